Context: an optimization exercise on an open-source flow, tuned for small area, a short achievable clock period and few clock cycles per item. The choices shown serve that exercise and are no tape-out recipe. RTL that was checked went through simulation tests only; none was proved equivalent to the original. Runs are listed by start time; runs that overlapped did not see each other's results, and the first one shown may already differ from the original design. Some runs may be left out. An edit can pass the tests and still lose a function that they never use. Function not checked in runs 4, 6 and 9: the RTL went through the layout flow alone. No activity file was given, so power comes from the tool's default toggle rates.

[run.sh]
#!/bin/bash
# synth_recipe.tcl (not shown) runs the flow's synth.tcl, then flattens the netlist and writes it again
# the make line also repeats each setting of config.mk as NAME=value (left out here)
make -C /OpenROAD-flow-scripts/flow DESIGN_CONFIG=/design/flow/config.mk WORK_HOME=/design/flow/orfs CLKGATE_MAP_FILE= SYNTH_SCRIPT=/design/flow/synth_recipe.tcl finish
[constraint.sdc]
create_clock -name core_clock -period 10.0 [get_ports {i_clk}]
set_input_delay 2.0000 -clock core_clock [delete_from_list [all_inputs] [get_ports {i_clk}]]
set_output_delay 2.0000 -clock core_clock [all_outputs]
set_load 0.01 [all_outputs]
[config.mk]
export PLATFORM = sky130hd
export DESIGN_NAME = dfs_topological_sort_unit
export DESIGN_NICKNAME = dfs_topological_sort_unit
export VERILOG_FILES = /design/flow/design.v
export SDC_FILE = /design/flow/constraint.sdc
export NUM_CORES = 4
export LEC_CHECK = 0
export CAP_MARGIN = 20
export CORE_MARGIN = 2
export CORE_UTILIZATION = 40
export SLEW_MARGIN = 20
[design.v]
package dfs_pkg;
    typedef enum logic [1:0] {
        REQ_EDGE = 2'd0,
        REQ_VERTEX = 2'd1,
        REQ_SORT = 2'd2,
        REQ_NONE = 2'd3
    } t_req;
    typedef enum logic [1:0] {
        KIND_VERTEX = 2'd0,
        KIND_BACK = 2'd1,
        KIND_FULL = 2'd2,
        KIND_ABORT = 2'd3
    } t_kind;
    typedef enum logic [1:0] {
        COL_WHITE = 2'd0,
        COL_GRAY = 2'd1,
        COL_BLACK = 2'd2
    } t_color;
    typedef enum logic [3:0] {
        ST_IDLE,
        ST_ROOT,      
        ST_SCAN,      
        ST_EDGE,      
        ST_EMIT,      
        ST_CLEAR
    } t_state;
    typedef struct packed {
        logic load;        
        logic sort_init;   
        logic root_step;   
        logic scan_rd;     
        logic edge_step;   
        logic emit_step;   
        logic clear;       
    } t_cmd;
    typedef struct packed {
        logic roots_done;
        logic root_white;
        logic stack_empty;
        logic aborted;
        logic emit_done;
    } t_sts;
endpackage
module dfs_ctrl (
    input  logic          i_clk,
    input  logic          i_rst_n,
    input  logic          i_start,
    input  logic [1:0]    i_req_type,
    input  dfs_pkg::t_sts i_sts,
    output dfs_pkg::t_cmd o_cmd,
    output logic          o_busy
);
    dfs_pkg::t_state r_state, n_state;
    always_ff @(posedge i_clk) begin
        if (!i_rst_n) begin
            r_state <= dfs_pkg::ST_IDLE;
        end else begin
            r_state <= n_state;
        end
    end
    always_comb begin
        n_state = r_state;
        case (r_state)
            dfs_pkg::ST_IDLE: begin
                if (i_start && i_req_type == dfs_pkg::REQ_SORT) n_state = dfs_pkg::ST_ROOT;
            end
            dfs_pkg::ST_ROOT: begin
                if (i_sts.roots_done) n_state = dfs_pkg::ST_EMIT;
                else if (i_sts.root_white) n_state = dfs_pkg::ST_SCAN;
            end
            dfs_pkg::ST_SCAN: n_state = dfs_pkg::ST_EDGE;
            dfs_pkg::ST_EDGE: begin
                if (i_sts.aborted) n_state = dfs_pkg::ST_CLEAR;
                else if (i_sts.stack_empty) n_state = dfs_pkg::ST_ROOT;
                else n_state = dfs_pkg::ST_SCAN;
            end
            dfs_pkg::ST_EMIT: begin
                if (i_sts.emit_done) n_state = dfs_pkg::ST_CLEAR;
            end
            dfs_pkg::ST_CLEAR: n_state = dfs_pkg::ST_IDLE;
            default: n_state = dfs_pkg::ST_IDLE;
        endcase
    end
    always_comb begin
        o_cmd = '0;
        o_busy = 1'b1;
        case (r_state)
            dfs_pkg::ST_IDLE: begin
                o_busy = 1'b0;
                o_cmd.load = i_start && i_req_type != dfs_pkg::REQ_SORT;
                o_cmd.sort_init = i_start && i_req_type == dfs_pkg::REQ_SORT;
            end
            dfs_pkg::ST_ROOT: o_cmd.root_step = 1'b1;
            dfs_pkg::ST_SCAN: o_cmd.scan_rd = 1'b1;
            dfs_pkg::ST_EDGE: o_cmd.edge_step = 1'b1;
            dfs_pkg::ST_EMIT: o_cmd.emit_step = 1'b1;
            dfs_pkg::ST_CLEAR: o_cmd.clear = 1'b1;
            default: o_busy = 1'b1;
        endcase
    end
endmodule
module dfs_dp #(
    parameter int MAX_VERTICES = 16,
    parameter int MAX_EDGES = 32,
    parameter int KEY_BITS = 16
) (
    input  logic                i_clk,
    input  logic                i_rst_n,
    input  logic                i_abort_on_cycle,
    input  logic [1:0]          i_req_type,
    input  logic [KEY_BITS-1:0] i_from_key,
    input  logic [KEY_BITS-1:0] i_to_key,
    input  dfs_pkg::t_cmd       i_cmd,
    output dfs_pkg::t_sts       o_sts,
    output logic                o_valid,
    output logic [1:0]          o_kind,
    output logic [15:0]         o_first_key,
    output logic [15:0]         o_second_key,
    output logic                o_last
);
    localparam int VB = (MAX_VERTICES > 1) ? $clog2(MAX_VERTICES) : 1;
    localparam int EB = (MAX_EDGES > 1) ? $clog2(MAX_EDGES) : 1;
    localparam int VC = $clog2(MAX_VERTICES + 1);
    localparam int EC = $clog2(MAX_EDGES + 1);
    logic [KEY_BITS-1:0] r_keys [MAX_VERTICES];
    logic [VC-1:0]       r_vcnt;
    logic [EC-1:0]       r_ecnt;
    logic [1:0]          r_color [MAX_VERTICES];
    logic [VB-1:0]       r_stk_v [MAX_VERTICES];
    logic [EC-1:0]       r_stk_p [MAX_VERTICES];
    logic [VB-1:0]       r_fin [MAX_VERTICES];
    logic [VC-1:0]       r_sp, r_nfin, r_root;
    logic                r_abort;
    logic [2*VB-1:0]     r_emem [MAX_EDGES];
    logic [2*VB-1:0]     r_erd;
    logic                r_epast;   
    logic                r_valid, r_last;
    logic [1:0]          r_kind;
    logic [15:0]         r_k1, r_k2;
    logic            a_hit, b_hit;
    logic [VB-1:0]   a_idx, b_idx;
    always_comb begin
        a_hit = 1'b0; b_hit = 1'b0; a_idx = '0; b_idx = '0;
        for (int i = 0; i < MAX_VERTICES; i++) begin
            if (VC'(i) < r_vcnt && r_keys[i] == i_from_key && !a_hit) begin
                a_hit = 1'b1; a_idx = VB'(i);
            end
            if (VC'(i) < r_vcnt && r_keys[i] == i_to_key && !b_hit) begin
                b_hit = 1'b1; b_idx = VB'(i);
            end
        end
    end
    logic          same;
    logic [1:0]    need;
    logic          e_full, v_full;
    assign same = i_from_key == i_to_key;
    assign need = {1'b0, !a_hit} + {1'b0, !b_hit && !(!a_hit && same)};
    assign e_full = ({1'b0, r_vcnt} + {{VC-1{1'b0}}, need} > (VC+1)'(MAX_VERTICES))
                    || r_ecnt >= EC'(MAX_EDGES);
    assign v_full = r_vcnt >= VC'(MAX_VERTICES);
    logic [VB-1:0] w_src, w_dst, w_next;
    assign w_next = VB'(r_vcnt + VC'(!a_hit));
    assign w_src = a_hit ? a_idx : VB'(r_vcnt);
    assign w_dst = b_hit ? b_idx : (same ? w_src : w_next);
    logic [VB-1:0] top_v, e_src, e_dst, sp_idx;
    logic [EC-1:0] top_p;
    assign sp_idx = VB'(r_sp - 1'b1);
    assign top_v = r_stk_v[sp_idx];
    assign top_p = r_stk_p[sp_idx];
    assign e_src = r_erd[2*VB-1:VB];
    assign e_dst = r_erd[VB-1:0];
    logic [VB-1:0] fin_idx;
    assign fin_idx = VB'(r_nfin - 1'b1);
    assign o_sts.roots_done  = r_root >= r_vcnt || r_abort;
    assign o_sts.root_white  = r_root < r_vcnt && r_color[VB'(r_root)] == dfs_pkg::COL_WHITE;
    assign o_sts.stack_empty = r_sp == '0 || (r_sp == VC'(1) && r_epast);
    assign o_sts.aborted     = r_abort || (!r_epast && e_src == top_v
        && r_color[e_dst] == dfs_pkg::COL_GRAY && i_abort_on_cycle);
    assign o_sts.emit_done   = r_nfin <= VC'(1) || r_abort;
    always_ff @(posedge i_clk) begin
        if (i_cmd.scan_rd) begin
            r_erd   <= r_emem[EB'(top_p)];
            r_epast <= top_p >= r_ecnt;
        end
        if (i_cmd.load && i_req_type == dfs_pkg::REQ_EDGE && !e_full)
            r_emem[EB'(r_ecnt)] <= {w_src, w_dst};
    end
    always_ff @(posedge i_clk) begin
        if (!i_rst_n) begin
            r_vcnt <= '0; r_ecnt <= '0; r_valid <= 1'b0;
            r_sp <= '0; r_nfin <= '0; r_root <= '0; r_abort <= 1'b0;
            for (int i = 0; i < MAX_VERTICES; i++) r_color[i] <= dfs_pkg::COL_WHITE;
        end else begin
            r_valid <= 1'b0;
            if (i_cmd.load) begin
                if (i_req_type == dfs_pkg::REQ_EDGE) begin
                    if (e_full) begin
                        r_valid <= 1'b1; r_kind <= dfs_pkg::KIND_FULL; r_last <= 1'b1;
                        r_k1 <= '0; r_k2 <= '0;
                    end else begin
                        if (!a_hit) r_keys[VB'(r_vcnt)] <= i_from_key;
                        if (!b_hit && !same)
                            r_keys[VB'(r_vcnt + VC'(!a_hit))] <= i_to_key;
                        r_vcnt <= r_vcnt + VC'(need);
                        r_ecnt <= r_ecnt + 1'b1;
                    end
                end else if (i_req_type == dfs_pkg::REQ_VERTEX && !a_hit) begin
                    if (v_full) begin
                        r_valid <= 1'b1; r_kind <= dfs_pkg::KIND_FULL; r_last <= 1'b1;
                        r_k1 <= '0; r_k2 <= '0;
                    end else begin
                        r_keys[VB'(r_vcnt)] <= i_from_key;
                        r_vcnt <= r_vcnt + 1'b1;
                    end
                end
            end
            if (i_cmd.sort_init) begin
                r_sp <= '0; r_nfin <= '0; r_root <= '0; r_abort <= 1'b0;
                for (int i = 0; i < MAX_VERTICES; i++) r_color[i] <= dfs_pkg::COL_WHITE;
            end
            if (i_cmd.root_step && !o_sts.roots_done) begin
                r_root <= r_root + 1'b1;
                if (o_sts.root_white) begin
                    r_color[VB'(r_root)] <= dfs_pkg::COL_GRAY;
                    r_stk_v[0] <= VB'(r_root);
                    r_stk_p[0] <= '0;
                    r_sp <= VC'(1);
                end
            end
            if (i_cmd.edge_step) begin
                if (r_epast) begin
                    r_color[top_v] <= dfs_pkg::COL_BLACK;
                    r_fin[VB'(r_nfin)] <= top_v;
                    r_nfin <= r_nfin + 1'b1;
                    r_sp <= r_sp - 1'b1;
                end else if (e_src != top_v) begin
                    r_stk_p[sp_idx] <= top_p + 1'b1;
                end else begin
                    r_stk_p[sp_idx] <= top_p + 1'b1;
                    if (r_color[e_dst] == dfs_pkg::COL_WHITE) begin
                        r_color[e_dst] <= dfs_pkg::COL_GRAY;
                        r_stk_v[VB'(r_sp)] <= e_dst;
                        r_stk_p[VB'(r_sp)] <= '0;
                        r_sp <= r_sp + 1'b1;
                    end else if (r_color[e_dst] == dfs_pkg::COL_GRAY) begin
                        r_valid <= 1'b1;
                        r_k1 <= 16'(r_keys[top_v]);
                        r_k2 <= 16'(r_keys[e_dst]);
                        if (i_abort_on_cycle) begin
                            r_kind <= dfs_pkg::KIND_ABORT; r_last <= 1'b1; r_abort <= 1'b1;
                        end else begin
                            r_kind <= dfs_pkg::KIND_BACK;
                            r_last <= r_vcnt == '0;
                        end
                    end
                end
            end
            if (i_cmd.emit_step && !r_abort && r_nfin != '0) begin
                r_valid <= 1'b1; r_kind <= dfs_pkg::KIND_VERTEX;
                r_k1 <= 16'(r_keys[r_fin[fin_idx]]); r_k2 <= '0;
                r_last <= r_nfin == VC'(1);
                r_nfin <= r_nfin - 1'b1;
            end
            if (i_cmd.clear) begin
                r_vcnt <= '0; r_ecnt <= '0; r_nfin <= '0;
                for (int i = 0; i < MAX_VERTICES; i++) r_color[i] <= dfs_pkg::COL_WHITE;
            end
        end
    end
    assign o_valid = r_valid;
    assign o_kind = r_kind;
    assign o_first_key = r_k1;
    assign o_second_key = r_k2;
    assign o_last = r_last;
endmodule
module dfs_topological_sort_unit #(
    parameter int MAX_VERTICES = 16,
    parameter int MAX_EDGES = 32,
    parameter int KEY_BITS = 16
) (
    input  logic                i_clk,
    input  logic                i_rst_n,
    input  logic                start,
    output logic                busy,
    input  logic [1:0]          i_req_type,
    input  logic [KEY_BITS-1:0] i_from_key,
    input  logic [KEY_BITS-1:0] i_to_key,
    input  logic                i_cfg_valid,
    output logic                o_cfg_ready,
    input  logic                i_cfg_data,
    output logic                o_valid,
    output logic [1:0]          o_kind,
    output logic [15:0]         o_first_key,
    output logic [15:0]         o_second_key,
    output logic                o_last
);
    dfs_pkg::t_cmd w_cmd;
    dfs_pkg::t_sts w_sts;
    logic r_abort_mode;
    assign o_cfg_ready = 1'b1;
    always_ff @(posedge i_clk) begin
        if (!i_rst_n) begin
            r_abort_mode <= 1'b0;
        end else if (i_cfg_valid) begin
            r_abort_mode <= i_cfg_data;
        end
    end
    dfs_ctrl u_ctrl (
        .i_clk(i_clk), .i_rst_n(i_rst_n), .i_start(start),
        .i_req_type(i_req_type), .i_sts(w_sts), .o_cmd(w_cmd), .o_busy(busy)
    );
    dfs_dp #(
        .MAX_VERTICES(MAX_VERTICES), .MAX_EDGES(MAX_EDGES), .KEY_BITS(KEY_BITS)
    ) u_dp (
        .i_clk(i_clk), .i_rst_n(i_rst_n), .i_abort_on_cycle(r_abort_mode),
        .i_req_type(i_req_type), .i_from_key(i_from_key), .i_to_key(i_to_key),
        .i_cmd(w_cmd), .o_sts(w_sts), .o_valid(o_valid), .o_kind(o_kind),
        .o_first_key(o_first_key), .o_second_key(o_second_key), .o_last(o_last)
    );
endmodule
==> results of run 1 <==
through the flow:
stage          utilization, %  cell area, sq um  total power [mW]
2_1_floorplan               -             51700              4.31
3_3_place_gp             42.2             54000              4.53
3_5_place_dp             42.2             54100              4.54
4_1_cts                  44.8             57300              8.21
5_1_grt                  44.8             57300              8.37
6_report                 44.8             57300              8.16
placed cells by master, fill, tap and decap left out, types with 56 or more instances in the layout:
cell type	netlist	layout
edfxtp_1	716	716
mux2_2	375	375
mux2i_1	314	311
xnor2_1	300	300
nor2_1	283	279
xor2_1	249	249
nand2_1	231	231
buf_4	39	149
mux4_2	148	146
dfxtp_1	132	131
a21oi_1	129	126
o21ai_0	127	113
nand4_1	103	103
a211oi_1	99	99
clkbuf_16	0	97
nor3_1	67	65
nand3_1	59	59
nor2b_1	60	59
nor4_1	56	56
routing by layer:
metal	global-route usage (%)	vias to the layer above	wire length (um)
li1	-	16200	-
met1	39.9	19400	82700
met2	47.4	2032	91900
met3	7.23	543	17900
met4	15.2	10	11500
met5	0	-	56
power by group:
part / switching [mW] / total (mW) / internal (mW)
clock: 1.58 / 3.69 / 2.11
combinational: 0.367 / 0.576 / 0.209
sequential: 0.0380 / 3.90 / 3.86
total: 1.98 / 8.16 / 6.18
worst min-delay path by stage:
stage                                            endpoint  slack (ps)
after floorplan           u_dp.r_stk_p[9][0]$_SDFFE_PP0P_         450
after global placement    u_dp.r_stk_p[8][5]$_SDFFE_PP0P_         460
after detailed placement  u_dp.r_stk_p[9][2]$_SDFFE_PP0P_         470
after CTS                 u_dp.r_stk_p[9][2]$_SDFFE_PP0P_         470
after global routing      u_dp.r_stk_p[9][1]$_SDFFE_PP0P_         500
final                     u_dp.r_stk_p[2][3]$_SDFFE_PP0P_         480
tightest hold or removal path: stages, from the launching register on:
cell     delay, ps
dfxtp_1        300
o21ai_0         60
a21oi_1         60
flip-flops by register name, summed over array words and instances (netlist names), 8 cells and up, named ones only:
| name | count |
|---|---|
| u_dp.r_color | 32 |
| u_dp.r_emem | 256 |
| u_dp.r_erd | 8 |
| u_dp.r_fin | 64 |
| u_dp.r_k1 | 16 |
| u_dp.r_k2 | 16 |
| u_dp.r_keys | 256 |
| u_dp.r_stk_p | 96 |
| u_dp.r_stk_v | 64 |
kinds of logic (layout without fill, tap and decap cells):
family	after synthesis	after routing
multiplexers	851	851
flip-flops	848	848
adder cells (fa/ha/maj)	35	35
other	1	5
XOR/XNOR	553	553
buffers and inverters	416	431
AND/OR/NAND/NOR	1001	1001
AO/OA/AOI/OAI	627	627
final cells by class:
| cell class | instances | share of cell area [%] |
|---|---|---|
| clock buffers | 113 | 4.34 |
| well taps | 1729 | 3.77 |
| repair buffers | 229 | 3.19 |
| flip-flops and latches | 848 | 42.1 |
| clock inverters | 59 | 1.31 |
| inverters | 30 | 0.196 |
| diodes | 4 | 0.0175 |
| multi-input cells | 3068 | 45.0 |
==> impl_metrics.ini, run 1 <==
[status]
outcome = timing/DRC/antenna clean

[finish]
area_growth_pct = 10.8
seqCellArea_sq_mm = 0.0241
multiInputGateArea_sq_mm = 0.0258
stdcell_count = 6080
final_nets = 4348
fillers = 11900
drive_above_1_share_pct = 21.7

[critical_path]
crit_path_top_delay_cell = nor4_1
arrival_ps = 9040
crit_start = i_from_key[12]
endpoint = u_dp.r_keys[14][15]$_DFFE_PP_
critPathLaunchType = primary input
crit_family = simple AND/OR/NAND/NOR gates
cp_num_buf_inv = 4
cpPeakStageDelay_ps = 700
r2r_setup_slack_ps = 2570
path_class = in -> reg
ff2ff_path_depth = 21
cp.required_ps = 10480
cp_cell_sequence = buf_2, xor2_1, nor4_1, nand2_1, nor4_1, a311o_1, nor4_4, buf_4, a21oi_1, ha_1, ha_1, fa_1, o311ai_0, a21oi_1, a2111oi_4, buf_4, and3_1, and3_1, nand4_1, nor2_1, buf_4, mux2_2
worst_setup_path_end_kind = flop
cpMostUsedCell = buf_4
r2r_start = u_dp.r_vcnt[0]$_SDFFE_PP0P_
crit_fanout = 20
path_depth = 22
worstReg2RegEnd = u_dp.r_keys[14][15]$_DFFE_PP_

[sta]
final_max_slew_viol_count = 0
period_share_pct = 85.6
fin_worst_skew_ps = 50.7
whs_ps = 477
setup_viol = 0
rsz0062_at_grt = false
min_period_ps = 8560
fmax_ghz = 0.117
hold_viol = 0
setup_tns_ps = 0
slew_headroom_pct = 24.6
tightest_slew_ps = 1130
final.setup.worst_slack_ps = 1440

[floorplan]
die_y_um = 364
fp.dieW_um = 364
pin_count = 77
start_util_pct = 40.4
core-area_sq_mm = 0.128
std_cell_rows = 131
die-area_sq_mm = 0.132

[logic_synthesis]
synth.distinct_cells = 100
syn_area_per_cell_sq_um = 11.9
syn_inst = 4332
syn_nets = 4406
yosys.area_share.simple_pct = 9.87
synthXorXnorAreaFrac_pct = 9.44
synthTopCellsByArea = edfxtp_1, mux2_2, mux4_2
yosys_warnings = 3
synth_comb_area_leader = multiplexers
synth_compound_area_share_pct = 8.19
synth_fa_ha_area_share_pct = 0.875
synth_top_area_share_pct = 41.6
synth_common_cells = edfxtp_1, mux2_2, mux2i_1
synth-edff-count = 716
synthesis.area_sq_mm = 0.0517
ys_ff_latch = 848
synthFlopType = edfxtp_1
yosysMostFrequentCell = edfxtp_1
synth.area.mux_share_pct = 21.1
synthArstFlopShare_pct = 0
yosysTopAreaCell = edfxtp_1
yosysSeqAreaShare_pct = 46.7

[power]
p_leak_nw = 19.1
ir_drop_uv = 132
power_density_mw_per_mm2 = 142

[clock_network]
cts_resized = 0
clkSinkCount = 848
cts_setup_buffers = 0
cts_buffers = 97
clockBufferDepth = 3
clock_latency_ps = 760
path_clk_slew_ps = 60
htree_levels = 3
cts_tree = done
clock-root-buffer = clkbuf_16
hold_buffers = 0

[route]
via_per_inst = 6.28
route.detailed.drc = 0
vias = 38200
drt_iter0_drc = 4921
drt_pass1_iterations = 5
wl_per_cell_um = 33.6
drt_wl_total_um = 204000
drtAntennaViolNets = 0

[grt]
grt_antenna_before_repair = 12
grt_overflow_total = 0
grt_max_degree = 118
grt_pass1_wl_um = 286000
track_usage_pct = 30.5
grt_pass1_vias = 36900

[hold_path]
min_path_cells = 2
hold_class = reg -> reg
hp-start = u_dp.r_stk_p[2][3]$_SDFFE_PP0P_

[placement]
hpwl_um = 145000
io_buffers = 75
gp_congestion = 1.09
dpl.cell_count = 5904
pre_cts_ws_ps = 775

[run]
drv_cap = 0
Testbench counts, summed over its fixed seeds: cycles 74,040, sorts 160.
==> inputs of run 2 (changes only) <==
==> design.v (replaced) <==
package dfs_pkg;
    localparam logic [1:0] REQ_EDGE   = 2'd0;
    localparam logic [1:0] REQ_VERTEX = 2'd1;
    localparam logic [1:0] REQ_SORT   = 2'd2;
    localparam logic [1:0] REQ_NONE   = 2'd3;
    localparam logic [1:0] KIND_VERTEX = 2'd0;
    localparam logic [1:0] KIND_BACK   = 2'd1;
    localparam logic [1:0] KIND_FULL   = 2'd2;
    localparam logic [1:0] KIND_ABORT  = 2'd3;
endpackage
module dfs_topological_sort_unit #(
    parameter int MAX_VERTICES = 16,
    parameter int MAX_EDGES = 32,
    parameter int KEY_BITS = 16
) (
    input  logic                i_clk,
    input  logic                i_rst_n,
    input  logic                start,
    output logic                busy,
    input  logic [1:0]          i_req_type,
    input  logic [KEY_BITS-1:0] i_from_key,
    input  logic [KEY_BITS-1:0] i_to_key,
    input  logic                i_cfg_valid,
    output logic                o_cfg_ready,
    input  logic                i_cfg_data,
    output logic                o_valid,
    output logic [1:0]          o_kind,
    output logic [15:0]         o_first_key,
    output logic [15:0]         o_second_key,
    output logic                o_last
);
    localparam int NV = 16;
    localparam int NE = 32;
    logic r_mode;
    assign o_cfg_ready = 1'b1;
    always_ff @(posedge i_clk) begin
        if (!i_rst_n) r_mode <= 1'b0;
        else if (i_cfg_valid) r_mode <= i_cfg_data;
    end
    logic        q_v;
    logic [1:0]  q_type;
    logic [15:0] q_from, q_to;
    always_ff @(posedge i_clk) begin
        q_v    <= i_rst_n && start && !busy;
        q_type <= i_req_type;
        q_from <= i_from_key;
        q_to   <= i_to_key;
    end
    logic [15:0] r_keys [NV];
    logic [4:0]  r_vcnt;
    logic [5:0]  r_ecnt;
    logic [3:0]  r_esrc [NE];
    logic [3:0]  r_edst [NE];
    logic [NV-1:0] vmask;
    logic [NV-1:0] a_m, b_m;
    logic          a_hit, b_hit, same;
    logic [3:0]    a_idx, b_idx;
    always_comb begin
        a_idx = '0; b_idx = '0;
        for (int i = 0; i < NV; i++) begin
            vmask[i] = 5'(i) < r_vcnt;
            a_m[i] = vmask[i] && r_keys[i] == q_from;
            b_m[i] = vmask[i] && r_keys[i] == q_to;
            if (a_m[i]) a_idx = a_idx | 4'(i);
            if (b_m[i]) b_idx = b_idx | 4'(i);
        end
        a_hit = |a_m;
        b_hit = |b_m;
    end
    assign same = q_from == q_to;
    logic       ld_edge, ld_vtx, q_sort;
    logic       add_a, add_b, e_full, v_full, e_ok, v_ok;
    logic [5:0] need_tot;
    assign ld_edge = q_v && q_type == dfs_pkg::REQ_EDGE;
    assign ld_vtx  = q_v && q_type == dfs_pkg::REQ_VERTEX;
    assign q_sort  = q_v && q_type == dfs_pkg::REQ_SORT;
    assign add_a   = !a_hit;
    assign add_b   = !b_hit && !same;
    assign need_tot = {1'b0, r_vcnt} + 6'(add_a) + 6'(add_b);
    assign e_full  = need_tot > 6'(NV) || r_ecnt[5];
    assign v_full  = r_vcnt[4];
    assign e_ok    = ld_edge && !e_full;
    assign v_ok    = ld_vtx && !a_hit && !v_full;
    logic [3:0] w_src, w_dst, slot_b;
    assign slot_b = r_vcnt[3:0] + 4'(add_a);
    assign w_src = a_hit ? a_idx : r_vcnt[3:0];
    assign w_dst = b_hit ? b_idx : (same ? w_src : slot_b);
    logic          r_walk, r_emit;
    logic [3:0]    r_cur, r_sp;
    logic [4:0]    r_fcnt;
    logic [3:0]    r_arr [NV];
    logic [NV-1:0] r_vis;
    logic [NE-1:0] r_used, r_dgray;
    logic       x_v, x_last;
    logic [1:0] x_kind;
    logic [3:0] x_i1, x_i2;
    logic          walk_act;
    logic [NE-1:0] eq_src, eq_dst, m, pick;
    logic          any, isback;
    logic [3:0]    w;
    always_comb begin
        w = '0;
        isback = 1'b0;
        for (int e = 0; e < NE; e++) begin
            eq_src[e] = r_esrc[e] == r_cur;
            eq_dst[e] = r_edst[e] == r_cur;
            m[e] = eq_src[e] && !r_used[e] && 6'(e) < r_ecnt;
        end
        pick = m & (~m + 32'd1);
        any = |m;
        for (int e = 0; e < NE; e++) begin
            if (pick[e]) w = w | r_edst[e];
            if (pick[e] && (r_dgray[e] || eq_dst[e])) isback = 1'b1;
        end
    end
    assign walk_act = r_walk || (q_sort && r_vcnt != '0);
    logic [NV-1:0] white, rpick;
    logic          has_root;
    logic [3:0]    root;
    always_comb begin
        white = vmask & ~r_vis;
        rpick = white & (~white + 16'd1);
        has_root = |white;
        root = '0;
        for (int i = 0; i < NV; i++) if (rpick[i]) root = root | 4'(i);
    end
    logic          stk_empty;
    logic [3:0]    parent;
    assign stk_empty = r_sp == 4'd15;
    assign parent = r_arr[r_sp + 4'd1];
    logic [3:0] fin_top;
    assign fin_top = r_arr[4'(r_fcnt - 5'd1)];
    assign busy = q_sort || r_walk || (r_emit && r_fcnt != 5'd1);
    always_ff @(posedge i_clk) begin
        if (e_ok) begin
            r_esrc[r_ecnt[4:0]] <= w_src;
            r_edst[r_ecnt[4:0]] <= w_dst;
        end
        for (int i = 0; i < NV; i++) begin
            if ((e_ok || v_ok) && add_a && 4'(i) == r_vcnt[3:0])
                r_keys[i] <= q_from;
            else if (e_ok && add_b && 4'(i) == slot_b)
                r_keys[i] <= q_to;
        end
    end
    logic sort_end;
    always_comb begin
        sort_end = 1'b0;
        if (q_sort && r_vcnt == '0) sort_end = 1'b1;
        if (walk_act) begin
            if (any) begin
                if (isback && r_mode) sort_end = 1'b1;
            end else if (stk_empty && !has_root && r_fcnt == '0) begin
                sort_end = 1'b1;
            end
        end
        if (r_emit && r_fcnt == 5'd1) sort_end = 1'b1;
    end
    always_ff @(posedge i_clk) begin
        if (!i_rst_n) begin
            r_vcnt <= '0; r_ecnt <= '0;
            r_walk <= 1'b0; r_emit <= 1'b0;
            r_cur <= '0; r_sp <= 4'd15; r_fcnt <= '0;
            r_vis <= 16'd1; r_used <= '0; r_dgray <= '0;
            x_v <= 1'b0;
        end else begin
            x_v <= 1'b0;
            if (e_ok) begin
                r_vcnt <= need_tot[4:0];
                r_ecnt <= r_ecnt + 6'd1;
            end
            if (v_ok) r_vcnt <= r_vcnt + 5'd1;
            if ((ld_edge && e_full) || (ld_vtx && !a_hit && v_full)) begin
                x_v <= 1'b1; x_kind <= dfs_pkg::KIND_FULL; x_last <= 1'b1;
            end
            if (walk_act) begin
                r_walk <= 1'b1;
                r_dgray <= r_dgray | eq_dst;
                if (any) begin
                    r_used <= r_used | pick;
                    if (isback) begin
                        x_v <= 1'b1; x_i1 <= r_cur; x_i2 <= w;
                        x_kind <= r_mode ? dfs_pkg::KIND_ABORT : dfs_pkg::KIND_BACK;
                        x_last <= r_mode;
                    end else begin
                        r_arr[r_sp] <= r_cur;
                        r_sp <= r_sp - 4'd1;
                        r_cur <= w;
                        r_vis[w] <= 1'b1;
                    end
                end else begin
                    r_used <= r_used | eq_dst;
                    if (!stk_empty) begin
                        r_arr[r_fcnt[3:0]] <= r_cur;
                        r_fcnt <= r_fcnt + 5'd1;
                        r_cur <= parent;
                        r_sp <= r_sp + 4'd1;
                    end else if (has_root) begin
                        r_arr[r_fcnt[3:0]] <= r_cur;
                        r_fcnt <= r_fcnt + 5'd1;
                        r_cur <= root;
                        r_vis[root] <= 1'b1;
                    end else begin
                        x_v <= 1'b1; x_i1 <= r_cur;
                        x_kind <= dfs_pkg::KIND_VERTEX;
                        x_last <= r_fcnt == '0;
                        r_walk <= 1'b0;
                        r_emit <= 1'b1;
                    end
                end
            end
            if (r_emit) begin
                x_v <= 1'b1; x_i1 <= fin_top;
                x_kind <= dfs_pkg::KIND_VERTEX;
                x_last <= r_fcnt == 5'd1;
                r_fcnt <= r_fcnt - 5'd1;
            end
            if (sort_end) begin
                r_vcnt <= '0; r_ecnt <= '0;
                r_walk <= 1'b0; r_emit <= 1'b0;
                r_cur <= '0; r_sp <= 4'd15; r_fcnt <= '0;
                r_vis <= 16'd1; r_used <= '0; r_dgray <= '0;
            end
        end
    end
    always_ff @(posedge i_clk) begin
        if (!i_rst_n) begin
            o_valid <= 1'b0;
        end else begin
            o_valid <= x_v;
        end
        o_kind <= x_kind;
        o_last <= x_last;
        o_first_key <= (x_kind == dfs_pkg::KIND_FULL) ? 16'h0 : r_keys[x_i1];
        o_second_key <= x_kind[0] ? r_keys[x_i2] : 16'h0;
    end
endmodule
==> run 2 against run 1 <==
Clock skew up 11 ps. Still clean. Cell area down 13%. Largest power group unchanged. Utilization up 0.81 points. Total power down 12%. Highest routed layer unchanged.
==> impl_metrics.ini, run 2 <==
[status]
outcome = timing/DRC/antenna clean

[sta]
rsz0062_at_grt = false
min_period_ps = 7550
fmax_ghz = 0.133
period_share_pct = 75.5
setup_tns_ps = 0
fin_worst_skew_ps = 61.5
hold_viol = 0
slew_headroom_pct = 14.3
tightest_slew_ps = 1280
setup_viol = 0
final_max_slew_viol_count = 0
final.setup.worst_slack_ps = 2450

[clock_network]
cts_tree = done
clock-root-buffer = clkbuf_16
clkSinkCount = 766
htree_levels = 3
cts_buffers = 88
cts_resized = 0
hold_buffers = 0
clock_latency_ps = 750
path_clk_slew_ps = 60
cts_setup_buffers = 0
clockBufferDepth = 3

[placement]
hpwl_um = 137000
io_buffers = 75
pre_cts_ws_ps = 2740
gp_congestion = 1.13

[floorplan]
die_y_um = 336
core-area_sq_mm = 0.109
die-area_sq_mm = 0.113
pin_count = 77
fp.dieW_um = 336
std_cell_rows = 121
start_util_pct = 40.4

[route]
wl_per_cell_um = 36.3
drt_iter0_drc = 5560
drt_wl_total_um = 197000
via_per_inst = 6.65
drt_pass1_iterations = 7
drtAntennaViolNets = 0
route.detailed.drc = 0
vias = 36100

[grt]
grt_antenna_before_repair = 8
grt_pass1_vias = 34200
grt_max_degree = 75
track_usage_pct = 34.4
grt_pass1_wl_um = 274000
grt_overflow_total = 0

[logic_synthesis]
yosysTopAreaCell = edfxtp_1
syn_nets = 4001
synthTopCellsByArea = edfxtp_1, xor2_1, dfxtp_1
yosys_warnings = 2
synthArstFlopShare_pct = 0
ys_ff_latch = 766
synth-edff-count = 587
yosysMostFrequentCell = edfxtp_1
syn_area_per_cell_sq_um = 11.2
syn_inst = 3936
yosysSeqAreaShare_pct = 48.2
synth_top_area_share_pct = 40.0
synthesis.area_sq_mm = 0.0440
synth_common_cells = edfxtp_1, xor2_1, mux2_2
synth.distinct_cells = 87
synthFlopType = edfxtp_1

[critical_path]
arrival_ps = 7930
cpMostUsedCell = buf_4
cpPeakStageDelay_ps = 640
cp.required_ps = 10390
crit_fanout = 24
path_class = reg -> reg
critPathLaunchType = flop
worst_setup_path_end_kind = flop
crit_path_top_delay_cell = nand2_1

[power]
ir_drop_uv = 144
p_leak_nw = 17.3
power_density_mw_per_mm2 = 145

[finish]
drive_above_1_share_pct = 18.2
final_nets = 4012
fillers = 10100
top_register = r_keys
mostFrequentLayoutCell = edfxtp_1
area_growth_pct = 12.9
layout_common_cells = edfxtp_1, xor2_1, mux2_2
largest_register_ff_count = 256

[run]
drv_cap = 0

[hold_path]
hold_class = reg -> reg
## run 2: metal layers
layer | up-vias | track usage [%] | wire, um
met1 | 18000 | 44.6 | 75600
li1 | 14700 | - | -
met3 | 675 | 11.5 | 24900
met2 | 2669 | 49.3 | 81600
met5 | - | 0 | 102
met4 | 14 | 21.2 | 14900
## run 2: worst paths after layout
path	from	to	slack (ps)	depth (start not counted)
max reg2reg	q_to[4]$_DFF_P_	r_keys[7][15]$_DFFE_PP_	2450	25
max	q_to[4]$_DFF_P_	r_keys[7][15]$_DFFE_PP_	2450	25
min reg2reg	x_last$_DFFE_PP_	o_last$_DFF_P_	400	0
min	x_last$_DFFE_PP_	o_last$_DFF_P_	400	0
## run 2: area by class of cell
type | count | area (sq um) | area share, %
tap | 1414 | 1770 | 3.56
clock inverter | 48 | 556 | 1.12
timing repair buffer | 217 | 1830 | 3.68
sequential | 766 | 21300 | 42.8
multi-input combinational | 2834 | 21700 | 43.7
clock buffer | 115 | 2400 | 4.82
inverter | 40 | 150 | 0.302
antenna | 2 | 5.00 | 0.0101
## run 2: metrics by stage
step / hold WS (ps) / cell area [sq um] / util (%) / power, mW / std cells
floorplan: 343 / 44000 / - / 3.75 / 3936
global placement: 402 / 46700 / 42.8 / 3.92 / 5271
detailed placement: 377 / 46700 / 42.8 / 3.92 / 5271
CTS: 406 / 49600 / 45.5 / 7.21 / 5434
global route: 421 / 49700 / 45.6 / 7.36 / 5434
finish: 403 / 49700 / 45.6 / 7.20 / 5436
## run 2: power by group
part / leakage (nW) / internal (mW) / switching, mW
Combinational: 9.20 / 0.150 / 0.203
Clock: 1.39 / 1.87 / 1.46
Sequential: 6.69 / 3.43 / 0.0917
## run 2: cells by family (layout without fill, tap and decap cells)
group,Yosys count,in the layout,synth area share (%)
mux,313,313,8.89
other cells,1,3,0.00852
compound gates,670,670,10.9
fa+ha+maj,26,26,0.756
flops,766,766,48.2
simple gates,1026,1026,12.1
buf+inv,336,420,3.22
xor+xnor,798,798,15.9
## run 2: critical path: cells and delay by family, from the launching register on
kind	cells	cell delay, ps
xor+xnor	1	210
buf+inv	4	1150
fa+ha+maj	2	690
compound gates	4	910
flops	1	510
simple gates	14	3700
Testbench counts for the RTL of run 2, summed over its fixed seeds: cycles 7,678, sorts 160.
==> inputs of run 3 (changes only) <==
--- a/design.v
+++ b/design.v
@@ -41,8 +41,8 @@
     logic [1:0]  q_type;
     logic [15:0] q_from, q_to;
     always_ff @(posedge i_clk) begin
-        q_v    <= i_rst_n && start && !busy;
-        q_type <= i_req_type;
+        q_v    <= i_rst_n && (busy || start);
+        if (!busy) q_type <= i_req_type;
         q_from <= i_from_key;
         q_to   <= i_to_key;
     end
@@ -85,6 +85,13 @@
     assign slot_b = r_vcnt[3:0] + 4'(add_a);
     assign w_src = a_hit ? a_idx : r_vcnt[3:0];
     assign w_dst = b_hit ? b_idx : (same ? w_src : slot_b);
+    logic [15:0] w_keys [NV];
+    logic [4:0]  w_vcnt;
+    logic [5:0]  w_ecnt;
+    logic [3:0]  w_esrc [NE];
+    logic [3:0]  w_edst [NE];
+    logic        sort_go;
+    logic [6:0]  r_pend;    
     logic          r_walk, r_emit;
     logic [3:0]    r_cur, r_sp;
     logic [4:0]    r_fcnt;
@@ -102,23 +109,24 @@
         w = '0;
         isback = 1'b0;
         for (int e = 0; e < NE; e++) begin
-            eq_src[e] = r_esrc[e] == r_cur;
-            eq_dst[e] = r_edst[e] == r_cur;
-            m[e] = eq_src[e] && !r_used[e] && 6'(e) < r_ecnt;
+            eq_src[e] = w_esrc[e] == r_cur;
+            eq_dst[e] = w_edst[e] == r_cur;
+            m[e] = eq_src[e] && !r_used[e] && 6'(e) < w_ecnt;
         end
         pick = m & (~m + 32'd1);
         any = |m;
         for (int e = 0; e < NE; e++) begin
-            if (pick[e]) w = w | r_edst[e];
+            if (pick[e]) w = w | w_edst[e];
             if (pick[e] && (r_dgray[e] || eq_dst[e])) isback = 1'b1;
         end
     end
-    assign walk_act = r_walk || (q_sort && r_vcnt != '0);
+    assign walk_act = r_walk;
+    assign sort_go = q_sort && !r_walk && !r_emit && r_pend == '0;
     logic [NV-1:0] white, rpick;
     logic          has_root;
     logic [3:0]    root;
     always_comb begin
-        white = vmask & ~r_vis;
+        for (int i = 0; i < NV; i++) white[i] = 5'(i) < w_vcnt && !r_vis[i];
         rpick = white & (~white + 16'd1);
         has_root = |white;
         root = '0;
@@ -130,8 +138,16 @@
     assign parent = r_arr[r_sp + 4'd1];
     logic [3:0] fin_top;
     assign fin_top = r_arr[4'(r_fcnt - 5'd1)];
-    assign busy = q_sort || r_walk || (r_emit && r_fcnt != 5'd1);
-    always_ff @(posedge i_clk) begin
+    assign busy = q_sort && !sort_go;
+    always_ff @(posedge i_clk) begin
+        if (sort_go) begin
+            for (int i = 0; i < NV; i++) w_keys[i] <= r_keys[i];
+            for (int e = 0; e < NE; e++) begin
+                w_esrc[e] <= r_esrc[e];
+                w_edst[e] <= r_edst[e];
+            end
+            w_vcnt <= r_vcnt; w_ecnt <= r_ecnt;
+        end
         if (e_ok) begin
             r_esrc[r_ecnt[4:0]] <= w_src;
             r_edst[r_ecnt[4:0]] <= w_dst;
@@ -146,7 +162,6 @@
     logic sort_end;
     always_comb begin
         sort_end = 1'b0;
-        if (q_sort && r_vcnt == '0) sort_end = 1'b1;
         if (walk_act) begin
             if (any) begin
                 if (isback && r_mode) sort_end = 1'b1;
@@ -162,7 +177,7 @@
             r_walk <= 1'b0; r_emit <= 1'b0;
             r_cur <= '0; r_sp <= 4'd15; r_fcnt <= '0;
             r_vis <= 16'd1; r_used <= '0; r_dgray <= '0;
-            x_v <= 1'b0;
+            x_v <= 1'b0; r_pend <= '0;
         end else begin
             x_v <= 1'b0;
             if (e_ok) begin
@@ -170,9 +185,15 @@
                 r_ecnt <= r_ecnt + 6'd1;
             end
             if (v_ok) r_vcnt <= r_vcnt + 5'd1;
-            if ((ld_edge && e_full) || (ld_vtx && !a_hit && v_full)) begin
+            if (sort_go) begin
+                r_vcnt <= '0; r_ecnt <= '0;
+                r_walk <= r_vcnt != '0;
+            end
+            if (!r_walk && !r_emit && r_pend != '0) begin
                 x_v <= 1'b1; x_kind <= dfs_pkg::KIND_FULL; x_last <= 1'b1;
             end
+            r_pend <= r_pend + 7'((ld_edge && e_full) || (ld_vtx && !a_hit && v_full))
+                      - 7'(!r_walk && !r_emit && r_pend != '0);
             if (walk_act) begin
                 r_walk <= 1'b1;
                 r_dgray <= r_dgray | eq_dst;
@@ -216,7 +237,6 @@
                 r_fcnt <= r_fcnt - 5'd1;
             end
             if (sort_end) begin
-                r_vcnt <= '0; r_ecnt <= '0;
                 r_walk <= 1'b0; r_emit <= 1'b0;
                 r_cur <= '0; r_sp <= 4'd15; r_fcnt <= '0;
                 r_vis <= 16'd1; r_used <= '0; r_dgray <= '0;
@@ -231,7 +251,7 @@
         end
         o_kind <= x_kind;
         o_last <= x_last;
-        o_first_key <= (x_kind == dfs_pkg::KIND_FULL) ? 16'h0 : r_keys[x_i1];
-        o_second_key <= x_kind[0] ? r_keys[x_i2] : 16'h0;
+        o_first_key <= (x_kind == dfs_pkg::KIND_FULL) ? 16'h0 : w_keys[x_i1];
+        o_second_key <= x_kind[0] ? w_keys[x_i2] : 16'h0;
     end
 endmodule
==> run 3 against run 2 <==
Cell area is 40% higher. Via count up 18%. Critical path depth is 3 lower. Setup slack got worse by 210 ps. Clock skew decreased by 16 ps. Highest routed layer unchanged. Global-route usage shrank 4.4 points. Largest power group unchanged. Maximum frequency shrank 2.6%. Clock power up 58%. Critical path type unchanged.
==> impl_metrics.ini, run 3 <==
[floorplan]
core-area_sq_mm = 0.152
die_y_um = 395
start_util_pct = 40.2
pin_count = 77
die-area_sq_mm = 0.156
std_cell_rows = 143
fp.dieW_um = 395

[sta]
min_period_ps = 7750
fin_worst_skew_ps = 45.5
setup_tns_ps = 0
hold_viol = 0
fmax_ghz = 0.129
period_share_pct = 77.5
final.setup.worst_slack_ps = 2250
setup_viol = 0
final_max_slew_viol_count = 0
rsz0062_at_grt = false
tightest_slew_ps = 1190
slew_headroom_pct = 20.9
whs_ps = 404

[critical_path]
crit_family = simple AND/OR/NAND/NOR gates
critPathLaunchType = flop
path_class = reg -> reg
arrival_ps = 8240
cp_num_buf_inv = 4
crit_fanout = 20
cpPeakStageDelay_ps = 810
cp_cell_sequence = and2_0, nor2_1, nor2_1, nand4_1, o31ai_1, nor4_1, nand2_1, fa_1, inv_1, ha_1, nor2b_1, o2111ai_1, o22ai_1, o21bai_1, nor3_2, buf_4, nor2_1, nor4b_2, buf_4, nand2_1, o21ai_1, buf_4
crit_path_top_delay_cell = nor4_1
worst_setup_path_end_kind = flop
cp.required_ps = 10490

[grt]
grt.met2_usage_pct = 45.2
top_usage_layer = met2
grt_antenna_before_repair = 11
track_usage_pct = 30.0
grt_pass1_wl_um = 328000
grt_pass1_vias = 40400
grt_max_degree = 159
grt_overflow_total = 0
grtUsageMet3_pct = 6.52
met1_usage_pct = 41.5

[run]
drv_cap = 0

[logic_synthesis]
synthTopCellsByArea = edfxtp_1, xor2_1, dfxtp_1
yosysMostFrequentCell = edfxtp_1
ys_ff_latch = 1296
synth-edff-count = 1112
synthArstFlopShare_pct = 0
syn_inst = 4624
synthesis.area_sq_mm = 0.0610
yosys_warnings = 5
synth_common_cells = edfxtp_1, xor2_1, xnor2_1
syn_area_per_cell_sq_um = 13.2
yosysTopAreaCell = edfxtp_1
synth.distinct_cells = 95
syn_nets = 4699
synthFlopType = edfxtp_1
yosysSeqAreaShare_pct = 60.8
synth_top_area_share_pct = 54.7

[route]
via_per_inst = 6.20
drtAntennaViolNets = 0
drt_iter0_drc = 5880
wl_per_cell_um = 34.8
vias = 42500
drt_pass1_iterations = 6
drt_wl_total_um = 238000
route.detailed.drc = 0

[clock_network]
clock_latency_ps = 820
clock-root-buffer = clkbuf_16
hold_buffers = 0
cts_tree = done
htree_levels = 4
cts_buffers = 142
clockBufferDepth = 3
clkSinkCount = 1296
path_clk_slew_ps = 60
cts_resized = 0
cts_setup_buffers = 0

[finish]
fillers = 13700
final_nets = 4768
multiInputGateArea_sq_mm = 0.0227
area_growth_pct = 13.7
post-route-cell-area_sq_mm = 0.0693
mostFrequentLayoutCell = edfxtp_1
stdcell_count = 6849
drive_above_1_share_pct = 17.4
seqCellArea_sq_mm = 0.0371
layout_common_cells = edfxtp_1, xor2_1, xnor2_1
final_core_util_pct = 45.7

[placement]
dpl.cell_count = 6578
place_area_sq_mm = 0.0646
hpwl_um = 165000
pre_cts_ws_ps = 2480
io_buffers = 75
gp_congestion = 1.04

[power]
p_leak_nw = 23.5
p_switching_mw = 2.87
p_comb_share_pct = 5.7
p_clk_share_pct = 43.9
seqPwrFrac_pct = 50.4
power_density_mw_per_mm2 = 173
p_sw_share_pct = 23.9
ir_drop_uv = 165
power_mw = 12.0
intPower_mw = 9.14

[hold_path]
hold_class = reg -> reg

[status]
outcome = timing/DRC/antenna clean
==> run 3: changes by cell type after synthesis, moves of 12 or more <==
cell / delta
edfxtp_1: +525
xnor2_1: +59
xor2_1: -51
nand3_1: +26
buf_2: +23
inv_1: +16
nor4_1: -12
==> run 3: logic make-up (layout without fill, tap and decap cells) <==
| logic type | Yosys count | in the layout | share of synthesized area (%) |
|---|---|---|---|
| simple gates | 1084 | 1084 | 9.45 |
| buf+inv | 364 | 552 | 2.55 |
| other cells | 1 | 8 | 0.00615 |
| fa+ha+maj | 36 | 36 | 0.763 |
| compound gates | 721 | 721 | 8.40 |
| xor+xnor | 806 | 806 | 11.6 |
| flops | 1296 | 1296 | 60.8 |
| mux | 316 | 316 | 6.47 |
==> run 3: area by class of cell <==
class / instances / share of cell area (%)
flip-flops and latches: 1296 / 53.6
multi-input cells: 2964 / 32.7
clock buffers: 183 / 5.50
well taps: 2030 / 3.66
repair buffers: 233 / 2.97
clock inverters: 80 / 1.28
inverters: 56 / 0.309
diodes: 7 / 0.0253
==> run 3: worst reg2reg max path: stages (launching register included) <==
cell and delay [ps]:
dfxtp_1 600, and2_0 420, nor2_1 560, nor2_1 140, nand4_1 230, o31ai_1 210
nor4_1 810, nand2_1 360, fa_1 490, inv_1 80, ha_1 230, nor2b_1 200
o2111ai_1 130, o22ai_1 200, o21bai_1 120, nor3_2 100, buf_4 250, nor2_1 150
nor4b_2 290, buf_4 230, nand2_1 530, o21ai_1 770, buf_4 340
==> run 3: path summary, 6_finish.rpt <==
path                           startpoint                       to  slack [ps]  depth (start not counted)
hold / removal    r_edst[14][0]$_DFFE_PP_  w_edst[14][0]$_DFFE_PP_         400                          0
setup / recovery   r_vcnt[3]$_SDFFE_PP0N_  r_keys[10][3]$_DFFE_PP_        2250                         22
hold reg to reg   r_edst[14][0]$_DFFE_PP_  w_edst[14][0]$_DFFE_PP_         400                          0
setup reg to reg   r_vcnt[3]$_SDFFE_PP0N_  r_keys[10][3]$_DFFE_PP_        2250                         22
==> run 3: power groups by stage <==
stage / logic (mW) / registers [mW] / clock network [mW]
after floorplan: 0.453 / 6.08 / 0
after global placement: 0.670 / 6.16 / 0
after detailed placement: 0.677 / 6.16 / 0
after CTS: 0.681 / 6.05 / 5.35
after global routing: 0.734 / 6.05 / 5.55
final: 0.687 / 6.05 / 5.27
==> run 3: routing by layer <==
| metal | vias up | part of all wire (%) |
|---|---|---|
| met5 | - | 0.0096 |
| met4 | 4 | 5.3 |
| met3 | 563 | 9.8 |
| met2 | 2574 | 44 |
| met1 | 21700 | 41 |
| li1 | 17700 | - |
Testbench counts for the RTL of run 3, summed over its fixed seeds: cycles 4,978, sorts 160.
==> inputs of run 4 (changes only) <==
--- a/design.v
+++ b/design.v
@@ -30,6 +30,18 @@
     output logic                o_last
 );
     localparam int NV = 16;
+    function automatic [31:0] first32(input [31:0] x);
+        reg [31:0] p;
+        begin
+            p = x;
+            p = p | (p << 1);
+            p = p | (p << 2);
+            p = p | (p << 4);
+            p = p | (p << 8);
+            p = p | (p << 16);
+            first32 = x & ~(p << 1);
+        end
+    endfunction
     localparam int NE = 32;
     logic r_mode;
     assign o_cfg_ready = 1'b1;
@@ -70,14 +82,13 @@
     assign same = q_from == q_to;
     logic       ld_edge, ld_vtx, q_sort;
     logic       add_a, add_b, e_full, v_full, e_ok, v_ok;
-    logic [5:0] need_tot;
     assign ld_edge = q_v && q_type == dfs_pkg::REQ_EDGE;
     assign ld_vtx  = q_v && q_type == dfs_pkg::REQ_VERTEX;
     assign q_sort  = q_v && q_type == dfs_pkg::REQ_SORT;
     assign add_a   = !a_hit;
     assign add_b   = !b_hit && !same;
-    assign need_tot = {1'b0, r_vcnt} + 6'(add_a) + 6'(add_b);
-    assign e_full  = need_tot > 6'(NV) || r_ecnt[5];
+    assign e_full  = r_ecnt[5] || (r_vcnt[4] && (add_a || add_b))
+                     || (r_vcnt == 5'd15 && add_a && add_b);
     assign v_full  = r_vcnt[4];
     assign e_ok    = ld_edge && !e_full;
     assign v_ok    = ld_vtx && !a_hit && !v_full;
@@ -86,8 +97,6 @@
     assign w_src = a_hit ? a_idx : r_vcnt[3:0];
     assign w_dst = b_hit ? b_idx : (same ? w_src : slot_b);
     logic [15:0] w_keys [NV];
-    logic [4:0]  w_vcnt;
-    logic [5:0]  w_ecnt;
     logic [3:0]  w_esrc [NE];
     logic [3:0]  w_edst [NE];
     logic        sort_go;
@@ -111,9 +120,9 @@
         for (int e = 0; e < NE; e++) begin
             eq_src[e] = w_esrc[e] == r_cur;
             eq_dst[e] = w_edst[e] == r_cur;
-            m[e] = eq_src[e] && !r_used[e] && 6'(e) < w_ecnt;
-        end
-        pick = m & (~m + 32'd1);
+            m[e] = eq_src[e] && !r_used[e];
+        end
+        pick = first32(m);
         any = |m;
         for (int e = 0; e < NE; e++) begin
             if (pick[e]) w = w | w_edst[e];
@@ -126,8 +135,8 @@
     logic          has_root;
     logic [3:0]    root;
     always_comb begin
-        for (int i = 0; i < NV; i++) white[i] = 5'(i) < w_vcnt && !r_vis[i];
-        rpick = white & (~white + 16'd1);
+        white = ~r_vis;
+        rpick = 16'(first32(32'(white)));
         has_root = |white;
         root = '0;
         for (int i = 0; i < NV; i++) if (rpick[i]) root = root | 4'(i);
@@ -146,16 +155,15 @@
                 w_esrc[e] <= r_esrc[e];
                 w_edst[e] <= r_edst[e];
             end
-            w_vcnt <= r_vcnt; w_ecnt <= r_ecnt;
-        end
-        if (e_ok) begin
+        end
+        if (ld_edge && !r_ecnt[5]) begin
             r_esrc[r_ecnt[4:0]] <= w_src;
             r_edst[r_ecnt[4:0]] <= w_dst;
         end
         for (int i = 0; i < NV; i++) begin
-            if ((e_ok || v_ok) && add_a && 4'(i) == r_vcnt[3:0])
+            if ((ld_edge || ld_vtx) && add_a && 5'(i) == r_vcnt)
                 r_keys[i] <= q_from;
-            else if (e_ok && add_b && 4'(i) == slot_b)
+            else if (ld_edge && add_b && (add_a ? 5'(i) == r_vcnt + 5'd1 : 5'(i) == r_vcnt))
                 r_keys[i] <= q_to;
         end
     end
@@ -176,18 +184,20 @@
             r_vcnt <= '0; r_ecnt <= '0;
             r_walk <= 1'b0; r_emit <= 1'b0;
             r_cur <= '0; r_sp <= 4'd15; r_fcnt <= '0;
-            r_vis <= 16'd1; r_used <= '0; r_dgray <= '0;
             x_v <= 1'b0; r_pend <= '0;
         end else begin
             x_v <= 1'b0;
             if (e_ok) begin
-                r_vcnt <= need_tot[4:0];
+                r_vcnt <= r_vcnt + 5'(add_a) + 5'(add_b);
                 r_ecnt <= r_ecnt + 6'd1;
             end
             if (v_ok) r_vcnt <= r_vcnt + 5'd1;
             if (sort_go) begin
                 r_vcnt <= '0; r_ecnt <= '0;
                 r_walk <= r_vcnt != '0;
+                r_vis <= ~vmask | 16'd1;
+                for (int e = 0; e < NE; e++) r_used[e] <= 6'(e) >= r_ecnt;
+                r_dgray <= '0;
             end
             if (!r_walk && !r_emit && r_pend != '0) begin
                 x_v <= 1'b1; x_kind <= dfs_pkg::KIND_FULL; x_last <= 1'b1;
@@ -239,19 +249,12 @@
             if (sort_end) begin
                 r_walk <= 1'b0; r_emit <= 1'b0;
                 r_cur <= '0; r_sp <= 4'd15; r_fcnt <= '0;
-                r_vis <= 16'd1; r_used <= '0; r_dgray <= '0;
-            end
-        end
-    end
-    always_ff @(posedge i_clk) begin
-        if (!i_rst_n) begin
-            o_valid <= 1'b0;
-        end else begin
-            o_valid <= x_v;
-        end
-        o_kind <= x_kind;
-        o_last <= x_last;
-        o_first_key <= (x_kind == dfs_pkg::KIND_FULL) ? 16'h0 : w_keys[x_i1];
-        o_second_key <= x_kind[0] ? w_keys[x_i2] : 16'h0;
-    end
+            end
+        end
+    end
+    assign o_valid = x_v;
+    assign o_kind = x_kind;
+    assign o_last = x_last;
+    assign o_first_key = (x_kind == dfs_pkg::KIND_FULL) ? 16'h0 : w_keys[x_i1];
+    assign o_second_key = x_kind[0] ? w_keys[x_i2] : 16'h0;
 endmodule
--- a/config.mk
+++ b/config.mk
@@ -5,7 +5,9 @@
 export SDC_FILE = /design/flow/constraint.sdc
 export NUM_CORES = 4
 export LEC_CHECK = 0
+export ABC_CLOCK_PERIOD_IN_PS = 4000
 export CAP_MARGIN = 20
 export CORE_MARGIN = 2
-export CORE_UTILIZATION = 40
+export CORE_UTILIZATION = 55
+export SETUP_SLACK_MARGIN = 5
 export SLEW_MARGIN = 20
==> run 4 against run 3 <==
First-iteration DRC count rose by 24%. Clock skew fell by 3.0 ps. Total power is 3.5% lower. Sequential power decreased by 3.5%. Critical path depth is 13 lower. Global-route usage is 11 points higher. Count of clock-buffer cells in the layout shrank 17. Still clean. Sequential share of layout area is 1.7 points lower. Hold slack worse by 5.3 ps.
==> impl_metrics.ini, run 4 <==
[route]
route.detailed.drc = 0
via_per_inst = 6.99
vias = 43800
drt_iter0_drc = 7293
drt_pass1_iterations = 7
wl_per_cell_um = 37.7
drt_wl_total_um = 236000
drtAntennaViolNets = 0

[critical_path]
cpMostUsedCell = buf_6
cpPeakStageDelay_ps = 540
cp_cell_sequence = nand2b_4, buf_6, nor2_4, buf_6, a22o_1, a221oi_1, nand3_1, o221a_4, dlygate4sd2_1
worst_setup_path_end_kind = output pin
crit_start = x_i2[0]$_DFFE_PP_
r2r_start = r_cur[3]$_SDFFE_PP0P_
path_class = reg -> out
crit_path_top_delay_cell = edfxtp_1
r2r_setup_slack_ps = 5100
critPathLaunchType = flop
arrival_ps = 3120
crit_fanout = 13
cp.required_ps = 8000
ff2ff_path_depth = 14
worstReg2RegEnd = r_vis[7]$_DFFE_PP_

[sta]
final_max_slew_viol_count = 0
fin_worst_skew_ps = 42.6
final.setup.worst_slack_ps = 4880
period_share_pct = 51.2
slew_headroom_pct = 19.3
hold_viol = 0
setup_tns_ps = 0
min_period_ps = 5120
tightest_slew_ps = 1200
setup_viol = 0
rsz0062_at_grt = true
fmax_ghz = 0.195

[clock_network]
cts_buffers = 133
clock-root-buffer = clkbuf_16
cts_tree = done
hold_buffers = 0
clockBufferDepth = 3
clkSinkCount = 1249
path_clk_slew_ps = 60
clock_latency_ps = 780
htree_levels = 4

[status]
outcome = timing/DRC/antenna clean

[logic_synthesis]
yosysMostFrequentCell = edfxtp_1
synthArstFlopShare_pct = 0
yosysTopAreaCell = edfxtp_1
synth_common_cells = edfxtp_1, xor2_1, xnor2_1
synthTopCellsByArea = edfxtp_1, xor2_1, mux2_2
yosys_warnings = 5
synth-edff-count = 1181
synthesis.area_sq_mm = 0.0602
synth_top_area_share_pct = 58.9
syn_area_per_cell_sq_um = 13.4
synth.distinct_cells = 97
syn_nets = 4555
syn_inst = 4479
ys_ff_latch = 1249
yosysSeqAreaShare_pct = 61.1
synthFlopType = edfxtp_1

[finish]
seqCellArea_sq_mm = 0.0369
mostFrequentLayoutCell = edfxtp_1
post-route-cell-area_sq_mm = 0.0713
fillers = 7987
multiInputGateArea_sq_mm = 0.0233
final_nets = 4822
area_growth_pct = 18.3
stdcell_count = 6267
drive_above_1_share_pct = 23.7
layout_common_cells = edfxtp_1, xor2_1, xnor2_1

[placement]
pre_cts_ws_ps = 3570
io_buffers = 75
gp_congestion = 1.04
place_area_sq_mm = 0.0628
hpwl_um = 155000
dpl.cell_count = 5788

[hold_path]
hp-start = r_esrc[29][0]$_DFFE_PP_
min_path_cells = 0
hold_class = reg -> reg
holdPathEnd = w_esrc[29][0]$_DFFE_PP_

[power]
p_leak_nw = 24.5
ir_drop_uv = 220
power_density_mw_per_mm2 = 163

[floorplan]
start_util_pct = 55.4
std_cell_rows = 121
core-area_sq_mm = 0.109
fp.dieW_um = 335
die-area_sq_mm = 0.112
pin_count = 77
die_y_um = 335

[grt]
track_usage_pct = 40.7
grt_overflow_total = 0
grt_antenna_before_repair = 14
grt_pass1_wl_um = 318000
grt_max_degree = 154
grt_pass1_vias = 40400

[run]
drv_cap = 0
## run 4: cell types whose count changed in the layout (fill, tap and decap cells not counted), moves of 19 or more
| cell | change |
|---|---|
| a21oi_1 | -58 |
| buf_6 | +27 |
| nor3_1 | -19 |
| nand2_1 | -20 |
| clkdlybuf4s50_1 | -33 |
| buf_4 | +80 |
| xor2_1 | +23 |
| nor4_1 | -20 |
| xnor2_1 | -23 |
| dfxtp_1 | -121 |
| edfxtp_1 | +69 |
| buf_12 | +66 |
## run 4: power by group
part           internal, mW  switching (mW)  leakage [nW]  total, mW
registers              5.76          0.0866          11.6       5.84
clock network          2.80            2.17          2.10       4.97
logic                 0.304           0.477          10.9      0.781
total                  8.86            2.73          24.5       11.6
## run 4: logic make-up after synthesis
| kind of cell | count (synthesis) | share of synthesized area [%] |
|---|---|---|
| xor gates and xnor gates | 807 | 11.7 |
| adders and majority gates | 37 | 0.793 |
| AOI/OAI and AO/OA | 647 | 7.89 |
| DFF | 1249 | 61.1 |
| muxes | 320 | 6.62 |
| and+or+nand+nor | 1065 | 9.34 |
| other | 1 | 0.00623 |
| buffers and inverters | 353 | 2.48 |
## run 4: repair_timing
item	4_1_cts	5_1_grt
pin swaps	36	39
resized for setup	256	162
setup endpoints to repair	804	205
setup buffers	132	94
gates cloned	4	7
## run 4: metrics by stage
stage | hold WS (ps) | utilization, % | power, mW
floorplan | 400 | - | 6.35
global placement | 400 | 57.7 | 6.62
detailed placement | 405 | 57.8 | 6.63
CTS | 390 | 64.0 | 11.5
global route | 406 | 65.6 | 11.8
finish | 399 | 65.6 | 11.6
## run 4: final cells by class
type                    instances  area share, %
flip-flops and latches       1249           51.8
multi-input cells            2879           32.6
repair buffers                426           6.54
clock buffers                 166           4.99
well taps                    1414           2.48
clock inverters                73           1.18
inverters                      54          0.316
repair inverters                3         0.0369
diodes                          3         0.0105
## run 4: critical path, delay by kind of cell, from the launching register on
family	cells	cell delay [ps]
and+or+nand+nor	3	460
AOI/OAI and AO/OA	3	760
DFF	1	540
buffers and inverters	3	590
## run 4: per-layer routing
metal	GRT usage (%)	share of wire, %	up-vias
met5	0	0.021	-
met3	16.5	16	641
met1	58.8	40	22200
li1	-	-	17600
met4	16.3	4.7	8
met2	54.2	40	3376
## run 4: worst max path at each step
stage / end / slack (ps) / cells past startpoint
global placement: r_pend[6]$_SDFF_PN0_ / 3310 / 20
floorplan: busy / 4920 / 9
global route: o_second_key[2] / 4860 / 9
detailed placement: r_arr[13][1]$_DFFE_PP_ / 3570 / 14
CTS: o_second_key[0] / 4830 / 8
finish: o_second_key[2] / 4880 / 9
==> inputs of run 5 (changes only) <==
--- a/design.v
+++ b/design.v
@@ -50,10 +50,12 @@
         else if (i_cfg_valid) r_mode <= i_cfg_data;
     end
     logic        q_v;
+    logic        q_s;       
     logic [1:0]  q_type;
     logic [15:0] q_from, q_to;
     always_ff @(posedge i_clk) begin
         q_v    <= i_rst_n && (busy || start);
+        q_s    <= i_rst_n && (busy || (start && i_req_type == dfs_pkg::REQ_SORT));
         if (!busy) q_type <= i_req_type;
         q_from <= i_from_key;
         q_to   <= i_to_key;
@@ -101,6 +103,7 @@
     logic [3:0]  w_edst [NE];
     logic        sort_go;
     logic [6:0]  r_pend;    
+    logic        r_fullev;  
     logic          r_walk, r_emit;
     logic [3:0]    r_cur, r_sp;
     logic [4:0]    r_fcnt;
@@ -130,7 +133,8 @@
         end
     end
     assign walk_act = r_walk;
-    assign sort_go = q_sort && !r_walk && !r_emit && r_pend == '0;
+    logic r_free;
+    assign sort_go = q_s && r_free;
     logic [NV-1:0] white, rpick;
     logic          has_root;
     logic [3:0]    root;
@@ -147,7 +151,7 @@
     assign parent = r_arr[r_sp + 4'd1];
     logic [3:0] fin_top;
     assign fin_top = r_arr[4'(r_fcnt - 5'd1)];
-    assign busy = q_sort && !sort_go;
+    assign busy = q_s && !r_free;
     always_ff @(posedge i_clk) begin
         if (sort_go) begin
             for (int i = 0; i < NV; i++) w_keys[i] <= r_keys[i];
@@ -179,12 +183,35 @@
         end
         if (r_emit && r_fcnt == 5'd1) sort_end = 1'b1;
     end
+    logic       final_pop, drain, n_walk, n_emit, n_fullev;
+    logic [6:0] n_pend;
+    assign final_pop = walk_act && !any && stk_empty && !has_root;
+    assign drain = !r_walk && !r_emit && r_pend != '0;
+    always_comb begin
+        n_walk = r_walk;
+        n_emit = r_emit;
+        if (sort_go) n_walk = r_vcnt != '0;
+        if (final_pop) begin
+            n_walk = 1'b0;
+            n_emit = 1'b1;
+        end
+        if (sort_end) begin
+            n_walk = 1'b0;
+            n_emit = 1'b0;
+        end
+        n_fullev = (ld_edge && e_full) || (ld_vtx && !a_hit && v_full);
+        n_pend = r_pend + 7'(r_fullev) - 7'(drain);
+    end
+    always_ff @(posedge i_clk) begin
+        if (!i_rst_n) r_free <= 1'b1;
+        else r_free <= !n_walk && !n_emit && n_pend == '0 && !n_fullev;
+    end
     always_ff @(posedge i_clk) begin
         if (!i_rst_n) begin
             r_vcnt <= '0; r_ecnt <= '0;
             r_walk <= 1'b0; r_emit <= 1'b0;
             r_cur <= '0; r_sp <= 4'd15; r_fcnt <= '0;
-            x_v <= 1'b0; r_pend <= '0;
+            x_v <= 1'b0; r_pend <= '0; r_fullev <= 1'b0;
         end else begin
             x_v <= 1'b0;
             if (e_ok) begin
@@ -202,8 +229,8 @@
             if (!r_walk && !r_emit && r_pend != '0) begin
                 x_v <= 1'b1; x_kind <= dfs_pkg::KIND_FULL; x_last <= 1'b1;
             end
-            r_pend <= r_pend + 7'((ld_edge && e_full) || (ld_vtx && !a_hit && v_full))
-                      - 7'(!r_walk && !r_emit && r_pend != '0);
+            r_fullev <= n_fullev;
+            r_pend <= n_pend;
             if (walk_act) begin
                 r_walk <= 1'b1;
                 r_dgray <= r_dgray | eq_dst;
@@ -252,9 +279,15 @@
             end
         end
     end
-    assign o_valid = x_v;
-    assign o_kind = x_kind;
-    assign o_last = x_last;
-    assign o_first_key = (x_kind == dfs_pkg::KIND_FULL) ? 16'h0 : w_keys[x_i1];
-    assign o_second_key = x_kind[0] ? w_keys[x_i2] : 16'h0;
+    always_ff @(posedge i_clk) begin
+        if (!i_rst_n) begin
+            o_valid <= 1'b0;
+        end else begin
+            o_valid <= x_v;
+        end
+        o_kind <= x_kind;
+        o_last <= x_last;
+        o_first_key <= (x_kind == dfs_pkg::KIND_FULL) ? 16'h0 : w_keys[x_i1];
+        o_second_key <= x_kind[0] ? w_keys[x_i2] : 16'h0;
+    end
 endmodule
==> run 5 against run 4 <==
Register-to-register slack lost 110 ps. Largest power group unchanged. Utilization is 3.1 points lower. Still clean. Combinational power shrank 8.8%.
==> impl_metrics.ini, run 5 <==
[logic_synthesis]
synthArstFlopShare_pct = 0
synthFlopType = edfxtp_1
synthTopCellsByArea = edfxtp_1, xnor2_1, xor2_1
syn_nets = 4568
synth-edff-count = 1181
yosysTopAreaCell = edfxtp_1
synth.distinct_cells = 94
syn_area_per_cell_sq_um = 13.6
yosysSeqAreaShare_pct = 61.7
synth_top_area_share_pct = 58.2
synthesis.area_sq_mm = 0.0610
yosys_warnings = 5
ys_ff_latch = 1288
yosysMostFrequentCell = edfxtp_1
synth_common_cells = edfxtp_1, xnor2_1, xor2_1
syn_inst = 4492

[floorplan]
die-area_sq_mm = 0.114
pin_count = 77
die_y_um = 337
start_util_pct = 55.2
std_cell_rows = 122
fp.dieW_um = 337
core-area_sq_mm = 0.110

[run]
drv_cap = 0

[sta]
fin_worst_skew_ps = 40.1
slew_headroom_pct = 18.4
min_period_ps = 5010
fmax_ghz = 0.200
tightest_slew_ps = 1210
final_max_slew_viol_count = 0
hold_viol = 0
whs_ps = 411
rsz0062_at_grt = false
period_share_pct = 50.1
setup_viol = 0
setup_tns_ps = 0

[power]
ir_drop_uv = 179
power_mw = 12.0
p_leak_nw = 22.7
power_density_mw_per_mm2 = 174

[critical_path]
cp.required_ps = 10630
arrival_ps = 5630
path_class = reg -> reg
crit_fanout = 16
critPathLaunchType = flop
worst_setup_path_end_kind = flop

[grt]
grt_antenna_before_repair = 4
track_usage_pct = 39.2
grt_pass1_wl_um = 308000
grt_overflow_total = 0
grt_max_degree = 154
grt_pass1_vias = 39500

[status]
outcome = timing/DRC/antenna clean

[finish]
final_nets = 4632
area_growth_pct = 13.1
drive_above_1_share_pct = 18.7
mostFrequentLayoutCell = edfxtp_1
stdcell_count = 6159
layout_common_cells = edfxtp_1, xnor2_1, xor2_1

[clock_network]
clkSinkCount = 1288
cts_tree = done
cts_buffers = 136
clock_latency_ps = 770
clockBufferDepth = 3
clock-root-buffer = clkbuf_16
path_clk_slew_ps = 70
htree_levels = 4

[route]
drt_wl_total_um = 222000
drt_pass1_iterations = 6
route.detailed.drc = 0
via_per_inst = 6.73
drtAntennaViolNets = 0
drt_iter0_drc = 6085
vias = 41400
wl_per_cell_um = 36.1

[placement]
gp_congestion = 1.05
io_buffers = 75
hpwl_um = 154000
dpl.cell_count = 5884

[hold_path]
hold_class = reg -> reg
## run 5: power breakdown
group | internal, mW | switching [mW] | total (mW)
registers | 5.92 | 0.111 | 6.03
logic | 0.274 | 0.438 | 0.712
clock network | 3.07 | 2.17 | 5.24
total | 9.26 | 2.72 | 12.0
## run 5: worst paths after layout
path | end | cells past startpoint | from | slack, ps
worst max-delay path | r_ecnt[3]$_SDFFE_PP0P_ | 12 | r_vcnt[2]$_SDFFE_PP0P_ | 4990
worst min-delay path | w_esrc[28][2]$_DFFE_PP_ | 0 | r_esrc[28][2]$_DFFE_PP_ | 410
worst max register to register | r_ecnt[3]$_SDFFE_PP0P_ | 12 | r_vcnt[2]$_SDFFE_PP0P_ | 4990
worst min register to register | w_esrc[28][2]$_DFFE_PP_ | 0 | r_esrc[28][2]$_DFFE_PP_ | 410
## run 5: worst max-delay path, stage by stage (launching register included)
cell and delay (ps):
dfxtp_1 770, inv_1 410, o21ai_0 790, nand2_1 100
nor4_1 900, a311o_1 350, nor4_4 90, nand2_1 170
a21oi_1 120, or3b_2 600, or3_1 380, xor2_1 150
nor2_1 50
## run 5: final cells by class
cell class / instances / area, sq um
timing repair buffer: 217 / 1990
inverter: 55 / 223
tap: 1488 / 1860
fill: 8354 / 41400
clock inverter: 78 / 892
sequential: 1288 / 37700
antenna: 2 / 5.00
multi-input combinational: 2858 / 22500
clock buffer: 173 / 3790
## run 5: through the flow
stage / util [%] / cell area [sq um] / setup WS, ps
floorplan: - / 61000 / 5240
global placement: 57.5 / 63500 / 4030
detailed placement: 57.6 / 63500 / 3960
CTS: 62.2 / 68600 / 4970
global route: 62.5 / 68900 / 5000
finish: 62.5 / 68900 / 4990
## run 5: routing by layer
metal | track usage (%) | part of all wire, %
met2 | 60.0 | 45
met5 | 0 | 0.0094
met4 | 24.3 | 7.6
met1 | 51.3 | 38
met3 | 8.40 | 10
## run 5: what timing repair did
| action | CTS | global route |
|---|---|---|
| pin swaps | 4 | 7 |
| resized for setup | 62 | 44 |
| hold buffers | 0 | 0 |
| setup buffers | 11 | 10 |
| setup endpoints to repair | 573 | 475 |
## run 5: cells by family after synthesis
| group | Yosys count | share of synthesized area [%] |
|---|---|---|
| XOR/XNOR | 818 | 11.8 |
| AND/OR/NAND/NOR | 1051 | 9.05 |
| other | 1 | 0.00615 |
| flip-flops | 1288 | 61.7 |
| AO/OA/AOI/OAI | 627 | 7.50 |
| adder cells (fa/ha/maj) | 37 | 0.784 |
| buffers and inverters | 346 | 2.61 |
| multiplexers | 324 | 6.61 |
Testbench counts for the RTL of run 5, summed over its fixed seeds: cycles 4,978, sorts 160.
==> inputs of run 6 (changes only) <==
--- a/design.v
+++ b/design.v
@@ -139,7 +139,7 @@
     logic          has_root;
     logic [3:0]    root;
     always_comb begin
-        white = ~r_vis;
+        white = ~r_vis & ~(16'd1 << r_cur);
         rpick = 16'(first32(32'(white)));
         has_root = |white;
         root = '0;
@@ -233,6 +233,9 @@
             r_pend <= n_pend;
             if (walk_act) begin
                 r_walk <= 1'b1;
+                r_vis[r_cur] <= 1'b1;
+                r_arr[r_sp] <= r_cur;
+                r_arr[r_fcnt[3:0]] <= r_cur;
                 r_dgray <= r_dgray | eq_dst;
                 if (any) begin
                     r_used <= r_used | pick;
@@ -241,23 +244,18 @@
                         x_kind <= r_mode ? dfs_pkg::KIND_ABORT : dfs_pkg::KIND_BACK;
                         x_last <= r_mode;
                     end else begin
-                        r_arr[r_sp] <= r_cur;
                         r_sp <= r_sp - 4'd1;
                         r_cur <= w;
-                        r_vis[w] <= 1'b1;
                     end
                 end else begin
                     r_used <= r_used | eq_dst;
                     if (!stk_empty) begin
-                        r_arr[r_fcnt[3:0]] <= r_cur;
                         r_fcnt <= r_fcnt + 5'd1;
                         r_cur <= parent;
                         r_sp <= r_sp + 4'd1;
                     end else if (has_root) begin
-                        r_arr[r_fcnt[3:0]] <= r_cur;
                         r_fcnt <= r_fcnt + 5'd1;
                         r_cur <= root;
-                        r_vis[root] <= 1'b1;
                     end else begin
                         x_v <= 1'b1; x_i1 <= r_cur;
                         x_kind <= dfs_pkg::KIND_VERTEX;
==> flow/run.sh (new file) <==
#!/bin/bash
set -uo pipefail
export SETUP_SLACK_MARGIN=6
bash standard.sh > standard.log 2>&1
==> standard.sh (new file) <==
#!/bin/bash
# synth_recipe.tcl (not shown) runs the flow's synth.tcl, then flattens the netlist and writes it again
# the make line also repeats each setting of config.mk as NAME=value (left out here)
make -C /OpenROAD-flow-scripts/flow DESIGN_CONFIG=/design/flow/config.mk WORK_HOME=/design/flow/orfs CLKGATE_MAP_FILE= SYNTH_SCRIPT=/design/flow/synth_recipe.tcl "${@:-finish}"
--- a/config.mk
+++ b/config.mk
@@ -9,5 +9,4 @@
 export CAP_MARGIN = 20
 export CORE_MARGIN = 2
 export CORE_UTILIZATION = 55
-export SETUP_SLACK_MARGIN = 5
 export SLEW_MARGIN = 20
removed: run.sh
==> run 6 against run 5 <==
Cell area increased by 3.2%. Clock power is 2% higher. Synthesized area increased by 0.91%. Critical path type unchanged. Synthesized cell count increased by 0.38%. Wire length rose by 6.8%. Largest cell class unchanged.
==> impl_metrics.ini, run 6 <==
[route]
via_per_inst = 6.99
vias = 43700
drt_wl_total_um = 238000
drt_iter0_drc = 7330
route.detailed.drc = 0
drtAntennaViolNets = 0
drt_pass1_iterations = 7
wl_per_cell_um = 38.0

[sta]
final_max_slew_viol_count = 0
period_share_pct = 40.4
setup_tns_ps = 0
slew_headroom_pct = 15.3
fin_worst_skew_ps = 38.8
rsz0062_at_grt = true
final.setup.worst_slack_ps = 5960
fmax_ghz = 0.247
tightest_slew_ps = 1270
hold_viol = 0
setup_viol = 0
min_period_ps = 4040

[status]
outcome = timing/DRC/antenna clean

[power]
p_clk_share_pct = 43.9
p_comb_share_pct = 6.8
p_sw_share_pct = 23.3
seqPwrFrac_pct = 49.3
p_switching_mw = 2.84
ir_drop_uv = 174
p_leak_nw = 24.0
intPower_mw = 9.35
power_density_mw_per_mm2 = 171

[hold_path]
hp-start = r_esrc[21][3]$_DFFE_PP_
hold_class = reg -> reg

[grt]
grt_antenna_before_repair = 14
top_usage_layer = met1
grt_pass1_vias = 40800
grt_overflow_total = 0
track_usage_pct = 40.7
grt_pass1_wl_um = 326000
met1_usage_pct = 58.8
grtUsageMet3_pct = 15.3
grt_max_degree = 166
grt.met2_usage_pct = 55.8

[clock_network]
clockBufferDepth = 3
cts_buffers = 137
path_clk_slew_ps = 60
clkSinkCount = 1288
clock-root-buffer = clkbuf_16
htree_levels = 4
clock_latency_ps = 780
cts_tree = done
hold_buffers = 0

[logic_synthesis]
synth_top_area_share_pct = 57.6
synth_common_cells = edfxtp_1, xor2_1, xnor2_1
ys_ff_latch = 1288
syn_inst = 4509
synth-edff-count = 1181
synthFlopType = edfxtp_1
synth.distinct_cells = 104
syn_nets = 4588
yosysMostFrequentCell = edfxtp_1
yosys_warnings = 5
syn_area_per_cell_sq_um = 13.6
yosysSeqAreaShare_pct = 61.1
synthArstFlopShare_pct = 0
synthesis.area_sq_mm = 0.0615
synthTopCellsByArea = edfxtp_1, xor2_1, mux2_2
yosysTopAreaCell = edfxtp_1

[finish]
multiInputGateArea_sq_mm = 0.0234
fillers = 8224
final_nets = 4720
drive_above_1_share_pct = 21.6
stdcell_count = 6248
area_growth_pct = 15.6
final_core_util_pct = 64.2
layout_common_cells = edfxtp_1, xor2_1, xnor2_1
seqCellArea_sq_mm = 0.0377
mostFrequentLayoutCell = edfxtp_1

[critical_path]
worst_setup_path_end_kind = flop
cp_num_buf_inv = 4
cpPeakStageDelay_ps = 590
cp.required_ps = 10480
crit_family = simple AND/OR/NAND/NOR gates
cp_cell_sequence = buf_12, buf_16, xnor2_1, nand4_1, or4_4, nor2_1, a21oi_1, nand4b_1, nor2_1, and4_1, ha_1, nand3_1, xor2_1, nand2_1, o211ai_1, buf_4, nand3_2, buf_4
path_class = reg -> reg
crit_fanout = 17
endpoint = r_edst[31][3]$_DFFE_PP_
crit_path_top_delay_cell = or4_4
ff2ff_path_depth = 18
r2r_start = q_from[13]$_DFF_P_
critPathLaunchType = flop
worstReg2RegEnd = r_edst[31][3]$_DFFE_PP_
crit_start = q_from[13]$_DFF_P_
arrival_ps = 4520
r2r_setup_slack_ps = 5960
path_depth = 18

[floorplan]
core-area_sq_mm = 0.111
start_util_pct = 55.5
die_y_um = 338
fp.dieW_um = 338
pin_count = 77
std_cell_rows = 122
die-area_sq_mm = 0.115

[run]
drv_cap = 0

[placement]
dpl.cell_count = 5892
pre_cts_ws_ps = 4150
gp_congestion = 1.04
hpwl_um = 158000
io_buffers = 75
==> run 6: logic make-up (layout without fill, tap and decap cells) <==
family / count (synthesis) / after routing / share of synthesized area [%]
XOR/XNOR: 809 / 809 / 11.5
adder cells (fa/ha/maj): 40 / 40 / 0.838
AO/OA/AOI/OAI: 659 / 660 / 8.11
buffers and inverters: 352 / 596 / 2.84
AND/OR/NAND/NOR: 1053 / 1055 / 9.23
flip-flops: 1288 / 1288 / 61.1
multiplexers: 307 / 307 / 6.33
other: 1 / 5 / 0.00610
==> run 6: power groups by stage <==
stage          clock, mW  combinational [mW]  sequential, mW
6_report            5.35               0.834            6.01
5_1_grt             5.59               0.876            6.01
2_1_floorplan          0               0.473            6.08
4_1_cts             5.38               0.755            6.01
3_5_place_dp           0               0.696            6.13
3_3_place_gp           0               0.689            6.13
==> run 6: stage by stage <==
stage	hold slack, ps	total power [mW]	area [sq um]
6_report	412	12.2	71100
3_3_place_gp	392	6.82	63900
5_1_grt	417	12.5	71100
2_1_floorplan	340	6.55	61600
4_1_cts	411	12.1	70400
3_5_place_dp	397	6.83	63900
==> run 6: routing by layer <==
layer	share of wire, %	vias to the layer above	wire length, um
met4	4.4	16	10500
met5	0.15	-	365
met2	41	3395	96300
li1	-	17500	-
met3	15	563	36000
met1	40	22200	94400
==> run 6: worst reg2reg max path, cell delays in order (launching register included) <==
cell and delay (ps):
dfxtp_2 340, buf_12 200, buf_16 220, xnor2_1 150, nand4_1 200, or4_4 590, nor2_1 190, a21oi_1 120
nand4b_1 140, nor2_1 90, and4_1 270, ha_1 240, nand3_1 100, xor2_1 160, nand2_1 70, o211ai_1 150
buf_4 210, nand3_2 80, buf_4 260
==> run 6: worst min-delay path by stage <==
stage	endpoint	slack, ps	cells after the start
2_1_floorplan	o_last$_DFF_P_	340	0
3_3_place_gp	o_last$_DFF_P_	390	0
3_5_place_dp	o_last$_DFF_P_	400	0
4_1_cts	w_edst[29][1]$_DFFE_PP_	410	0
5_1_grt	w_esrc[4][2]$_DFFE_PP_	420	0
6_report	w_esrc[21][3]$_DFFE_PP_	410	0
==> run 6: repair_timing <==
item | in CTS | in global routing
setup endpoints to repair | 829 | 681
pin swaps | 19 | 13
gates cloned | 5 | 3
setup buffers | 58 | 32
resized for setup | 214 | 91
==> run 6: final cells by class <==
cell class | count | share of cell area (%)
sequential | 1288 | 53.0
inverter | 47 | 0.253
tap | 1488 | 2.62
clock buffer | 171 | 5.17
antenna | 4 | 0.0141
multi-input combinational | 2872 | 32.8
clock inverter | 83 | 1.41
timing repair buffer | 295 | 4.65
==> inputs of run 7 (changes only) <==
--- a/design.v
+++ b/design.v
@@ -112,7 +112,8 @@
     logic [NE-1:0] r_used, r_dgray;
     logic       x_v, x_last;
     logic [1:0] x_kind;
-    logic [3:0] x_i1, x_i2;
+    logic [3:0]  x_i2;
+    logic [15:0] x_k1;    
     logic          walk_act;
     logic [NE-1:0] eq_src, eq_dst, m, pick;
     logic          any, isback;
@@ -151,7 +152,8 @@
     assign parent = r_arr[r_sp + 4'd1];
     logic [3:0] fin_top;
     assign fin_top = r_arr[4'(r_fcnt - 5'd1)];
-    assign busy = q_s && !r_free;
+    logic r_busy;
+    assign busy = r_busy;
     always_ff @(posedge i_clk) begin
         if (sort_go) begin
             for (int i = 0; i < NV; i++) w_keys[i] <= r_keys[i];
@@ -165,9 +167,9 @@
             r_edst[r_ecnt[4:0]] <= w_dst;
         end
         for (int i = 0; i < NV; i++) begin
-            if ((ld_edge || ld_vtx) && add_a && 5'(i) == r_vcnt)
-                r_keys[i] <= q_from;
-            else if (ld_edge && add_b && (add_a ? 5'(i) == r_vcnt + 5'd1 : 5'(i) == r_vcnt))
+            if ((ld_edge || ld_vtx) && 5'(i) == r_vcnt)
+                r_keys[i] <= (ld_vtx || !a_hit) ? q_from : q_to;
+            else if (ld_edge && 5'(i) == r_vcnt + 5'd1)
                 r_keys[i] <= q_to;
         end
     end
@@ -183,14 +185,15 @@
         end
         if (r_emit && r_fcnt == 5'd1) sort_end = 1'b1;
     end
-    logic       final_pop, drain, n_walk, n_emit, n_fullev;
+    logic       final_pop, drain, n_walk, n_emit, n_fullev, n_last_emit;
     logic [6:0] n_pend;
+    logic       n_free;
+    assign n_free = ((!n_walk && !n_emit) || n_last_emit) && n_pend == '0 && !n_fullev;
     assign final_pop = walk_act && !any && stk_empty && !has_root;
     assign drain = !r_walk && !r_emit && r_pend != '0;
     always_comb begin
         n_walk = r_walk;
         n_emit = r_emit;
-        if (sort_go) n_walk = r_vcnt != '0;
         if (final_pop) begin
             n_walk = 1'b0;
             n_emit = 1'b1;
@@ -199,12 +202,19 @@
             n_walk = 1'b0;
             n_emit = 1'b0;
         end
+        if (sort_go) n_walk = r_vcnt != '0;
+        n_last_emit = (r_emit && r_fcnt == 5'd2) || (final_pop && r_fcnt == 5'd1);
         n_fullev = (ld_edge && e_full) || (ld_vtx && !a_hit && v_full);
         n_pend = r_pend + 7'(r_fullev) - 7'(drain);
     end
     always_ff @(posedge i_clk) begin
-        if (!i_rst_n) r_free <= 1'b1;
-        else r_free <= !n_walk && !n_emit && n_pend == '0 && !n_fullev;
+        if (!i_rst_n) begin
+            r_free <= 1'b1;
+            r_busy <= 1'b0;
+        end else begin
+            r_free <= n_free;
+            r_busy <= (busy || (start && i_req_type == dfs_pkg::REQ_SORT)) && !n_free;
+        end
     end
     always_ff @(posedge i_clk) begin
         if (!i_rst_n) begin
@@ -221,7 +231,6 @@
             if (v_ok) r_vcnt <= r_vcnt + 5'd1;
             if (sort_go) begin
                 r_vcnt <= '0; r_ecnt <= '0;
-                r_walk <= r_vcnt != '0;
                 r_vis <= ~vmask | 16'd1;
                 for (int e = 0; e < NE; e++) r_used[e] <= 6'(e) >= r_ecnt;
                 r_dgray <= '0;
@@ -240,7 +249,7 @@
                 if (any) begin
                     r_used <= r_used | pick;
                     if (isback) begin
-                        x_v <= 1'b1; x_i1 <= r_cur; x_i2 <= w;
+                        x_v <= 1'b1; x_i2 <= w;
                         x_kind <= r_mode ? dfs_pkg::KIND_ABORT : dfs_pkg::KIND_BACK;
                         x_last <= r_mode;
                     end else begin
@@ -257,7 +266,7 @@
                         r_fcnt <= r_fcnt + 5'd1;
                         r_cur <= root;
                     end else begin
-                        x_v <= 1'b1; x_i1 <= r_cur;
+                        x_v <= 1'b1;
                         x_kind <= dfs_pkg::KIND_VERTEX;
                         x_last <= r_fcnt == '0;
                         r_walk <= 1'b0;
@@ -266,7 +275,7 @@
                 end
             end
             if (r_emit) begin
-                x_v <= 1'b1; x_i1 <= fin_top;
+                x_v <= 1'b1;
                 x_kind <= dfs_pkg::KIND_VERTEX;
                 x_last <= r_fcnt == 5'd1;
                 r_fcnt <= r_fcnt - 5'd1;
@@ -275,8 +284,11 @@
                 r_walk <= 1'b0; r_emit <= 1'b0;
                 r_cur <= '0; r_sp <= 4'd15; r_fcnt <= '0;
             end
-        end
-    end
+            if (sort_go) r_walk <= r_vcnt != '0;
+        end
+    end
+    always_ff @(posedge i_clk)
+        x_k1 <= drain ? 16'h0 : w_keys[r_emit ? fin_top : r_cur];
     always_ff @(posedge i_clk) begin
         if (!i_rst_n) begin
             o_valid <= 1'b0;
@@ -285,7 +297,7 @@
         end
         o_kind <= x_kind;
         o_last <= x_last;
-        o_first_key <= (x_kind == dfs_pkg::KIND_FULL) ? 16'h0 : w_keys[x_i1];
+        o_first_key <= x_k1;
         o_second_key <= x_kind[0] ? w_keys[x_i2] : 16'h0;
     end
 endmodule
--- a/config.mk
+++ b/config.mk
@@ -8,5 +8,5 @@
 export ABC_CLOCK_PERIOD_IN_PS = 4000
 export CAP_MARGIN = 20
 export CORE_MARGIN = 2
-export CORE_UTILIZATION = 55
+export CORE_UTILIZATION = 45
 export SLEW_MARGIN = 20
==> run 7 against run 6 <==
Setup slack lost 31 ps. Still clean on timing, DRC and antenna. Combinational power grew 6.6%. Global-route usage shrank 5.7 points. Largest cell class unchanged. Synthesized cell count grew 6.1%. Non-clock buffer count shrank 1. Die area grew 21%. Largest power group unchanged.
==> impl_metrics.ini, run 7 <==
[status]
outcome = timing/DRC/antenna clean

[logic_synthesis]
synth_top_area_share_pct = 57.8
syn_area_per_cell_sq_um = 12.8
yosysTopAreaCell = edfxtp_1
syn_nets = 4864
yosysSeqAreaShare_pct = 61.8
synth.area.mux_share_pct = 1.97
yosys_warnings = 5
synthFlopType = edfxtp_1
yosys.area_share.simple_pct = 10.9
synthArstFlopShare_pct = 0
synth_fa_ha_area_share_pct = 0.842
synth_common_cells = edfxtp_1, xor2_1, nand2_1
synthesis.area_sq_mm = 0.0612
synthXorXnorAreaFrac_pct = 11.7
yosysMostFrequentCell = edfxtp_1
synth_compound_area_share_pct = 9.85
synth_comb_area_leader = XOR/XNOR gates
synthTopCellsByArea = edfxtp_1, xor2_1, dfxtp_1
syn_inst = 4785
synth-edff-count = 1177
synth.distinct_cells = 105
ys_ff_latch = 1301

[sta]
setup_viol = 0
final_max_slew_viol_count = 0
fmax_ghz = 0.246
fin_worst_skew_ps = 54.3
final.setup.worst_slack_ps = 5930
min_period_ps = 4070
period_share_pct = 40.7
hold_viol = 0
whs_ps = 324
setup_tns_ps = 0
slew_headroom_pct = 17.4
rsz0062_at_grt = true
tightest_slew_ps = 1240

[placement]
place_area_sq_mm = 0.0641
gp_congestion = 1.07
hpwl_um = 161000
pre_cts_ws_ps = 4690
io_buffers = 75

[critical_path]
worst_setup_path_end_kind = flop
arrival_ps = 4580
path_class = reg -> reg
cp.required_ps = 10510
critPathLaunchType = flop
crit_fanout = 32

[finish]
post-route-cell-area_sq_mm = 0.0712
multiInputGateArea_sq_mm = 0.0227
layout_common_cells = edfxtp_1, xor2_1, nand2_1
drive_above_1_share_pct = 14.5
mostFrequentLayoutCell = edfxtp_1
final_core_util_pct = 52.6
fillers = 11200
final_nets = 4994
area_growth_pct = 16.3
seqCellArea_sq_mm = 0.0379

[grt]
track_usage_pct = 34.9
grt_overflow_total = 0
grt_pass1_vias = 41100
grt_antenna_before_repair = 12
grt_pass1_wl_um = 337000
grt_max_degree = 147

[run]
drv_cap = 0

[power]
p_clk_share_pct = 43.8
power_density_mw_per_mm2 = 175
seqPwrFrac_pct = 49.1
p_comb_share_pct = 7.1
intPower_mw = 9.41
ir_drop_uv = 172
p_leak_nw = 24.5
p_sw_share_pct = 24.3
p_switching_mw = 3.02

[clock_network]
path_clk_slew_ps = 60
clockBufferDepth = 3
clock_latency_ps = 830
hold_buffers = 0
clock-root-buffer = clkbuf_16
cts_tree = done
htree_levels = 4
clkSinkCount = 1301
cts_buffers = 144

[floorplan]
start_util_pct = 45.2
die_y_um = 373
core-area_sq_mm = 0.135
pin_count = 77
std_cell_rows = 135
die-area_sq_mm = 0.139
fp.dieW_um = 373

[route]
wirelength_met1_um = 101000
drtAntennaViolNets = 0
route.met3.wl_um = 35400
drt_pass1_iterations = 6
wl_per_cell_um = 36.5
drt_iter0_drc = 7172
dr.max_layer_used = met5
wl_met2_um = 102000
drt_wl_total_um = 249000
via_per_inst = 6.57
vias = 44800
route.detailed.drc = 0

[hold_path]
hold_class = reg -> reg
run 7: cell count changes after synthesis, moves of 37 or more:
cell and delta:
mux2_2 -258, mux2i_1 +37, nand2_1 +214, nor2_1 +46, o21ai_0 +226, xnor2_1 -77
xor2_1 +75
run 7: final timing paths:
path | depth (start not counted) | startpoint | to | slack, ps
worst min register to register | 0 | x_k1[4]$_SDFF_PP0_ | o_first_key[4]$_DFF_P_ | 320
worst max register to register | 15 | q_from[13]$_DFF_P_ | r_edst[3][2]$_DFFE_PP_ | 5930
worst min-delay path | 0 | x_k1[4]$_SDFF_PP0_ | o_first_key[4]$_DFF_P_ | 320
worst max-delay path | 15 | q_from[13]$_DFF_P_ | r_edst[3][2]$_DFFE_PP_ | 5930
run 7: cell families after synthesis:
group	count (synthesis)
buf+inv	356
flops	1301
mux	79
fa+ha+maj	40
compound gates	889
other cells	1
xor+xnor	812
simple gates	1307
run 7: metrics by stage:
step	power (mW)	cells
2_1_floorplan	6.65	4785
4_1_cts	12.4	6773
3_3_place_gp	7.00	6466
5_1_grt	12.7	6820
6_report	12.4	6827
3_5_place_dp	7.01	6470
run 7: metal layers:
layer	track usage [%]	vias up
met5	0	-
met4	13.9	14
met3	13.0	593
met2	48.2	3275
met1	49.4	22700
li1	-	18300
run 7: final cells by class:
| type | instances | share of cell area, % |
|---|---|---|
| Clock inverter | 80 | 1.35 |
| Multi-Input combinational cell | 3128 | 31.9 |
| Tap cell | 1781 | 3.13 |
| Sequential cell | 1301 | 53.3 |
| Clock buffer | 188 | 5.45 |
| Antenna cell | 9 | 0.0316 |
| Timing Repair Buffer | 294 | 4.64 |
| Inverter | 46 | 0.253 |
run 7: power by group through the flow:
stage                     registers (mW)  logic [mW]  clock network (mW)
after global placement              6.23       0.770                   0
after detailed placement            6.23       0.784                   0
after floorplan                     6.18       0.473                   0
final                               6.11       0.889                5.44
after global routing                6.10       0.931                5.70
after CTS                           6.11       0.818                5.48
run 7: critical path: stages (launching register included):
cell	delay, ps
dfxtp_1	330
clkbuf_8	390
xor2_1	120
nor4_1	500
nand4_1	340
o22ai_4	370
nor4_2	110
nand4_1	200
inv_1	190
ha_1	250
ha_1	190
xnor2_1	140
nor2_1	60
a21oi_1	220
o21bai_4	90
buf_8	210
run 7: what timing repair did:
| action | 4_1_cts | 5_1_grt |
|---|---|---|
| endpoints found under the setup margin | 497 | 421 |
| cloned | 3 | 2 |
| pin swaps | 8 | 13 |
| gates resized for setup | 151 | 126 |
| setup buffers | 32 | 43 |
Testbench counts for the RTL of run 7, summed over its fixed seeds: cycles 4,900, sorts 160.
==> inputs of run 8 (changes only) <==
--- a/design.v
+++ b/design.v
@@ -95,7 +95,10 @@
     assign e_ok    = ld_edge && !e_full;
     assign v_ok    = ld_vtx && !a_hit && !v_full;
     logic [3:0] w_src, w_dst, slot_b;
-    assign slot_b = r_vcnt[3:0] + 4'(add_a);
+    logic [4:0] vcnt1, vcnt2;
+    assign vcnt1 = r_vcnt + 5'd1;
+    assign vcnt2 = r_vcnt + 5'd2;
+    assign slot_b = add_a ? vcnt1[3:0] : r_vcnt[3:0];
     assign w_src = a_hit ? a_idx : r_vcnt[3:0];
     assign w_dst = b_hit ? b_idx : (same ? w_src : slot_b);
     logic [15:0] w_keys [NV];
@@ -169,7 +172,7 @@
         for (int i = 0; i < NV; i++) begin
             if ((ld_edge || ld_vtx) && 5'(i) == r_vcnt)
                 r_keys[i] <= (ld_vtx || !a_hit) ? q_from : q_to;
-            else if (ld_edge && 5'(i) == r_vcnt + 5'd1)
+            else if (ld_edge && 5'(i) == vcnt1)
                 r_keys[i] <= q_to;
         end
     end
@@ -225,10 +228,10 @@
         end else begin
             x_v <= 1'b0;
             if (e_ok) begin
-                r_vcnt <= r_vcnt + 5'(add_a) + 5'(add_b);
+                r_vcnt <= (add_a && add_b) ? vcnt2 : (add_a || add_b) ? vcnt1 : r_vcnt;
                 r_ecnt <= r_ecnt + 6'd1;
             end
-            if (v_ok) r_vcnt <= r_vcnt + 5'd1;
+            if (v_ok) r_vcnt <= vcnt1;
             if (sort_go) begin
                 r_vcnt <= '0; r_ecnt <= '0;
                 r_vis <= ~vmask | 16'd1;
--- a/config.mk
+++ b/config.mk
@@ -9,4 +9,5 @@
 export CAP_MARGIN = 20
 export CORE_MARGIN = 2
 export CORE_UTILIZATION = 45
+export CTS_BUF_LIST = sky130_fd_sc_hd__clkbuf_4 sky130_fd_sc_hd__clkbuf_8
 export SLEW_MARGIN = 20
==> run 8 against run 7 <==
Setup slack improved by 59 ps. Utilization rose by 1.4 points. Total power fell by 3.2%. Hold slack improved by 3.1 ps. Non-clock buffer count rose by 179. Via count barely moved. Critical path depth rose by 2. Flip-flop and latch count did not move. Highest routed layer unchanged.
==> impl_metrics.ini, run 8 <==
[sta]
whs_ps = 327
slew_headroom_pct = 16.8
hold_viol = 0
final_max_slew_viol_count = 0
period_share_pct = 40.1
fmax_ghz = 0.249
setup_viol = 0
setup_tns_ps = 0
min_period_ps = 4010
rsz0062_at_grt = true
tightest_slew_ps = 1250
final.setup.worst_slack_ps = 5990
fin_worst_skew_ps = 57.6

[grt]
grt_max_degree = 186
grt_pass1_vias = 42400
track_usage_pct = 36.4
grt_antenna_before_repair = 18
grt_pass1_wl_um = 349000
grt_overflow_total = 0

[hold_path]
hp-start = x_k1[6]$_SDFF_PP0_
hold_class = reg -> reg
min_path_cells = 0
holdPathEnd = o_first_key[6]$_DFF_P_

[power]
p_comb_share_pct = 8.6
seqPwrFrac_pct = 50.8
p_clk_share_pct = 40.7
power_density_mw_per_mm2 = 165
p_sw_share_pct = 24.9
power_mw = 12.0
intPower_mw = 9.04
p_leak_nw = 25.4
p_switching_mw = 3.00
ir_drop_uv = 131

[logic_synthesis]
synthTopCellsByArea = edfxtp_1, xor2_1, xnor2_1
synthesis.area_sq_mm = 0.0612
yosysTopAreaCell = edfxtp_1
ys_ff_latch = 1301
syn_nets = 4839
synth_top_area_share_pct = 57.8
synth-edff-count = 1177
synthArstFlopShare_pct = 0
syn_inst = 4760
synthFlopType = edfxtp_1
yosysMostFrequentCell = edfxtp_1
yosysSeqAreaShare_pct = 61.8
syn_area_per_cell_sq_um = 12.9
yosys_warnings = 5
synth_common_cells = edfxtp_1, xor2_1, nand2_1
synth.distinct_cells = 105

[route]
drt_wl_total_um = 259000
wl_per_cell_um = 36.3
route.detailed.drc = 0
drtAntennaViolNets = 0
drt_iter0_drc = 6040
via_per_inst = 6.29
drt_pass1_iterations = 6
vias = 44800

[run]
drv_cap = 0

[finish]
final_core_util_pct = 54.0
post-route-cell-area_sq_mm = 0.0729
area_growth_pct = 19.2
layout_common_cells = edfxtp_1, xor2_1, nand2_1
stdcell_count = 7125
final_nets = 5224
mostFrequentLayoutCell = edfxtp_1
drive_above_1_share_pct = 21.5

[clock_network]
clock-root-buffer = clkbuf_8
path_clk_slew_ps = 60
cts_buffers = 215
cts_tree = done
clock_latency_ps = 990
hold_buffers = 0
clkSinkCount = 1301
htree_levels = 4
clockBufferDepth = 3

[placement]
dpl.cell_count = 6453
place_area_sq_mm = 0.0641
gp_congestion = 1.02
pre_cts_ws_ps = 3280
io_buffers = 75
hpwl_um = 174000

[floorplan]
std_cell_rows = 135
start_util_pct = 45.3
die_y_um = 373
core-area_sq_mm = 0.135
pin_count = 77
die-area_sq_mm = 0.139
fp.dieW_um = 373

[critical_path]
arrival_ps = 4840
r2r_setup_slack_ps = 5990
worst_setup_path_end_kind = flop
crit_fanout = 16
cp.required_ps = 10830
r2r_start = r_fcnt[0]$_SDFFE_PP0P_
critPathLaunchType = flop
ff2ff_path_depth = 17
path_class = reg -> reg
worstReg2RegEnd = x_k1[7]$_SDFF_PP0_

[status]
outcome = timing/DRC/antenna clean
## run 8: power by group through the flow
stage	combinational (mW)	clock, mW	sequential, mW
final	1.03	4.90	6.11
after global routing	1.08	5.18	6.11
after CTS	0.922	4.95	6.10
after detailed placement	0.831	0	6.22
after global placement	0.819	0	6.22
after floorplan	0.515	0	6.17
## run 8: cell type report
type                    count  area (sq um)
inverters                  43           183
repair buffers            473          5020
well taps                1781          2230
repair inverters            1          5.00
clock inverters            90           663
clock buffers             311          3820
flip-flops and latches   1301         37900
diodes                     15          37.5
multi-input cells        3110         23100
fillers                 11400         62200
## run 8: critical path, cell delays in order (launching register included)
cell        delay [ps]
dfxtp_2            370
buf_12             110
clkinvlp_4          70
ha_1               240
xnor2_2            280
buf_6              190
buf_4              110
buf_4              130
mux2i_2            250
mux2i_2            140
mux2i_4            310
or2_4              200
nor2_2              40
buf_6              190
a22o_4             300
a221oi_2           180
nand4_1            320
o221a_2            410
## run 8: kinds of logic (layout without fill, tap and decap cells)
family	after synthesis	count (layout)	share of synthesized area, %
DFF	1301	1301	61.8
and+or+nand+nor	1288	1290	10.6
AOI/OAI and AO/OA	889	889	10.1
xor gates and xnor gates	813	813	11.7
buffers and inverters	351	918	2.99
muxes	77	77	2.06
adders and majority gates	40	40	0.830
other	1	16	0.00613
## run 8: repair_timing
| action | CTS | global route |
|---|---|---|
| resized for setup | 257 | 127 |
| setup buffers | 92 | 152 |
| setup endpoints to repair | 634 | 496 |
| pin swaps | 30 | 55 |
| gates cloned | 6 | 6 |
## run 8: worst max-delay path by stage
stage | start | endpoint | slack, ps | depth (start not counted)
floorplan | q_s$_DFF_P_ | w_edst[0][0]$_DFFE_PP_ | 1470 | 2
global placement | r_vcnt[2]$_SDFFE_PP0P_ | r_keys[11][15]$_DFFE_PP_ | 3360 | 12
detailed placement | r_vcnt[2]$_SDFFE_PP0P_ | r_keys[2][7]$_DFFE_PP_ | 3280 | 12
CTS | r_cur[1]$_SDFFE_PP0P_ | r_cur[2]$_SDFFE_PP0P_ | 5990 | 11
global route | q_from[1]$_DFF_P_ | r_edst[8][2]$_DFFE_PP_ | 5910 | 18
finish | r_fcnt[0]$_SDFFE_PP0P_ | x_k1[7]$_SDFF_PP0_ | 5990 | 17
## run 8: layer usage
layer / vias up / GRT usage (%) / share of wire [%]
li1: 18700 / - / -
met1: 22400 / 44.8 / 36
met2: 2960 / 56.6 / 45
met3: 758 / 8.31 / 9.8
met4: 18 / 26.1 / 8.7
met5: - / 0 / 0.048
Testbench counts for the RTL of run 8, summed over its fixed seeds: cycles 4,900, sorts 160.
==> inputs of run 9 (changes only) <==
--- a/design.v
+++ b/design.v
@@ -112,7 +112,7 @@
     logic [4:0]    r_fcnt;
     logic [3:0]    r_arr [NV];
     logic [NV-1:0] r_vis;
-    logic [NE-1:0] r_used, r_dgray;
+    logic [NE-1:0] r_used;
     logic       x_v, x_last;
     logic [1:0] x_kind;
     logic [3:0]  x_i2;
@@ -133,8 +133,8 @@
         any = |m;
         for (int e = 0; e < NE; e++) begin
             if (pick[e]) w = w | w_edst[e];
-            if (pick[e] && (r_dgray[e] || eq_dst[e])) isback = 1'b1;
         end
+        isback = r_vis[w] || w == r_cur;
     end
     assign walk_act = r_walk;
     logic r_free;
@@ -236,7 +236,6 @@
                 r_vcnt <= '0; r_ecnt <= '0;
                 r_vis <= ~vmask | 16'd1;
                 for (int e = 0; e < NE; e++) r_used[e] <= 6'(e) >= r_ecnt;
-                r_dgray <= '0;
             end
             if (!r_walk && !r_emit && r_pend != '0) begin
                 x_v <= 1'b1; x_kind <= dfs_pkg::KIND_FULL; x_last <= 1'b1;
@@ -248,7 +247,6 @@
                 r_vis[r_cur] <= 1'b1;
                 r_arr[r_sp] <= r_cur;
                 r_arr[r_fcnt[3:0]] <= r_cur;
-                r_dgray <= r_dgray | eq_dst;
                 if (any) begin
                     r_used <= r_used | pick;
                     if (isback) begin
==> run 9 against run 8 <==
First-iteration DRC count rose by 11%. Count of clock-buffer cells in the layout fell by 16. Non-clock buffer count fell by 38. Largest cell class unchanged. Sequential share of layout area fell by 0.16 points. Die area fell by 2.8%. Sequential power fell by 2%. Register-to-register slack got worse by 790 ps. Via count fell by 0.60%. Still clean on timing, DRC and antenna. Largest power group unchanged. Wire length fell by 2.4%. Setup slack got worse by 790 ps.
==> impl_metrics.ini, run 9 <==
[status]
outcome = timing/DRC/antenna clean

[sta]
fmax_ghz = 0.208
setup_viol = 0
rsz0062_at_grt = true
final_max_slew_viol_count = 0
setup_tns_ps = 0
period_share_pct = 48.1
tightest_slew_ps = 1280
hold_viol = 0
min_period_ps = 4810
slew_headroom_pct = 14.1
final.setup.worst_slack_ps = 5190
fin_worst_skew_ps = 51.2

[finish]
layout_common_cells = edfxtp_1, xor2_1, nand2_1
area_growth_pct = 19.9
final_nets = 5071
mostFrequentLayoutCell = edfxtp_1
drive_above_1_share_pct = 20.9

[critical_path]
path_class = reg -> reg
ff2ff_path_depth = 21
arrival_ps = 5670
crit_start = r_cur[3]$_SDFFE_PP0P_
critPathLaunchType = flop
endpoint = r_cur[1]$_SDFFE_PP0P_
cp.required_ps = 10870
r2r_start = r_cur[3]$_SDFFE_PP0P_
worst_setup_path_end_kind = flop
r2r_setup_slack_ps = 5190
worstReg2RegEnd = r_cur[1]$_SDFFE_PP0P_
crit_fanout = 13

[floorplan]
pin_count = 77
fp.dieW_um = 367
std_cell_rows = 133
die_y_um = 367
die-area_sq_mm = 0.135
core-area_sq_mm = 0.131
start_util_pct = 45.3

[grt]
grt_pass1_wl_um = 345000
grt_overflow_total = 0
grt_antenna_before_repair = 21
grt_max_degree = 163
grt_pass1_vias = 42200
track_usage_pct = 36.9

[logic_synthesis]
yosysSeqAreaShare_pct = 62.0
synth_common_cells = edfxtp_1, xor2_1, nand2_1
ys_ff_latch = 1269
synth_top_area_share_pct = 57.8
synth.distinct_cells = 104
yosysTopAreaCell = edfxtp_1
synthArstFlopShare_pct = 0
syn_area_per_cell_sq_um = 12.8
synthFlopType = edfxtp_1
synthTopCellsByArea = edfxtp_1, xor2_1, xnor2_1
synthesis.area_sq_mm = 0.0595
yosysMostFrequentCell = edfxtp_1
syn_nets = 4728
syn_inst = 4649
yosys_warnings = 5
synth-edff-count = 1145

[clock_network]
path_clk_slew_ps = 60
clock_latency_ps = 970
clock-root-buffer = clkbuf_8
cts_tree = done
clkSinkCount = 1269
clockBufferDepth = 3
cts_buffers = 208
htree_levels = 4
hold_buffers = 0

[route]
drt_wl_total_um = 253000
wl_per_cell_um = 36.4
vias = 44600
drtAntennaViolNets = 0
drt_pass1_iterations = 9
drt_iter0_drc = 6685
route.detailed.drc = 0
via_per_inst = 6.43

[power]
power_mw = 11.8
power_density_mw_per_mm2 = 165
p_leak_nw = 24.8
ir_drop_uv = 139

[hold_path]
hold_class = reg -> reg
hp-start = x_k1[15]$_SDFF_PP0_

[placement]
pre_cts_ws_ps = 3420
hpwl_um = 163000
io_buffers = 75
gp_congestion = 1.09

[run]
drv_cap = 0
run 9: cell count changes after synthesis, sizes merged, moves of 8 or more:
cell    previous run  this run
buf              156        65
clkbuf           152       238
nor2             291       228
edfxtp          1177      1145
xnor2            312       333
xor2             501       483
a21oi            107       122
inv               40        53
nor4             136       148
mux2i             40        29
nand2            388       377
nor3              96        85
o21ai            302       291
and3              20        12
run 9: repair_timing:
| action | in CTS | in global routing |
|---|---|---|
| resized for setup | 261 | 120 |
| pin swaps | 68 | 37 |
| setup buffers | 155 | 47 |
| cloned | 12 | 0 |
| endpoints found under the setup margin | 583 | 594 |
run 9: worst min-delay path by stage:
stage / to / depth (start not counted) / slack [ps]
finish: o_first_key[15]$_DFF_P_ / 0 / 330
global route: o_first_key[14]$_DFF_P_ / 0 / 320
CTS: o_first_key[14]$_DFF_P_ / 0 / 320
detailed placement: o_first_key[6]$_DFF_P_ / 0 / 310
global placement: o_first_key[9]$_DFF_P_ / 0 / 310
floorplan: o_first_key[0]$_DFF_P_ / 0 / 310
run 9: kinds of logic (layout without fill, tap and decap cells):
family | Yosys count | count (layout) | synth area share [%]
adders and majority gates | 40 | 40 | 0.854
AOI/OAI and AO/OA | 885 | 886 | 10.2
xor gates and xnor gates | 816 | 816 | 12.1
DFF | 1269 | 1269 | 62.0
buffers and inverters | 357 | 876 | 2.60
other | 1 | 9 | 0.00631
muxes | 72 | 72 | 1.98
and+or+nand+nor | 1209 | 1209 | 10.3
run 9: metal layers:
metal | wire length [um] | vias up | track usage, %
li1 | - | 18200 | -
met1 | 95100 | 22400 | 47.6
met2 | 111000 | 3184 | 55.5
met3 | 28300 | 787 | 10.2
met4 | 17700 | 14 | 21.6
met5 | 117 | - | 0
run 9: where the power goes:
part | switching, mW | internal (mW) | leakage [nW]
logic | 0.630 | 0.381 | 11.0
clock network | 2.22 | 2.55 | 2.29
registers | 0.112 | 5.86 | 11.5
total | 2.96 | 8.79 | 24.8
run 9: critical path: stages (launching register included):
cell and delay, ps:
dfxtp_4 530, buf_12 190, buf_12 110, xnor2_2 110
nand3_2 110, nor3_4 270, buf_6 160, or3_4 140
nor3_2 50, buf_6 160, and4_4 190, or4_4 600
nor4_4 200, buf_12 190, mux2_4 320, o2111ai_4 210
o41a_1 340, and4_4 300, buf_6 110, o21ai_4 60
buf_6 170, a221oi_2 170
run 9: layout make-up:
class,count,area (sq um)
sequential,1269,36900
inverter,54,218
clock inverter,92,743
tap,1755,2200
fill,10900,60000
timing repair buffer,435,4750
antenna,8,20.0
multi-input combinational,3024,22800
clock buffer,295,3600
run 9: metrics by stage:
stage | cells | hold WS (ps) | utilization (%) | instance area [sq um]
after floorplan | 4649 | 310 | - | 59700
after global placement | 6321 | 311 | 47.8 | 62700
after detailed placement | 6322 | 312 | 47.8 | 62700
after CTS | 6876 | 316 | 53.5 | 70200
after global routing | 6927 | 319 | 54.3 | 71300
final | 6932 | 325 | 54.3 | 71300
==> inputs of run 10 (changes only) <==
==> design.v: back to that of run 7 <==
==> run 10 against run 9 <==
Clock skew grew 16 ps. Synthesized cell count rose by 2.9%. Maximum frequency up 19%. Final cell count increased by 0.50%. Critical path depth shrank 6. Sequential power increased by 2%. Combinational power fell by 13%. Hold slack is essentially flat. Via count increased by 1.2%. Non-clock buffer count fell by 137. Clock power is 4.4% higher. Synthesized area increased by 2.9%.
==> impl_metrics.ini, run 10 <==
[critical_path]
crit_family = simple AND/OR/NAND/NOR gates
cp_num_buf_inv = 3
cpPeakStageDelay_ps = 520
crit_fanout = 32
crit_path_top_delay_cell = nor4_1
ff2ff_path_depth = 15
r2r_setup_slack_ps = 5960
critPathLaunchType = flop
cp_cell_sequence = buf_6, xor2_1, nor4_1, nand4_1, o22ai_1, nor4_4, nand4_1, inv_1, ha_1, ha_1, xnor2_1, nor2_1, a21oi_1, o21bai_4, buf_8
arrival_ps = 4680
worst_setup_path_end_kind = flop
r2r_start = q_from[1]$_DFF_P_
worstReg2RegEnd = r_edst[0][2]$_DFFE_PP_
cp.required_ps = 10650
path_class = reg -> reg

[finish]
area_growth_pct = 15.8
mostFrequentLayoutCell = edfxtp_1
final_nets = 5069
drive_above_1_share_pct = 17.0
layout_common_cells = edfxtp_1, xor2_1, nand2_1
stdcell_count = 6967

[route]
drt_iter0_drc = 7161
route.detailed.drc = 0
drtAntennaViolNets = 0
vias = 45100
drt_wl_total_um = 250000
wl_per_cell_um = 35.8
via_per_inst = 6.48
drt_pass1_iterations = 8

[clock_network]
clkSinkCount = 1301
cts_tree = done
cts_buffers = 215
clock_latency_ps = 970
htree_levels = 4
clock-root-buffer = clkbuf_8
path_clk_slew_ps = 60
hold_buffers = 0
clockBufferDepth = 3

[logic_synthesis]
ys_ff_latch = 1301
yosys_warnings = 5
yosysMostFrequentCell = edfxtp_1
syn_area_per_cell_sq_um = 12.8
synthFlopType = edfxtp_1
synthesis.area_sq_mm = 0.0612
syn_nets = 4864
yosysTopAreaCell = edfxtp_1
yosysSeqAreaShare_pct = 61.8
synthArstFlopShare_pct = 0
synth-edff-count = 1177
synth_top_area_share_pct = 57.8
synth_common_cells = edfxtp_1, xor2_1, nand2_1
synth.distinct_cells = 105
synthTopCellsByArea = edfxtp_1, xor2_1, dfxtp_1
syn_inst = 4785

[power]
ir_drop_uv = 136
seqPwrFrac_pct = 51.0
p_clk_share_pct = 41.6
p_sw_share_pct = 24.9
p_comb_share_pct = 7.3
p_leak_nw = 24.6
power_mw = 12.0
p_switching_mw = 2.98
power_density_mw_per_mm2 = 169
intPower_mw = 8.99

[floorplan]
fp.dieW_um = 373
pin_count = 77
start_util_pct = 45.2
std_cell_rows = 135
die-area_sq_mm = 0.139
die_y_um = 373
core-area_sq_mm = 0.135

[hold_path]
min_path_cells = 0
holdPathEnd = o_first_key[2]$_DFF_P_
hp-start = x_k1[2]$_SDFF_PP0_
hold_class = reg -> reg

[sta]
period_share_pct = 40.4
setup_viol = 0
final_max_slew_viol_count = 0
rsz0062_at_grt = true
slew_headroom_pct = 16.2
min_period_ps = 4040
setup_tns_ps = 0
fin_worst_skew_ps = 67.1
tightest_slew_ps = 1260
hold_viol = 0
fmax_ghz = 0.248

[grt]
grt_overflow_total = 0
grt_pass1_vias = 41500
grt_antenna_before_repair = 15
track_usage_pct = 35.0
grt_max_degree = 147
grt_pass1_wl_um = 339000

[status]
outcome = timing/DRC/antenna clean

[placement]
io_buffers = 75
hpwl_um = 161000
dpl.cell_count = 6470
gp_congestion = 1.07

[run]
drv_cap = 0
run 10: changes by cell type after synthesis, moves of 19 or more:
| cell | change |
|---|---|
| edfxtp_1 | +32 |
| clkbuf_1 | -67 |
| nor2_1 | +61 |
| buf_1 | -19 |
| buf_2 | +72 |
| xnor2_1 | -127 |
| xor2_1 | +122 |
run 10: metal layers:
| metal | wire, um | track usage [%] | vias up |
|---|---|---|---|
| met3 | 34800 | 12.2 | 658 |
| met1 | 101000 | 49.9 | 22700 |
| met4 | 11600 | 14.0 | 8 |
| met5 | 175 | 0 | - |
| li1 | - | - | 18500 |
| met2 | 102000 | 48.4 | 3319 |
run 10: stage by stage:
step           util (%)  instance area [sq um]  hold WS (ps)  setup slack [ps]
3_3_place_gp       47.4                  64100           312              4820
2_1_floorplan         -                  61200           310              1480
3_5_place_dp       47.4                  64100           312              4690
4_1_cts            51.7                  69900           326              5990
5_1_grt            52.4                  70800           334              5920
6_report           52.4                  70900           325              5960
run 10: how the worst max path moves through the flow:
| stage | end | cells after the start | startpoint | slack (ps) |
|---|---|---|---|---|
| 6_report | r_edst[0][2]$_DFFE_PP_ | 15 | q_from[1]$_DFF_P_ | 5960 |
| 2_1_floorplan | w_edst[0][0]$_DFFE_PP_ | 2 | q_s$_DFF_P_ | 1480 |
| 4_1_cts | x_k1[4]$_SDFF_PP0_ | 14 | r_fcnt[0]$_SDFFE_PP0P_ | 5990 |
| 3_5_place_dp | x_kind[1]$_SDFFCE_PP0P_ | 11 | r_cur[1]$_SDFFE_PP0P_ | 4690 |
| 3_3_place_gp | x_kind[1]$_SDFFCE_PP0P_ | 11 | r_cur[2]$_SDFFE_PP0P_ | 4820 |
| 5_1_grt | r_edst[7][2]$_DFFE_PP_ | 15 | q_from[7]$_DFF_P_ | 5920 |
run 10: kinds of logic after synthesis:
group,share of synthesized area [%]
AO/OA/AOI/OAI,9.85
XOR/XNOR,11.7
adder cells (fa/ha/maj),0.842
buffers and inverters,2.92
flip-flops,61.8
multiplexers,1.97
other,0.00613
AND/OR/NAND/NOR,10.9
run 10: layout make-up:
cell class	instances	area, sq um
fill	11400	64400
sequential	1301	37900
timing repair buffer	298	3280
clock buffer	310	3790
multi-input combinational	3128	22700
tap	1781	2230
antenna	17	42.5
clock inverter	86	773
inverter	46	183
run 10: power groups by stage:
| stage | clock network [mW] | registers (mW) | logic [mW] |
|---|---|---|---|
| 6_report | 4.98 | 6.11 | 0.879 |
| 5_1_grt | 5.25 | 6.11 | 0.922 |
| 4_1_cts | 5.03 | 6.11 | 0.820 |
| 3_5_place_dp | 0 | 6.23 | 0.784 |
| 3_3_place_gp | 0 | 6.23 | 0.770 |
| 2_1_floorplan | 0 | 6.18 | 0.473 |
run 10: what timing repair did:
action	4_1_cts	5_1_grt
resized for setup	157	104
setup buffers	35	45
cloned	3	1
pin swaps	11	12
endpoints found under the setup margin	504	421
Testbench counts for the RTL of run 10, summed over its fixed seeds: cycles 4,900, sorts 160.
==> inputs of run 11 (changes only) <==
--- a/design.v
+++ b/design.v
@@ -95,7 +95,10 @@
     assign e_ok    = ld_edge && !e_full;
     assign v_ok    = ld_vtx && !a_hit && !v_full;
     logic [3:0] w_src, w_dst, slot_b;
-    assign slot_b = r_vcnt[3:0] + 4'(add_a);
+    logic [4:0] vcnt1, vcnt2;
+    assign vcnt1 = r_vcnt + 5'd1;
+    assign vcnt2 = r_vcnt + 5'd2;
+    assign slot_b = add_a ? vcnt1[3:0] : r_vcnt[3:0];
     assign w_src = a_hit ? a_idx : r_vcnt[3:0];
     assign w_dst = b_hit ? b_idx : (same ? w_src : slot_b);
     logic [15:0] w_keys [NV];
@@ -169,7 +172,7 @@
         for (int i = 0; i < NV; i++) begin
             if ((ld_edge || ld_vtx) && 5'(i) == r_vcnt)
                 r_keys[i] <= (ld_vtx || !a_hit) ? q_from : q_to;
-            else if (ld_edge && 5'(i) == r_vcnt + 5'd1)
+            else if (ld_edge && 5'(i) == vcnt1)
                 r_keys[i] <= q_to;
         end
     end
@@ -225,10 +228,10 @@
         end else begin
             x_v <= 1'b0;
             if (e_ok) begin
-                r_vcnt <= r_vcnt + 5'(add_a) + 5'(add_b);
+                r_vcnt <= (add_a && add_b) ? vcnt2 : (add_a || add_b) ? vcnt1 : r_vcnt;
                 r_ecnt <= r_ecnt + 6'd1;
             end
-            if (v_ok) r_vcnt <= r_vcnt + 5'd1;
+            if (v_ok) r_vcnt <= vcnt1;
             if (sort_go) begin
                 r_vcnt <= '0; r_ecnt <= '0;
                 r_vis <= ~vmask | 16'd1;
--- a/config.mk
+++ b/config.mk
@@ -8,6 +8,6 @@
 export ABC_CLOCK_PERIOD_IN_PS = 4000
 export CAP_MARGIN = 20
 export CORE_MARGIN = 2
-export CORE_UTILIZATION = 45
+export CORE_UTILIZATION = 55
 export CTS_BUF_LIST = sky130_fd_sc_hd__clkbuf_4 sky130_fd_sc_hd__clkbuf_8
 export SLEW_MARGIN = 20
==> run 11 against run 10 <==
Die area down 18%. Critical endpoint is now r_edst[19][3]$_DFFE_PP_. Utilization increased by 12 points. Final cell count is 3.5% lower. Cell area about the same. Critical path type unchanged. Highest routed layer unchanged. Non-clock buffer count rose by 63. Count of clock-buffer cells in the layout down 14. Setup slack lost 38 ps. Clock power down 2%. Maximum frequency shrank 0.93%.
==> impl_metrics.ini, run 11 <==
[logic_synthesis]
ys_ff_latch = 1301
synthTopCellsByArea = edfxtp_1, xor2_1, xnor2_1
synth_common_cells = edfxtp_1, xor2_1, nand2_1
synth.distinct_cells = 105
synthesis.area_sq_mm = 0.0612
yosysMostFrequentCell = edfxtp_1
synthFlopType = edfxtp_1
yosys_warnings = 5
syn_area_per_cell_sq_um = 12.9
synth-edff-count = 1177
syn_nets = 4839
syn_inst = 4760
synthArstFlopShare_pct = 0
yosysTopAreaCell = edfxtp_1
yosysSeqAreaShare_pct = 61.8
synth_top_area_share_pct = 57.8

[grt]
grt_overflow_total = 0
grt_pass1_wl_um = 336000
track_usage_pct = 43.2
grt_antenna_before_repair = 19
grt_max_degree = 148
grt_pass1_vias = 42000

[sta]
slew_headroom_pct = 17.4
rsz0062_at_grt = false
setup_viol = 0
hold_viol = 0
min_period_ps = 4070
final_max_slew_viol_count = 0
period_share_pct = 40.7
setup_tns_ps = 0
fmax_ghz = 0.245
fin_worst_skew_ps = 56.8
tightest_slew_ps = 1230

[clock_network]
clkSinkCount = 1301
hold_buffers = 0
clock-root-buffer = clkbuf_8
htree_levels = 4
clock_latency_ps = 940
clockBufferDepth = 3
cts_tree = done
path_clk_slew_ps = 70
cts_buffers = 211

[route]
wl_per_cell_um = 37.0
route.detailed.drc = 0
drt_wl_total_um = 249000
via_per_inst = 6.80
drt_iter0_drc = 7953
drtAntennaViolNets = 0
drt_pass1_iterations = 6
vias = 45700

[power]
p_sw_share_pct = 24.4
power_density_mw_per_mm2 = 167
p_comb_share_pct = 7.7
p_clk_share_pct = 40.9
p_switching_mw = 2.90
ir_drop_uv = 150
seqPwrFrac_pct = 51.3
p_leak_nw = 24.6
intPower_mw = 8.96

[status]
outcome = timing/DRC/antenna clean

[critical_path]
worst_setup_path_end_kind = flop
crit_fanout = 33
critPathLaunchType = flop
path_class = reg -> reg
cp.required_ps = 10590
arrival_ps = 4670

[floorplan]
std_cell_rows = 122
core-area_sq_mm = 0.111
fp.dieW_um = 337
die-area_sq_mm = 0.114
start_util_pct = 55.3
pin_count = 77
die_y_um = 337

[finish]
area_growth_pct = 16.0
drive_above_1_share_pct = 18.9
layout_common_cells = edfxtp_1, xor2_1, nand2_1
final_core_util_pct = 64.2
mostFrequentLayoutCell = edfxtp_1
final_nets = 5110
fillers = 8479
post-route-cell-area_sq_mm = 0.0709

[run]
drv_cap = 0

[placement]
io_buffers = 75
place_area_sq_mm = 0.0637
hpwl_um = 167000
gp_congestion = 1.05

[hold_path]
hold_class = reg -> reg
run 11: cell count changes in the layout (fill, tap and decap cells not counted), sizes merged, moves of 11 or more:
cell    before  now
xnor2      208  312
xor2       604  501
buf        210  282
nor4       163  136
clkbuf     320  298
a21oi      126  107
o21ai      284  302
a221oi      51   68
clkinv      66   83
a22oi      172  157
and4        20    8
nand4      109  120
run 11: layout make-up:
type | instances | area [sq um] | share of cell area [%]
clock buffers | 296 | 3640 | 5.13
inverters | 43 | 174 | 0.245
well taps | 1488 | 1860 | 2.62
repair buffers | 361 | 3670 | 5.17
clock inverters | 102 | 785 | 1.11
flip-flops and latches | 1301 | 37900 | 53.4
multi-input cells | 3112 | 22900 | 32.3
repair inverters | 1 | 5.00 | 0.00706
diodes | 16 | 40.0 | 0.0564
run 11: power by group through the flow:
| stage | clock, mW | sequential, mW | combinational (mW) |
|---|---|---|---|
| 3_5_place_dp | 0 | 6.20 | 0.809 |
| 4_1_cts | 4.88 | 6.08 | 0.859 |
| 2_1_floorplan | 0 | 6.17 | 0.515 |
| 5_1_grt | 5.11 | 6.09 | 0.960 |
| 6_report | 4.86 | 6.09 | 0.915 |
| 3_3_place_gp | 0 | 6.20 | 0.800 |
run 11: metrics by stage:
step | instances | setup slack (ps) | total power, mW | hold WS [ps]
floorplan | 4760 | 1470 | 6.69 | 310
global placement | 6164 | 4070 | 7.00 | 312
detailed placement | 6171 | 4140 | 7.01 | 312
CTS | 6653 | 6000 | 11.8 | 318
global route | 6706 | 5950 | 12.2 | 328
finish | 6720 | 5930 | 11.9 | 313
run 11: repair_timing:
| action | CTS | global route |
|---|---|---|
| pin swaps | 19 | 40 |
| resized for setup | 152 | 135 |
| gates cloned | 6 | 4 |
| endpoints found under the hold margin | 0 | 0 |
| setup endpoints to repair | 631 | 424 |
| setup buffers | 78 | 47 |
run 11: worst max-delay path, stage by stage, from the launching register on:
cell and delay (ps):
dfxtp_1 330, buf_6 350, xor2_1 150, nor3_2 410
nand3_1 210, nor4_4 520, nand4bb_1 240, or4b_4 210
o21ai_4 70, buf_12 190, mux2i_1 150, nor2_1 90
or4_1 530, buf_12 210
run 11: final timing paths:
path	startpoint	end	slack (ps)	cells past startpoint
worst max-delay path	q_from[5]$_DFF_P_	r_edst[19][3]$_DFFE_PP_	5930	13
worst min-delay path	x_k1[15]$_SDFF_PP0_	o_first_key[15]$_DFF_P_	310	0
worst max register to register	q_from[5]$_DFF_P_	r_edst[19][3]$_DFFE_PP_	5930	13
worst min register to register	x_k1[15]$_SDFF_PP0_	o_first_key[15]$_DFF_P_	310	0
run 11: layer usage:
layer / share of wire [%] / routed length, um / GRT usage, %
met1: 36 / 89900 / 56.3
met5: 0.018 / 45 / 0
met4: 6.6 / 16500 / 22.8
met2: 41 / 102000 / 59.7
met3: 16 / 40900 / 20.2
run 11: cell families after synthesis:
kind of cell,after synthesis,share of synthesized area [%]
XOR/XNOR,813,11.7
buffers and inverters,351,2.99
other,1,0.00613
adder cells (fa/ha/maj),40,0.830
multiplexers,77,2.06
AO/OA/AOI/OAI,889,10.1
AND/OR/NAND/NOR,1288,10.6
flip-flops,1301,61.8
Testbench counts for the RTL of run 11, summed over its fixed seeds: cycles 4,900, sorts 160.
==> inputs of run 12 (changes only) <==
==> flow/run.sh (replaced) <==
#!/bin/bash
set -uo pipefail
export SETUP_SLACK_MARGIN=6.25
bash standard.sh > standard.log 2>&1
==> run 12 against run 11 <==
Still clean on timing, DRC and antenna. First-iteration DRC count is 2.8% higher. Final cell count is 2.7% higher. Via count is 2.2% higher. Sequential power hardly changed. Critical path type unchanged. Critical endpoint unchanged. Largest cell class unchanged.
==> impl_metrics.ini, run 12 <==
[route]
drt_wl_total_um = 256000
drt_iter0_drc = 8179
via_per_inst = 6.77
route.detailed.drc = 0
drt_pass1_iterations = 9
wl_per_cell_um = 37.0
drtAntennaViolNets = 0
vias = 46800

[critical_path]
cp_cell_sequence = buf_12, clkbuf_16, xor2_1, nor3_2, nand3_1, nor4_4, nand4bb_4, or4b_4, o21ai_4, buf_12, mux2i_1, nor2_1, or4_4, buf_12
cp.required_ps = 10630
worstReg2RegEnd = r_edst[19][3]$_DFFE_PP_
r2r_setup_slack_ps = 6080
worst_setup_path_end_kind = flop
critPathLaunchType = flop
cpMostUsedCell = buf_12
cpPeakStageDelay_ps = 630
crit_start = q_from[1]$_DFF_P_
ff2ff_path_depth = 14
r2r_start = q_from[1]$_DFF_P_
crit_fanout = 8
endpoint = r_edst[19][3]$_DFFE_PP_
crit_path_top_delay_cell = or4_4
path_class = reg -> reg
arrival_ps = 4550

[logic_synthesis]
synthArstFlopShare_pct = 0
syn_area_per_cell_sq_um = 12.9
synth-edff-count = 1177
yosys_warnings = 5
synth_common_cells = edfxtp_1, xor2_1, nand2_1
synthTopCellsByArea = edfxtp_1, xor2_1, xnor2_1
ys_ff_latch = 1301
yosysSeqAreaShare_pct = 61.8
synthesis.area_sq_mm = 0.0612
synth.distinct_cells = 105
syn_inst = 4760
synthFlopType = edfxtp_1
syn_nets = 4839
yosysTopAreaCell = edfxtp_1
yosysMostFrequentCell = edfxtp_1
synth_top_area_share_pct = 57.8

[sta]
whs_ps = 314
fin_worst_skew_ps = 57.7
slew_headroom_pct = 16.1
fmax_ghz = 0.255
rsz0062_at_grt = true
setup_viol = 0
final_max_slew_viol_count = 0
setup_tns_ps = 0
tightest_slew_ps = 1250
period_share_pct = 39.2
hold_viol = 0
min_period_ps = 3920

[finish]
drive_above_1_share_pct = 23.0
stdcell_count = 6903
final_nets = 5297
mostFrequentLayoutCell = edfxtp_1
post-route-cell-area_sq_mm = 0.0736
area_growth_pct = 20.2
final_core_util_pct = 66.6
layout_common_cells = edfxtp_1, xor2_1, nand2_1

[placement]
place_area_sq_mm = 0.0637
gp_congestion = 1.05
io_buffers = 75
dpl.cell_count = 6171
hpwl_um = 167000

[hold_path]
min_path_cells = 0
hold_class = reg -> reg

[clock_network]
clock_latency_ps = 930
cts_tree = done
clkSinkCount = 1301
htree_levels = 4
cts_buffers = 211
path_clk_slew_ps = 70
clock-root-buffer = clkbuf_8
clockBufferDepth = 3

[power]
power_density_mw_per_mm2 = 162
p_leak_nw = 26.1
ir_drop_uv = 149

[grt]
grt_overflow_total = 0
grt_pass1_vias = 42900
grt_max_degree = 148
track_usage_pct = 44.2
grt_pass1_wl_um = 343000
grt_antenna_before_repair = 21

[floorplan]
fp.dieW_um = 337
die-area_sq_mm = 0.114
die_y_um = 337
pin_count = 77
std_cell_rows = 122
start_util_pct = 55.3
core-area_sq_mm = 0.111

[status]
outcome = timing/DRC/antenna clean

[run]
drv_cap = 0
## run 12: cell count changes in the layout (fill, tap and decap cells not counted), sizes merged
cell | previous run | this run
clkdlybuf4s50 | 75 | 38
diode | 16 | 12
dlygate4sd2 | 0 | 37
clkinvlp | 8 | 9
bufbuf | 2 | 7
inv | 45 | 44
buf | 282 | 462
clkbuf | 298 | 300
## run 12: worst min path at each step
stage / start / end
6_report: x_k1[15]$_SDFF_PP0_ / o_first_key[15]$_DFF_P_
5_1_grt: x_k1[0]$_SDFF_PP0_ / o_first_key[0]$_DFF_P_
4_1_cts: x_k1[15]$_SDFF_PP0_ / o_first_key[15]$_DFF_P_
3_5_place_dp: x_k1[14]$_SDFF_PP0_ / o_first_key[14]$_DFF_P_
3_3_place_gp: x_k1[7]$_SDFF_PP0_ / o_first_key[7]$_DFF_P_
2_1_floorplan: x_k1[0]$_SDFF_PP0_ / o_first_key[0]$_DFF_P_
## run 12: worst max-delay path: cells and delay by family (launching register included)
kind                      cells  cell delay [ps]
muxes                         1              120
and+or+nand+nor               7             2180
AOI/OAI and AO/OA             1              100
xor gates and xnor gates      1              170
DFF                           1              360
buffers and inverters         4              690
## run 12: layer usage
metal  GRT usage [%]  vias to the layer above  wire length, um
li1                -                    18900                -
met1            57.4                    23000            90500
met2            61.3                     4010           105000
met3            20.5                      831            43000
met4            24.3                       10            17100
met5               0                        -               75
## run 12: timing repair
| item | 4_1_cts | 5_1_grt |
|---|---|---|
| setup buffers | 168 | 132 |
| gates cloned | 18 | 3 |
| endpoints found under the setup margin | 810 | 348 |
| pin swaps | 75 | 60 |
| hold buffers | 0 | 0 |
| gates resized for setup | 390 | 100 |
## run 12: final cells by class
class	count	area, sq um
repair buffers	548	5730
fillers	8189	37000
inverters	43	180
clock buffers	296	3640
repair inverters	1	5.00
flip-flops and latches	1301	37900
diodes	12	30.0
well taps	1488	1860
multi-input cells	3112	23400
clock inverters	102	785
## run 12: where the power goes
group          switching [mW]  internal (mW)
registers              0.0927           6.00
logic                   0.601          0.383
clock network            2.24           2.62
total                    2.93           9.00
## run 12: cell families after synthesis
group | share of synthesized area [%]
adders and majority gates | 0.830
DFF | 61.8
other | 0.00613
AOI/OAI and AO/OA | 10.1
muxes | 2.06
buffers and inverters | 2.99
and+or+nand+nor | 10.6
xor gates and xnor gates | 11.7
## run 12: stage by stage
stage	setup WS [ps]	total power [mW]
6_report	6080	11.9
5_1_grt	6080	12.2
4_1_cts	6240	11.9
3_5_place_dp	4140	7.01
3_3_place_gp	4070	7.00
2_1_floorplan	1470	6.69
==> inputs of run 13 (changes only) <==
==> flow/run.sh (replaced) <==
#!/bin/bash
set -uo pipefail
export SETUP_SLACK_MARGIN=5.75
bash standard.sh > standard.log 2>&1
==> run 13 against run 12 <==
Still clean on timing, DRC and antenna. Non-clock buffer count shrank 243. Total power is 0.95% lower. First-iteration DRC count decreased by 12%. Cell area shrank 5.4%. Utilization is 3.6 points lower. Maximum frequency down 8.4%. Combinational power shrank 11%. Clock skew is essentially flat. Critical path type unchanged. Highest routed layer unchanged.
==> impl_metrics.ini, run 13 <==
[status]
outcome = timing/DRC/antenna clean

[critical_path]
path_depth = 13
critPathLaunchType = flop
r2r_start = r_vcnt[2]$_SDFFE_PP0P_
cpPeakStageDelay_ps = 510
crit_fanout = 33
ff2ff_path_depth = 13
endpoint = r_edst[19][3]$_DFFE_PP_
path_class = reg -> reg
r2r_setup_slack_ps = 5720
worstReg2RegEnd = r_edst[19][3]$_DFFE_PP_
arrival_ps = 4870
crit_start = r_vcnt[2]$_SDFFE_PP0P_
cp.required_ps = 10580
worst_setup_path_end_kind = flop
crit_family = simple AND/OR/NAND/NOR gates
cp_num_buf_inv = 2
cp_cell_sequence = ha_1, nor3_1, nor3_2, nand3_1, nor4_4, nand4bb_1, or4b_4, o21ai_4, buf_12, mux2i_1, nor2_1, or4_1, buf_8
crit_path_top_delay_cell = or4_1

[route]
via_per_inst = 6.76
route.detailed.drc = 0
drt_pass1_iterations = 8
vias = 45000
drt_iter0_drc = 7184
drt_wl_total_um = 245000
drtAntennaViolNets = 0
wl_per_cell_um = 36.8

[floorplan]
die_y_um = 337
fp.dieW_um = 337
pin_count = 77
core-area_sq_mm = 0.111
start_util_pct = 55.3
std_cell_rows = 122
die-area_sq_mm = 0.114

[logic_synthesis]
synthesis.area_sq_mm = 0.0612
yosys_warnings = 5
synthFlopType = edfxtp_1
synth_top_area_share_pct = 57.8
syn_area_per_cell_sq_um = 12.9
synth_common_cells = edfxtp_1, xor2_1, nand2_1
syn_inst = 4760
synth-edff-count = 1177
synthTopCellsByArea = edfxtp_1, xor2_1, xnor2_1
yosysSeqAreaShare_pct = 61.8
synth.distinct_cells = 105
yosysMostFrequentCell = edfxtp_1
synthArstFlopShare_pct = 0
ys_ff_latch = 1301
yosysTopAreaCell = edfxtp_1
syn_nets = 4839

[sta]
rsz0062_at_grt = false
setup_tns_ps = 0
period_share_pct = 42.8
fmax_ghz = 0.234
whs_ps = 310
setup_viol = 0
hold_viol = 0
slew_headroom_pct = 16.1
tightest_slew_ps = 1250
fin_worst_skew_ps = 57.6
min_period_ps = 4280
final.setup.worst_slack_ps = 5720
final_max_slew_viol_count = 0

[finish]
mostFrequentLayoutCell = edfxtp_1
area_growth_pct = 13.8
final_nets = 5050
layout_common_cells = edfxtp_1, xor2_1, nand2_1
drive_above_1_share_pct = 16.6
fillers = 8607

[placement]
hpwl_um = 167000
io_buffers = 75
gp_congestion = 1.05
pre_cts_ws_ps = 4140

[clock_network]
cts_buffers = 211
hold_buffers = 0
clock_latency_ps = 940
htree_levels = 4
clockBufferDepth = 3
clock-root-buffer = clkbuf_8
path_clk_slew_ps = 70
cts_tree = done
clkSinkCount = 1301

[power]
ir_drop_uv = 150
power_density_mw_per_mm2 = 170
p_leak_nw = 24.0

[grt]
grt_pass1_wl_um = 333000
grt_max_degree = 148
track_usage_pct = 42.8
grt_overflow_total = 0
grt_antenna_before_repair = 18
grt_pass1_vias = 41800

[run]
drv_cap = 0

[hold_path]
hold_class = reg -> reg
min_path_cells = 0
==> run 13: power breakdown <==
part           total (mW)  switching, mW  internal (mW)
sequential           6.09         0.0926           6.00
combinational       0.874          0.554          0.320
clock                4.85           2.23           2.62
total                11.8           2.88           8.94
==> run 13: area by class of cell <==
class	instances	area [sq um]	share of cell area, %
repair buffers	305	2960	4.26
multi-input cells	3109	22300	32.0
clock buffers	296	3640	5.22
inverters	43	170	0.244
clock inverters	102	785	1.13
well taps	1488	1860	2.67
flip-flops and latches	1301	37900	54.4
diodes	14	35.0	0.0503
==> run 13: worst min-delay path by stage <==
stage                              from                 endpoint  slack [ps]
floorplan            x_k1[0]$_SDFF_PP0_   o_first_key[0]$_DFF_P_         310
global placement     x_k1[7]$_SDFF_PP0_   o_first_key[7]$_DFF_P_         310
detailed placement  x_k1[14]$_SDFF_PP0_  o_first_key[14]$_DFF_P_         310
CTS                 x_k1[15]$_SDFF_PP0_  o_first_key[15]$_DFF_P_         320
global route         x_k1[0]$_SDFF_PP0_   o_first_key[0]$_DFF_P_         330
finish              x_k1[15]$_SDFF_PP0_  o_first_key[15]$_DFF_P_         310
==> run 13: per-layer routing <==
layer  share of wire [%]  vias to the layer above  global-route usage, %  wire [um]
li1                    -                    18400                      -          -
met1                  37                    22300                   56.7      90600
met2                  41                     3564                   58.9     100000
met3                  16                      782                   19.1      38700
met4                 6.4                       10                   22.8      15700
met5               0.033                        -                      0         81
==> run 13: metrics by stage <==
| stage | utilization, % | area [sq um] | power (mW) | instances |
|---|---|---|---|---|
| final | 63.0 | 69600 | 11.8 | 6658 |
| after floorplan | - | 61200 | 6.69 | 4760 |
| after CTS | 62.5 | 69100 | 11.8 | 6619 |
| after global placement | 57.5 | 63600 | 7.00 | 6164 |
| after global routing | 63.0 | 69600 | 12.1 | 6646 |
| after detailed placement | 57.6 | 63700 | 7.01 | 6171 |
==> run 13: what timing repair did <==
item / CTS / global route
resized for setup: 84 / 36
endpoints found under the setup margin: 549 / 268
pin swaps: 8 / 4
cloned: 3 / 0
setup buffers: 47 / 24
hold endpoints to repair: 0 / 0
==> run 13: worst register-to-register path, cell delays in order, from the launching register on <==
cell	delay (ps)
dfxtp_4	480
ha_1	400
nor3_1	180
nor3_2	450
nand3_1	190
nor4_4	500
nand4bb_1	220
or4b_4	240
o21ai_4	80
buf_12	190
mux2i_1	150
nor2_1	90
or4_1	510
buf_8	210
==> run 13: cell families (layout without fill, tap and decap cells) <==
family	after synthesis	count (layout)	synth area share [%]
AO/OA/AOI/OAI	889	889	10.1
XOR/XNOR	813	813	11.7
adder cells (fa/ha/maj)	40	40	0.830
buffers and inverters	351	746	2.99
flip-flops	1301	1301	61.8
multiplexers	77	77	2.06
other	1	15	0.00613
AND/OR/NAND/NOR	1288	1289	10.6

## static timing again, ports no longer ideal
The results above use ideal ports. As a check the final layouts listed here were re-extracted and re-timed, cells and wires unchanged. Step 1: set_driving_cell puts a clkbuf_16 on i_clk and a buf_2 on each other input, an assumption about the parent block. Step 2, shift: input delay + t, output delay - t, t = (earliest + latest rising clock arrival at the registers) / 2. This alone moves slack from input paths to output paths. Three values: ideal, step 1, step 2; two values: the first two.
run | t, ns | slack for setup (ns) | hold WS [ns] | latest minus earliest clock arrival (ns)
run 1 | 0.815 | 1.443 / 1.439 / 0.624 | 0.477 / 0.477 / 0.477 | 0.051 / 0.051
run 2 | 0.785 | 2.455 / 2.455 / 2.455 | 0.403 / 0.403 / 0.403 | 0.061 / 0.061
run 3 | 0.877 | 2.249 / 2.249 / 2.249 | 0.404 / 0.404 / 0.404 | 0.046 / 0.046
run 4 | 0.834 | 4.880 / 4.807 / 5.104 | 0.399 / 0.399 / 0.399 | 0.043 / 0.043
run 5 | 0.823 | 4.995 / 4.995 / 4.995 | 0.411 / 0.411 / 0.411 | 0.042 / 0.043
run 6 | 0.845 | 5.959 / 5.959 / 5.959 | 0.412 / 0.412 / 0.412 | 0.040 / 0.040
run 7 | 0.885 | 5.928 / 5.928 / 5.376 | 0.324 / 0.324 / 0.324 | 0.057 / 0.057
run 8 | 1.054 | 5.986 / 5.986 / 5.657 | 0.327 / 0.327 / 0.327 | 0.058 / 0.058
run 9 | 1.030 | 5.193 / 5.193 / 5.193 | 0.325 / 0.325 / 0.325 | 0.052 / 0.051
run 10 | 1.004 | 5.964 / 5.964 / 5.366 | 0.325 / 0.325 / 0.325 | 0.068 / 0.068
run 11 | 0.985 | 5.926 / 5.926 / 5.219 | 0.313 / 0.313 / 0.313 | 0.064 / 0.064
run 12 | 0.979 | 6.077 / 6.077 / 5.465 | 0.314 / 0.314 / 0.314 | 0.066 / 0.066
run 13 | 0.990 | 5.718 / 5.718 / 5.018 | 0.310 / 0.310 / 0.310 | 0.062 / 0.062
After both steps setup and hold are still met in every run listed. The setup slack of run 1, which loses most, moves by -0.004 ns with the drivers and by -0.819 ns with both steps.
